This design comes from an exercise in tuning for small area on the open sky130 flow, not from production work.
Function was checked by simulation only, so behaviour that the tests miss may differ from the original.
Order is by start time. A run may have started before the one above it ended, and the first run may already hold edits.
The series may have gaps, and a smaller design here may also do less where the tests do not look.
No activity file was given, so power comes from the tool's default toggle rates. The flow treats the clock pin as an ideal source, which a real chip does not have.

### run.sh
#!/bin/bash
# synth_recipe.tcl (not shown) runs the flow's synth.tcl, then flattens the netlist and writes it again
# the make line also repeats each setting of config.mk as NAME=value (left out here)
make -C /OpenROAD-flow-scripts/flow DESIGN_CONFIG=/design/flow/config.mk WORK_HOME=/design/flow/orfs CLKGATE_MAP_FILE= SYNTH_SCRIPT=/design/flow/synth_recipe.tcl finish
### config.mk
export PLATFORM = sky130hd
export DESIGN_NAME = fft32_frame_loader
export DESIGN_NICKNAME = fft32_frame_loader
export VERILOG_FILES = /design/flow/design.v
export SDC_FILE = /design/flow/constraint.sdc
export NUM_CORES = 4
export LEC_CHECK = 0
export CAP_MARGIN = 20
export CORE_MARGIN = 2
export CORE_UTILIZATION = 40
export PLACE_DENSITY = 0.6
export SLEW_MARGIN = 20
### constraint.sdc
create_clock -name core_clock -period 5.0 [get_ports {sys_clk}]
set_input_delay 1.0000 -clock core_clock [delete_from_list [all_inputs] [get_ports {sys_clk}]]
set_output_delay 1.0000 -clock core_clock [all_outputs]
set_load 0.01 [all_outputs]
### design.v
module fft32_frame_loader #(
    parameter  int DW  = 34,
    parameter  int NPT = 32,
    localparam int FW  = NPT * DW
) (
    input  logic          sys_clk,
    input  logic          sys_rst_n,
    input  logic [DW-1:0] s_data,
    input  logic          s_valid,
    input  logic          s_last,
    output logic          s_ready,
    output logic [FW-1:0] m_data,
    output logic          m_valid,
    input  logic          m_ready,
    output logic          frame_err,
    output logic [15:0]   frame_cnt
);
    localparam int IDXW = $clog2(NPT);
    logic [FW-1:0]   bank0_r;
    logic [FW-1:0]   bank1_r;
    logic            wr_sel_r;
    logic            rd_sel_r;
    logic [IDXW-1:0] wr_idx_r;
    logic [1:0]      full_r;
    logic            frame_err_r;
    logic [15:0]     frame_cnt_r;
    logic            ready_s;
    logic            accept_s;
    logic            last_slot_s;
    logic            commit_s;
    logic            early_s;
    logic            handoff_s;
    logic            m_valid_s;
    logic [FW-1:0]   m_data_s;
    logic [1:0]      full_next_s;
    assign ready_s     = !full_r[wr_sel_r];
    assign accept_s    = s_valid && ready_s;
    assign last_slot_s = (wr_idx_r == IDXW'(NPT - 1));
    assign commit_s    = accept_s && last_slot_s;
    assign early_s     = accept_s && s_last && !last_slot_s;
    assign m_valid_s   = full_r[rd_sel_r];
    assign handoff_s   = m_valid_s && m_ready;
    assign full_next_s[0] = (full_r[0] && !(handoff_s && !rd_sel_r)) || (commit_s && !wr_sel_r);
    assign full_next_s[1] = (full_r[1] && !(handoff_s &&  rd_sel_r)) || (commit_s &&  wr_sel_r);
    always_comb begin
        if (rd_sel_r) begin
            m_data_s = bank1_r;
        end else begin
            m_data_s = bank0_r;
        end
    end
    always_ff @(posedge sys_clk or negedge sys_rst_n) begin
        if (!sys_rst_n) begin
            bank0_r <= '0;
            bank1_r <= '0;
        end else begin
            for (int k = 0; k < NPT; k++) begin
                if (accept_s && (wr_idx_r == IDXW'(k))) begin
                    if (wr_sel_r) begin
                        bank1_r[k*DW +: DW] <= s_data;
                    end else begin
                        bank0_r[k*DW +: DW] <= s_data;
                    end
                end
            end
        end
    end
    always_ff @(posedge sys_clk or negedge sys_rst_n) begin
        if (!sys_rst_n) begin
            wr_sel_r    <= 1'b0;
            rd_sel_r    <= 1'b0;
            wr_idx_r    <= '0;
            full_r      <= 2'b00;
            frame_err_r <= 1'b0;
            frame_cnt_r <= 16'd0;
        end else begin
            full_r      <= full_next_s;
            frame_err_r <= (commit_s && !s_last) || early_s;
            if (commit_s) begin
                wr_sel_r    <= !wr_sel_r;
                wr_idx_r    <= '0;
                frame_cnt_r <= frame_cnt_r + 16'd1;
            end else if (early_s) begin
                wr_idx_r    <= '0;
            end else if (accept_s) begin
                wr_idx_r    <= wr_idx_r + IDXW'(1);
            end
            if (handoff_s) begin
                rd_sel_r <= !rd_sel_r;
            end
        end
    end
    assign s_ready   = ready_s;
    assign m_valid   = m_valid_s;
    assign m_data    = m_data_s;
    assign frame_err = frame_err_r;
    assign frame_cnt = frame_cnt_r;
endmodule
==> reports/metrics.yaml, run 1 <==
status: "no timing/DRC/antenna violations"
wl_per_cell_um: 31.11
ir_drop_mv: 0.2895
placementRows: 180
cap_violations: 0
yosys.area_share.simple_pct: 1.217
min_period_over_period_pct: 88.84
final_layout_size_suffix_gt1_share_pct: 48.41
numCtsBuffers: 234
period_needed_ps: 4442
regArea_um2: 55110
routed_via_density: 5.339
setup_slack_ps: 558.0
syn_nets: 6262
dp_slack_ps: 1054
synth_seq_cells: 2202
drtIter0Drc: 3362
final_nets: 7225
fin_skew_ps: 70.39
slew_violations: 0
rsz0062_at_grt: "no"
hold_class: "in2async"
fill_cells: 20510
grt_max_degree: 170
r2r_start: "wr_idx_r[1]"
synth_comb_area_leader: "multiplexers"
grt_overflow: 0
rrSetupSlack_ps: 1900
cts_root_buffer: "clkbuf_16"
synth_compound_area_share_pct: 0.06712
synthFlopType: "dfrtp_1"
dr.pass1.iters: 7
reg2reg_depth: 7
cp.required_ps: 4000
synth_fa_ha_area_share_pct: 0.09036
num_vias: 56380
synth_top_area_share_pct: 56.85
async_flop_share_pct: 100.0
crit_path_end: "m_data[939]"
path_class: "reg2out"
crit_start: "rd_sel_r"
core_area_um2: 240800
synthTopCellsByArea: "dfrtp_1 (57%), mux2_2 (33%), mux2_1 (3.9%)"
synthTopCellsByCount: "mux2_2 (2,814), dfrtp_1 (2,202), mux2_1 (332)"
avgSynthCellArea_um2: 15.59
die-area_um2: 246300
ctsResizeCount: 0
initial_core_util_pct: 40.26
syn-cell-area_um2: 96930
die_w_um: 496.3
synth_most_common_cell: "mux2_2"
grt_use_total_pct: 26.16
synth_xor_area_share_pct: 0.1446
final-setup-viol-count: 0
worst-path-max-fanout: 39
slew-limit-headroom_pct: 22.77
cp-start-kind: "register"
insertion_delay_ps: 880
wl_mm: 328.6
clk_pin_slew_ps: 60
syn_inst: 6216
die_y_um: 496.3
place_congestion: 0.8101
ys_types: 41
hold_viol_final: 0
reg2reg_to: "bank0_r[1072]"
io_buffers: 1145
syn_to_final_growth_pct: 22.70
tns_ps: 0
cellPowerDensity_nw_per_um2: 352.7
synth_top_area_cell: "dfrtp_1"
cts_tree: "done"
ant_nets: 0
hold_buffers: 0
pin_count: 1146
multiInputGateArea_um2: 38770
clock_sinks: 2202
antenna_found_initial: 21
ys_warn_count: 1
grt_pass1_vias: 59060
clockBufferDepth: 3
grt_pass1_wl_mm: 460.8
dp_hpwl_mm: 212.7
p_leak_nw: 58.30
synth_edf_count: 0
seq_area_frac_synth_pct: 56.85
end_kind: "output pin"
cts_setup_buffers: 0
synthMuxAreaShare_pct: 38.42
route.detailed.drc: 0
critPathArrivalTime_ps: 3440
htreeDepth: 4
worstMarginPinSlew_ps: 1158
fmax_ghz: 0.2251
-- critical path: stages (launching register included) --
cell and delay [ps]:
dfrtp_4 720, buf_12 250, buf_4 510, mux2_2 400, clkdlybuf4s50_1 650
-- layer usage --
layer | up-vias | global-route usage [%] | wire, µm
met5 | - | 0 | 16
met4 | 2 | 9.162 | 12900
met3 | 393 | 7.396 | 24630
met2 | 1453 | 41.71 | 153100
met1 | 30570 | 34.08 | 137900
li1 | 23960 | - | -
-- how the worst min path moves through the flow --
stage	start	end	slack [ps]	cells past startpoint
2_1_floorplan	bank1_r[1000]	bank1_r[1000]	450	1
3_3_place_gp	bank1_r[968]	bank1_r[968]	460	1
3_5_place_dp	bank1_r[857]	bank1_r[857]	470	1
4_1_cts	sys_rst_n	bank1_r[890]	130	1
5_1_grt	sys_rst_n	bank0_r[132]	110	1
6_report	sys_rst_n	bank0_r[132]	90	1
-- stage by stage --
step / std cells / util [%] / cell area, µm² / total power [mW] / hold WS [ps]
finish: 10560 / 49.40 / 118900 / 41.94 / 91.03
global route: 10550 / 49.39 / 118900 / 43.41 / 108.1
CTS: 10550 / 49.39 / 118900 / 42.37 / 132.5
detailed placement: 10130 / 46.05 / 110900 / 24.25 / 468.4
global placement: 10130 / 46.05 / 110900 / 24.16 / 460.8
floorplan: 6216 / - / 96930 / 21.16 / 452.2
-- where the power goes --
group	internal, mW	leakage [nW]	switching (mW)
Clock	10.7	3.96	7.36
Sequential	18.6	30.4	0.327
Combinational	2.38	23.9	2.61
Total	31.7	58.3	10.3
-- sequential cells by signal (all words and copies together) (netlist names) --
signal       count
bank1_r       1088
wr_idx_r         5
frame_cnt_r     16
full_r           2
bank0_r       1088
frame_err_r      1
wr_sel_r         1
rd_sel_r         1
-- layout by cell type, fill, tap and decap left out, drive strengths merged, types with 7 or more instances in the layout --
master	instances
clkdlybuf4s50	1110
nor2	49
bufinv	21
clkinv	38
ha	7
nand3	13
and2	7
nand2	41
clkbuf	359
xnor2	12
inv	8
buf	188
mux2	3266
and3	9
dfrtp	2202
diode	9
-- area by class of cell --
cell class	instances	area share, %
inverter	4	0.01262
antenna	9	0.01894
timing repair buffer	1298	10.93
multi-input combinational	3439	32.60
clock buffer	359	5.919
sequential	2202	46.33
tap	3185	3.351
clock inverter	65	0.8385
-- logic make-up (layout without fill, tap and decap cells) --
logic type                 Yosys count  count (layout)
AOI/OAI and AO/OA                   11              11
xor gates and xnor gates            16              16
adders and majority gates            7               7
buffers and inverters              575            1726
DFF                               2202            2202
muxes                             3267            3267
other                                0               9
and+or+nand+nor                    138             138
==> run 2: changes to the inputs <==
==> design.v (replaced) <==
module fft32_frame_loader #(
    parameter  int DW  = 34,
    parameter  int NPT = 32,
    localparam int FW  = NPT * DW
) (
    input  logic          sys_clk,
    input  logic          sys_rst_n,
    input  logic [DW-1:0] s_data,
    input  logic          s_valid,
    input  logic          s_last,
    output logic          s_ready,
    output logic [FW-1:0] m_data,
    output logic          m_valid,
    input  logic          m_ready,
    output logic          frame_err,
    output logic [15:0]   frame_cnt
);
    localparam int IDXW = $clog2(NPT);
    logic [FW-1:0]   fill_r;
    logic [FW-1:0]   pres_r;
    logic [FW-1:0]   fill_d;
    logic [IDXW-1:0] wr_idx_r;
    logic            one_r;      
    logic            two_r;      
    logic            frame_err_r;
    logic [15:0]     frame_cnt_r;
    logic            accept_s;
    logic            last_slot_s;
    logic            commit_s;
    logic            early_s;
    assign accept_s    = s_valid && !two_r;
    assign last_slot_s = (wr_idx_r == IDXW'(NPT - 1));
    assign commit_s    = accept_s && last_slot_s;
    assign early_s     = accept_s && s_last && !last_slot_s;
    assign fill_d = accept_s ? {s_data, fill_r[FW-1:DW]} : fill_r;
    always_ff @(posedge sys_clk) begin
        fill_r <= fill_d;
        if (!one_r || m_ready) begin
            pres_r <= fill_d;
        end
    end
    always_ff @(posedge sys_clk or negedge sys_rst_n) begin
        if (!sys_rst_n) begin
            wr_idx_r    <= '0;
            one_r       <= 1'b0;
            two_r       <= 1'b0;
            frame_err_r <= 1'b0;
            frame_cnt_r <= 16'd0;
        end else begin
            one_r       <= commit_s || two_r || (one_r && !m_ready);
            two_r       <= two_r ? !m_ready : (one_r && commit_s && !m_ready);
            frame_err_r <= (commit_s && !s_last) || early_s;
            if (commit_s) begin
                wr_idx_r    <= '0;
                frame_cnt_r <= frame_cnt_r + 16'd1;
            end else if (early_s) begin
                wr_idx_r    <= '0;
            end else if (accept_s) begin
                wr_idx_r    <= wr_idx_r + IDXW'(1);
            end
        end
    end
    assign s_ready   = !two_r;
    assign m_valid   = one_r;
    assign m_data    = pres_r;
    assign frame_err = frame_err_r;
    assign frame_cnt = frame_cnt_r;
endmodule
==> run 2 against run 1 <==
Effect of this change:
- sequential cell count is 2 lower
- critical path depth fell by 3
- still clean
- clock power fell by 9%
==> reports/metrics.yaml, run 2 <==
status: "no timing/DRC/antenna violations"
dp.cells: 9066
p_leak_nw: 39.74
crit_family: "buffers and inverters"
pin_count: 1146
htreeDepth: 4
worstPathBufferInverterCount: 1
rsz0062_at_grt: "no"
fin_skew_ps: 30.30
final_layout_size_suffix_gt1_share_pct: 5.740
die_y_um: 419.1
wl_mm: 206.0
wl_per_cell_um: 21.75
grt_pass1_wl_mm: 290.2
cts_tree: "done"
synthTopCellsByArea: "edfxtp_1 (47%), dfxtp_1 (32%), nand2_1 (18%)"
cp_slowest_cell: "clkdlybuf4s50_1"
avgSynthCellArea_um2: 11.93
fin_util_pct: 52.80
min_period_over_period_pct: 60.27
rrSetupSlack_ps: 2670
path_class: "reg2out"
cellPowerDensity_nw_per_um2: 504.9
fmax_ghz: 0.3318
multiInputGateArea_um2: 12750
clk_pin_slew_ps: 60
r2r_start: "two_r"
dr.pass1.iters: 6
syn-cell-area_um2: 68930
grt_overflow: 0
ir_drop_mv: 0.3528
die_w_um: 419.1
slew-limit-headroom_pct: 23.02
place_congestion: 0.9054
period_needed_ps: 3014
synth_most_common_cell: "nand2_1"
final_cells: 9471
hold_buffers: 0
clock_sinks: 2200
hold_end: "fill_r[654]"
fill_cells: 14730
clockBufferDepth: 3
synth_top_area_share_pct: 47.40
end_kind: "output pin"
dp_hpwl_mm: 148.6
seq_area_frac_synth_pct: 79.87
worst_path_largest_cell_delay_ps: 700
insertion_delay_ps: 860
async_flop_share_pct: 1.091
final_nets: 7013
tns_ps: 0
synthTopCellsByCount: "nand2_1 (3,269), dfxtp_1 (1,088), edfxtp_1 (1,088)"
cp-start-kind: "register"
num_vias: 44480
hold_class: "reg2reg"
ys_warn_count: 1
routed_via_density: 4.696
synth_top_area_cell: "edfxtp_1"
initial_core_util_pct: 40.23
hold_viol_final: 0
ctsResizeCount: 0
cap_violations: 0
syn_to_final_growth_pct: 31.25
route.detailed.drc: 0
final_cell_mix: "nand2_1 (3,269), clkdlybuf4s50_1 (1,145), dfxtp_1 (1,088), edfxtp_1 (1,088), clkbuf_16 (215)"
reg2reg_to: "pres_r[1049]"
numCtsBuffers: 213
io_buffers: 1145
die-area_um2: 175700
synth_seq_cells: 2200
largestRegisters: "fill_r (1088), pres_r (1088), frame_cnt_r (16)"
placementRows: 152
min_path_cells: 2
worst-path-max-fanout: 6
drtIter0Drc: 3592
grt_pass1_vias: 43390
synth_edf_count: 1088
hp-start: "fill_r[688]"
grt_use_total_pct: 22.71
cts_setup_buffers: 0
cp.required_ps: 4000
reg2reg_depth: 5
core_area_um2: 171400
critPathArrivalTime_ps: 2010
regArea_um2: 55050
worstMarginPinSlew_ps: 1155
ant_nets: 0
syn_inst: 5777
ys_types: 28
cp_num_cells: 1
final-setup-viol-count: 0
whs_ps: 440.7
crit_path_cell_trace: "clkdlybuf4s50_1"
antenna_found_initial: 3
final_common_cell: "nand2_1"
grt_max_degree: 191
cts_root_buffer: "clkbuf_16"
slew_violations: 0
syn_nets: 5819
synthFlopType: "edfxtp_1"
run 2: final cells by class:
type                    instances  area share [%]
diodes                          1        0.002766
clock inverters                73           1.128
repair buffers               1223           13.77
inverters                       2        0.008298
flip-flops and latches       2200           60.85
clock buffers                 331           6.948
well taps                    2310           3.195
multi-input cells            3331           14.10
run 2: kinds of logic after synthesis:
| logic type | after synthesis | synth area share (%) |
|---|---|---|
| flip-flops | 2200 | 79.87 |
| XOR/XNOR | 16 | 0.2033 |
| multiplexers | 2 | 0.03267 |
| AO/OA/AOI/OAI | 8 | 0.07441 |
| adder cells (fa/ha/maj) | 3 | 0.05446 |
| AND/OR/NAND/NOR | 3302 | 18.10 |
| buffers and inverters | 246 | 1.663 |
run 2: where the power goes:
part	switching [mW]	internal, mW	leakage, nW
clock network	6.84	9.70	3.57
logic	3.28	2.68	13.9
registers	1.32	21.9	22.3
run 2: metal layers:
metal | wire length, µm | part of all wire [%] | track usage, %
met3 | 15450 | 7.5 | 6.711
met1 | 77450 | 38 | 26.03
met5 | 0 | 0 | 0
met2 | 103200 | 50 | 38.91
met4 | 9832 | 4.8 | 10.59
run 2: worst max-delay path by stage:
| stage | startpoint | end |
|---|---|---|
| floorplan | m_ready | pres_r[0] |
| global placement | s_valid | pres_r[1068] |
| detailed placement | s_valid | pres_r[1013] |
| CTS | frame_cnt_r[0] | frame_cnt[0] |
| global route | frame_cnt_r[0] | frame_cnt[0] |
| finish | frame_cnt_r[0] | frame_cnt[0] |
run 2: metrics by stage:
step                      area (µm²)  setup slack [ps]  power, mW
after global placement         83160              1651      29.46
final                          90470              1986      45.68
after floorplan                68940             -4073      25.16
after CTS                      90470              1874      46.08
after detailed placement       83160              1575      29.55
after global routing           90470              1857      47.28
==> run 3: changes to the inputs <==
==> flow/run.sh (new file) <==
#!/bin/bash
# Standard ORFS layout; only the port buffer cell and CTS dummy loads differ.
set -euo pipefail
export BUFFER_PORTS_ARGS="-buffer_cell sky130_fd_sc_hd__buf_1"
export CTS_ARGS="-sink_clustering_enable -repair_clock_nets -dont_use_dummy_load -buf_list {sky130_fd_sc_hd__clkbuf_4 sky130_fd_sc_hd__clkbuf_8}"
bash standard.sh > standard.log 2>&1
==> standard.sh (new file) <==
#!/bin/bash
# synth_recipe.tcl (not shown) runs the flow's synth.tcl, then flattens the netlist and writes it again
# the make line also repeats each setting of config.mk as NAME=value (left out here)
make -C /OpenROAD-flow-scripts/flow DESIGN_CONFIG=/design/flow/config.mk WORK_HOME=/design/flow/orfs CLKGATE_MAP_FILE= SYNTH_SCRIPT=/design/flow/synth_recipe.tcl "${@:-finish}"
--- a/config.mk
+++ b/config.mk
@@ -9,4 +9,5 @@
 export CORE_MARGIN = 2
 export CORE_UTILIZATION = 40
+export CTS_BUF_LIST = sky130_fd_sc_hd__clkbuf_4 sky130_fd_sc_hd__clkbuf_8
 export PLACE_DENSITY = 0.6
 export SLEW_MARGIN = 20
removed: run.sh
==> run 3 against run 2 <==
Effect of this change:
- still clean
- design area down 11%
- critical path type unchanged
- area after synthesis unchanged
- synthesized cell count unchanged
- via count up 0.79%
- largest power group unchanged
- die area unchanged
- worst hold slack worse by 280 ps
- sequential share of layout area up 7.2 points
- critical path depth unchanged
- utilization down 5.6 points
- combinational power down 31%
==> reports/metrics.yaml, run 3 <==
hold_buffers: 1
syn_to_final_growth_pct: 17.41
finalPower_mw: 40.04
synthTopCellsByArea: "edfxtp_1 (47%), dfxtp_1 (32%), nand2_1 (18%)"
final-setup-viol-count: 0
fin_skew_ps: 97.57
r2r_start: "two_r"
final_common_cell: "nand2_1"
routed_via_density: 4.754
rrSetupSlack_ps: 2580
cp-start-kind: "register"
critPathArrivalTime_ps: 1850
end_kind: "output pin"
dp_hpwl_mm: 143.0
numCtsBuffers: 361
core_area_um2: 171400
clockBufferDepth: 4
die_w_um: 419.1
ys_warn_count: 1
grt_use_total_pct: 22.07
period_needed_ps: 2846
grt_pass1_vias: 44270
syn_nets: 5819
antenna_found_initial: 3
reg2reg_depth: 4
worstPathBufferInverterCount: 1
initial_core_util_pct: 40.23
hold_class: "in2reg"
hp-start: "m_ready"
crit_path_cell_trace: "buf_1"
crit_family: "flip-flops"
globalRouteMet1Util_pct: 25.14
grt_pass1_wl_mm: 284.0
worst_path_largest_cell_delay_ps: 480
hold_viol_final: 0
met3_usage_pct: 6.939
synth_top_area_cell: "edfxtp_1"
ant_nets: 0
num_vias: 44830
ctsResizeCount: 0
cellPowerDensity_nw_per_um2: 494.7
dr.pass1.iters: 6
fill_cells: 15860
met2_usage_pct: 37.62
synth_most_common_cell: "nand2_1"
die_y_um: 419.1
worstMarginPinSlew_ps: 1043
place_congestion: 0.9283
cap_violations: 0
cp_slowest_cell: "dfrtp_1"
syn_inst: 5777
final_cell_mix: "nand2_1 (3,269), buf_1 (1,145), dfxtp_1 (1,088), edfxtp_1 (1,088), clkbuf_8 (361)"
cp.required_ps: 4000
cts_root_buffer: "clkbuf_8"
clk_pin_slew_ps: 60
fmax_ghz: 0.3513
grt.busiest_layer: "met2"
synthTopCellsByCount: "nand2_1 (3,269), dfxtp_1 (1,088), edfxtp_1 (1,088)"
reg2reg_to: "pres_r[608]"
io_buffers: 1145
cts_setup_buffers: 0
min_period_over_period_pct: 56.93
avgSynthCellArea_um2: 11.93
synth_top_area_share_pct: 47.40
clock_sinks: 2200
path_class: "reg2out"
final_nets: 7162
crit_start: "frame_cnt_r[0]"
grt_overflow: 0
ys_types: 28
synth_edf_count: 1088
cts_tree: "done"
regArea_um2: 55050
syn-cell-area_um2: 68930
synth_seq_cells: 2200
min_path_cells: 2
slew-limit-headroom_pct: 30.49
seq_area_frac_synth_pct: 79.87
pin_count: 1146
htreeDepth: 5
async_flop_share_pct: 1.091
slew_violations: 0
grt_max_degree: 159
p_leak_nw: 36.07
placementRows: 152
multiInputGateArea_um2: 12750
ir_drop_mv: 0.2674
synthFlopType: "edfxtp_1"
tns_ps: 0
wl_mm: 200.8
hold_end: "two_r"
status: "no timing/DRC/antenna violations"
route.detailed.drc: 0
final_layout_size_suffix_gt1_share_pct: 6.294
insertion_delay_ps: 1060
wl_per_cell_um: 21.29
die-area_um2: 175700
worst-path-max-fanout: 6
rsz0062_at_grt: "no"
largestRegisters: "fill_r (1088), pres_r (1088), frame_cnt_r (16)"
drtIter0Drc: 3254
run 3: cell counts after synthesis:
Identical to the previous run, type by type.
run 3: how the worst max path moves through the flow:
stage              endpoint  slack, ps  depth (start not counted)
6_report       frame_cnt[0]       2150                          1
5_1_grt        frame_cnt[0]       2050                          1
4_1_cts        frame_cnt[0]       2030                          1
3_5_place_dp     pres_r[77]       1860                          6
3_3_place_gp    pres_r[645]       1920                          5
2_1_floorplan     pres_r[0]      -4070                          1
run 3: power breakdown:
group	internal (mW)	switching, mW	leakage [nW]
logic	1.05	3.09	11.2
clock network	6.35	6.19	2.60
registers	21.9	1.48	22.3
run 3: kinds of logic (layout without fill, tap and decap cells):
family | Yosys count | after routing | synth area share, %
and+or+nand+nor | 3302 | 3302 | 18.10
DFF | 2200 | 2200 | 79.87
buffers and inverters | 246 | 1587 | 1.663
xor gates and xnor gates | 16 | 16 | 0.2033
AOI/OAI and AO/OA | 8 | 8 | 0.07441
adders and majority gates | 3 | 3 | 0.05446
muxes | 2 | 2 | 0.03267
other | 0 | 2 | 0
run 3: through the flow:
stage	cell area [µm²]	std cells	setup slack [ps]	util, %	hold WS (ps)
finish	80930	9430	2154	47.23	165.2
CTS	80930	9428	2028	47.23	17.63
global route	80930	9429	2048	47.23	96.46
detailed placement	75950	9066	1859	44.32	429.0
floorplan	68940	5777	-4073	-	414.3
global placement	75950	9066	1917	44.32	423.8
run 3: routing by layer:
layer  part of all wire [%]  routed length, µm  up-vias
met5                      0                  0        -
met4                    4.5               8991        0
met3                    8.0              16060      384
met2                     50             100400     1543
met1                     38              75300    21750
li1                       -                  -    21150
run 3: cell type report:
class                      count  area share (%)
sequential                  2200           68.02
multi-input combinational   3331           15.76
timing repair buffer        1224           6.495
clock buffer                 361           6.139
tap                         2310           3.571
inverter                       2        0.009276
antenna                        2        0.006184
==> run 4: changes to the inputs <==
--- a/design.v
+++ b/design.v
@@ -17,7 +17,8 @@
 );
     localparam int IDXW = $clog2(NPT);
-    logic [FW-1:0]   fill_r;
+    localparam int SW   = FW - DW;
+    logic [SW-1:0]   fill_r;
+    logic [DW-1:0]   last_r;
     logic [FW-1:0]   pres_r;
-    logic [FW-1:0]   fill_d;
     logic [IDXW-1:0] wr_idx_r;
     logic            one_r;      
@@ -33,9 +34,13 @@
     assign commit_s    = accept_s && last_slot_s;
     assign early_s     = accept_s && s_last && !last_slot_s;
-    assign fill_d = accept_s ? {s_data, fill_r[FW-1:DW]} : fill_r;
     always_ff @(posedge sys_clk) begin
-        fill_r <= fill_d;
+        if (accept_s && !last_slot_s) begin
+            fill_r <= {s_data, fill_r[SW-1:DW]};
+        end
+        if (commit_s) begin
+            last_r <= s_data;
+        end
         if (!one_r || m_ready) begin
-            pres_r <= fill_d;
+            pres_r <= {(two_r ? last_r : s_data), fill_r};
         end
     end
==> flow/run.sh (replaced) <==
#!/bin/bash
# Standard ORFS layout; only the port buffer cell and the CTS options differ.
set -euo pipefail
export BUFFER_PORTS_ARGS="-buffer_cell sky130_fd_sc_hd__buf_1"
export CTS_ARGS="-sink_clustering_enable -repair_clock_nets -dont_use_dummy_load -buf_list {sky130_fd_sc_hd__clkbuf_4 sky130_fd_sc_hd__clkbuf_8 sky130_fd_sc_hd__clkbuf_16} -sink_clustering_size 25 -sink_clustering_max_diameter 100"
bash standard.sh > standard.log 2>&1
--- a/config.mk
+++ b/config.mk
@@ -9,5 +9,4 @@
 export CORE_MARGIN = 2
 export CORE_UTILIZATION = 40
-export CTS_BUF_LIST = sky130_fd_sc_hd__clkbuf_4 sky130_fd_sc_hd__clkbuf_8
 export PLACE_DENSITY = 0.6
 export SLEW_MARGIN = 20
==> run 4 against run 3 <==
Effect of this change:
- first-iteration DRC count is 22% lower
- highest routed layer unchanged
- non-clock buffer count is 12 lower
- clock-buffer cell count is 261 lower
- critical path depth is 5 higher
- area after synthesis is 3.0% lower
==> reports/metrics.yaml, run 4 <==
cellPowerDensity_nw_per_um2: 406.8
grt_max_degree: 154
placementRows: 150
synth_xor_area_share_pct: 0.2208
worstMarginPinSlew_ps: 1022
antenna_found_initial: 1
grt.busiest_layer: "met2"
drtIter0Drc: 2545
htreeDepth: 3
grt_pass1_vias: 26310
numCtsBuffers: 100
num_vias: 27210
fmax_ghz: 0.3494
hold_buffers: 0
final_cells: 5816
cts_root_buffer: "clkbuf_16"
ir_drop_mv: 0.2783
clockBufferDepth: 3
globalRouteMet1Util_pct: 18.60
synthTopCellsByArea: "edfxtp_1 (98%), dfrtp_1 (0.90%), mux2_2 (0.59%)"
syn_to_final_growth_pct: 15.31
critPathArrivalTime_ps: 3160
wl_per_cell_um: 24.29
period_needed_ps: 2862
synth_comb_area_leader: "multiplexers"
cp.required_ps: 5300
end_kind: "register"
top_register: "pres_r"
final_cell_mix: "edfxtp_1 (2,176), buf_1 (1,145), clkbuf_16 (100)"
async_flop_share_pct: 1.091
hold_viol_final: 0
synth_fa_ha_area_share_pct: 0.05614
synthMuxAreaShare_pct: 0.5895
dp.cells: 5715
syn-cell-area_um2: 66860
tns_ps: 0
slew_violations: 0
crit_top_cell: "buf_12"
grt_use_total_pct: 15.62
min_period_over_period_pct: 57.24
cts_setup_buffers: 0
die_y_um: 412.8
die_w_um: 412.8
worst-path-max-fanout: 153
met3_usage_pct: 4.533
cap_violations: 0
clk_pin_slew_ps: 90
final-setup-viol-count: 0
synthTopCellsByCount: "edfxtp_1 (2,176), mux2_2 (35), dfrtp_1 (24)"
worst_path_largest_cell_delay_ps: 520
ctsResizeCount: 0
met2_usage_pct: 27.17
final_common_cell: "edfxtp_1"
wl_mm: 141.3
cp_slowest_cell: "buf_12"
largest_reg_flops: 1088
pin_count: 1146
synth_most_common_cell: "edfxtp_1"
avgSynthCellArea_um2: 28.98
synth_top_area_cell: "edfxtp_1"
crit_path_cell_trace: "ha_1 -> and3_1 -> ha_2 -> nor2_4 -> buf_12 -> buf_12"
cp-start-kind: "register"
rsz0062_at_grt: "no"
placed_cell_area_um2: 74590
ys_warn_count: 1
fill_cells: 13780
dr.pass1.iters: 6
routed_via_density: 4.678
dp_hpwl_mm: 102.0
fin_area_um2: 77100
setup_slack_ps: 2138
largestRegisters: "pres_r (1088), fill_r (1054), last_r (34)"
grt_overflow: 0
crit_family: "buffers and inverters"
final_layout_size_suffix_gt1_share_pct: 5.926
whs_ps: 244.3
grt_pass1_wl_mm: 188.4
syn_nets: 2349
ant_nets: 0
path_class: "reg2reg"
yosys.area_share.simple_pct: 0.3425
syn_inst: 2307
ys_types: 29
status: "no timing/DRC/antenna violations"
p_leak_nw: 25.78
final_nets: 3655
initial_core_util_pct: 40.12
worstPathBufferInverterCount: 2
io_buffers: 1145
synthFlopType: "edfxtp_1"
clock_sinks: 2200
slew-limit-headroom_pct: 31.90
hold_class: "in2async"
seq_area_frac_synth_pct: 98.63
synth_edf_count: 2176
synth_compound_area_share_pct: 0.08421
fin_skew_ps: 109.8
route.detailed.drc: 0
synth_seq_cells: 2200
die-area_um2: 170400
place_congestion: 0.8315
insertion_delay_ps: 710
dp_slack_ps: 1908
core_area_um2: 166700
synth_top_area_share_pct: 97.73
cts_tree: "done"
[run 4: cell count changes in the layout (fill, tap and decap cells not counted), sizes merged, moves of 4 or more]
cell and change:
nand2 -3263, edfxtp +1088, nand3 -10, xor2 -4, xnor2 +4, nand4 +4
clkbuf -261, buf -11, dfxtp -1088, mux2 +33
[run 4: worst paths after layout]
path	startpoint	endpoint	slack (ps)	depth (start not counted)
min in group core_clock	fill_r[245]	pres_r[245]	390	0
min reg2reg	fill_r[245]	pres_r[245]	390	0
max reg2reg	wr_idx_r[0]	fill_r[280]	2140	6
max in group asynchronous	sys_rst_n	frame_cnt_r[15]	4470	2
max	wr_idx_r[0]	fill_r[280]	2140	6
min	sys_rst_n	two_r	240	2
[run 4: through the flow]
stage | util, % | power [mW]
detailed placement | 44.76 | 23.25
global route | 46.26 | 32.40
CTS | 46.26 | 31.70
global placement | 44.74 | 23.23
finish | 46.26 | 31.37
floorplan | - | 22.58
[run 4: power breakdown]
part | leakage, nW | internal (mW) | switching [mW] | total, mW
registers | 22.5 | 21.3 | 0.560 | 21.9
clock network | 1.23 | 3.57 | 5.00 | 8.57
logic | 2.07 | 0.220 | 0.701 | 0.921
[run 4: cell families (layout without fill, tap and decap cells)]
family | count (synthesis) | count (layout)
muxes | 35 | 35
DFF | 2200 | 2200
other | 0 | 1
adders and majority gates | 3 | 3
buffers and inverters | 9 | 1313
and+or+nand+nor | 35 | 35
xor gates and xnor gates | 16 | 16
AOI/OAI and AO/OA | 9 | 9
[run 4: per-layer routing]
layer | up-vias | part of all wire [%] | routed length [µm]
li1 | 11870 | - | -
met1 | 14070 | 37 | 52330
met2 | 1101 | 52 | 73190
met3 | 176 | 8.2 | 11610
met4 | 0 | 2.9 | 4128
met5 | - | 0 | 0
[run 4: worst register-to-register path: cells and delay by family, from the launching register on]
kind	cells	cell delay (ps)
AND/OR/NAND/NOR	2	360
buffers and inverters	2	930
adder cells (fa/ha/maj)	2	470
flip-flops	1	440
[run 4: area by class of cell]
class,instances,area [µm²],area share (%)
diodes,1,2.502,0.003246
clock buffers,100,2502,3.246
inverters,1,3.754,0.004869
multi-input cells,98,890.9,1.155
flip-flops and latches,2200,65940,85.53
well taps,2204,2758,3.577
repair buffers,1212,4996,6.480
==> run 5: changes to the inputs <==
==> flow/run.sh (replaced) <==
#!/bin/bash
# Standard ORFS layout; only the port buffer cell and the CTS options differ.
set -euo pipefail
export BUFFER_PORTS_ARGS="-buffer_cell sky130_fd_sc_hd__buf_1"
export CTS_ARGS="-sink_clustering_enable -repair_clock_nets -dont_use_dummy_load -buf_list sky130_fd_sc_hd__clkbuf_16 -sink_clustering_size 40 -sink_clustering_max_diameter 60"
bash standard.sh > standard.log 2>&1
--- a/config.mk
+++ b/config.mk
@@ -8,5 +8,5 @@
 export CAP_MARGIN = 20
 export CORE_MARGIN = 2
-export CORE_UTILIZATION = 40
-export PLACE_DENSITY = 0.6
+export CORE_UTILIZATION = 60
+export PLACE_DENSITY = 0.7
 export SLEW_MARGIN = 20
==> run 5 against run 4 <==
Effect of this change:
- combinational power increased by 7.5%
- non-clock buffer count decreased by 4
- setup slack better by 14 ps
- utilization up 23 points
==> reports/metrics.yaml, run 5 <==
placed_cell_area_um2: 73730
final_common_cell: "edfxtp_1"
p_int_mw: 25.65
top_register: "pres_r"
final_nets: 3667
period_needed_ps: 2848
initial_core_util_pct: 60.42
multiInputGateArea_um2: 890.9
grt.busiest_layer: "met2"
fin_area_um2: 76650
synth_top_area_share_pct: 97.73
grt_overflow: 0
largest_reg_flops: 1088
async_flop_share_pct: 1.091
syn-cell-area_um2: 66860
synthTopCellsByCount: "edfxtp_1 (2,176), mux2_2 (35), dfrtp_1 (24)"
ys_warn_count: 1
crit_start: "two_r"
die_w_um: 337.8
p_sw_mw: 6.341
seq_area_frac_synth_pct: 98.63
status: "no timing/DRC/antenna violations"
grt_pass1_vias: 27630
route.detailed.drc: 0
fin_skew_ps: 127.4
wl_per_cell_um: 29.53
synth_top_area_cell: "edfxtp_1"
dr.pass1.iters: 5
worstMarginPinSlew_ps: 1032
pin_count: 1146
final_layout_size_suffix_gt1_share_pct: 6.238
cellPowerDensity_nw_per_um2: 417.3
antenna_found_initial: 9
num_vias: 28180
synthTopCellsByArea: "edfxtp_1 (98%), dfrtp_1 (0.90%), mux2_2 (0.59%)"
routed_via_density: 5.510
reg2reg_depth: 6
grt_pass1_wl_mm: 201.7
cts_setup_buffers: 0
cts_tree: "done"
hold_viol_final: 0
hold_buffers: 0
globalRouteMet1Util_pct: 28.77
clock_sinks: 2200
synth_most_common_cell: "edfxtp_1"
clk_pin_slew_ps: 120
ir_drop_mv: 0.2974
seq_power_share_pct: 68.4
htreeDepth: 3
insertion_delay_ps: 760
worst_path_largest_cell_delay_ps: 470
placementRows: 122
final-setup-viol-count: 0
path_class: "reg2out"
crit_path_cell_trace: "buf_4 -> inv_1 -> buf_1"
r2r_start: "wr_idx_r[0]"
ys_types: 29
avgSynthCellArea_um2: 28.98
cp-start-kind: "register"
power_frac_comb_pct: 3.1
met2_usage_pct: 45.63
io_buffers: 1145
slew-limit-headroom_pct: 31.22
dp_hpwl_mm: 111.2
ant_nets: 0
min_period_over_period_pct: 56.97
hold_class: "in2async"
cts_root_buffer: "clkbuf_16"
largestRegisters: "pres_r (1088), fill_r (1054), last_r (34)"
clockBufferDepth: 3
grt_max_degree: 108
syn_inst: 2307
numCtsBuffers: 116
synth_seq_cells: 2200
grt_use_total_pct: 25.82
ctsResizeCount: 0
end_kind: "output pin"
core_area_um2: 110700
clkPwrFrac_pct: 28.5
place_congestion: 0.9518
cp.required_ps: 4000
fmax_ghz: 0.3511
synth_edf_count: 2176
fill_cells: 6544
syn_nets: 2349
tns_ps: 0
final_cell_mix: "edfxtp_1 (2,176), buf_1 (1,145), clkbuf_16 (116)"
regArea_um2: 65940
drtIter0Drc: 2558
p_leak_nw: 25.99
p_sw_share_pct: 19.82
critPathArrivalTime_ps: 1850
rsz0062_at_grt: "no"
die-area_um2: 114100
slew_violations: 0
cp_slowest_cell: "buf_4"
wl_mm: 151.0
cap_violations: 0
die_y_um: 337.8
worst-path-max-fanout: 38
synthFlopType: "edfxtp_1"
syn_to_final_growth_pct: 14.64
met3_usage_pct: 7.460
run 5: changes by cell type in the layout (fill, tap and decap cells not counted):
cell / before / now
buf_12: 14 / 21
clkbuf_16: 100 / 116
buf_4: 52 / 42
diode_2: 1 / 4
buf_16: 1 / 0
run 5: cell families (layout without fill, tap and decap cells):
logic type	after synthesis	in the layout	share of synthesized area (%)
xor+xnor	16	16	0.2208
compound gates	9	9	0.08420
buf+inv	9	1325	0.08046
other cells	0	4	0
flops	2200	2200	98.63
mux	35	35	0.5895
fa+ha+maj	3	3	0.05615
simple gates	35	35	0.3425
run 5: area by class of cell:
| class | instances | share of cell area (%) |
|---|---|---|
| repair buffers | 1208 | 6.567 |
| inverters | 1 | 0.004897 |
| flip-flops and latches | 2200 | 86.04 |
| multi-input cells | 98 | 1.162 |
| well taps | 1488 | 2.429 |
| diodes | 4 | 0.01306 |
| clock buffers | 116 | 3.787 |
run 5: final timing paths:
| kind | to | slack, ps |
|---|---|---|
| setup / recovery | s_ready | 2150 |
| hold / removal | two_r | 220 |
| setup reg to reg | fill_r[381] | 2210 |
| hold reg to reg | fill_r[1011] | 330 |
| max in group asynchronous | frame_cnt_r[12] | 4400 |
| min in group core_clock | fill_r[1011] | 330 |
run 5: power groups by stage:
stage	clock [mW]	sequential [mW]	combinational, mW
2_1_floorplan	0	22.4	0.136
3_3_place_gp	0	22.3	0.993
3_5_place_dp	0	22.3	0.996
4_1_cts	9.26	21.9	1.00
5_1_grt	9.83	22.0	1.05
6_report	9.10	21.9	0.990
run 5: layer usage:
metal	share of wire, %	wire, µm	vias up
li1	-	-	11880
met1	32	48420	14560
met2	53	80560	1466
met3	9.5	14410	279
met4	5.1	7638	2
met5	0.0086	13	-
run 5: worst max-delay path: cells and delay by family, from the launching register on:
kind | cells | cell delay, ps
buffers and inverters | 3 | 690
flip-flops | 1 | 390
run 5: per-stage QoR:
step	total power, mW	instances	util [%]	setup WS, ps	hold WS (ps)
floorplan	22.58	2307	-	-12140	400.3
global placement	23.25	4995	66.63	1989	400.8
detailed placement	23.30	4995	66.63	1958	404.5
CTS	32.17	5111	69.25	2087	178.6
global route	32.86	5115	69.26	2047	227.2
finish	31.99	5115	69.26	2152	218.6
==> run 6: changes to the inputs <==
==> flow/run.sh (replaced) <==
#!/bin/bash
# Standard ORFS layout; only the port buffer cell and the CTS options differ.
set -euo pipefail
export BUFFER_PORTS_ARGS="-buffer_cell sky130_fd_sc_hd__buf_1"
export CTS_ARGS="-sink_clustering_enable -repair_clock_nets -dont_use_dummy_load -buf_list sky130_fd_sc_hd__clkbuf_4 -sink_clustering_size 10 -sink_clustering_max_diameter 40"
bash standard.sh > standard.log 2>&1
==> run 6 against run 5 <==
Effect of this change:
- still clean
- register-to-register slack worse by 100 ps
- clock skew up 26 ps
- utilization shrank 0.45 points
- largest power group unchanged
- highest routed layer unchanged
==> reports/metrics.yaml, run 6 <==
grt_max_degree: 108
ir_drop_mv: 0.3001
avgSynthCellArea_um2: 28.98
syn_inst: 2307
ys_warn_count: 1
cellPowerDensity_nw_per_um2: 400.3
cts_setup_buffers: 0
synth_most_common_cell: "edfxtp_1"
drtIter0Drc: 2607
crit_family: "buffers and inverters"
cp-start-kind: "register"
fill_cells: 6719
slew-limit-headroom_pct: 30.91
top_register: "pres_r"
wl_mm: 152.5
crit_path_cell_trace: "buf_4 -> inv_1 -> buf_1"
rrSetupSlack_ps: 2110
setup_slack_ps: 1827
min_period_over_period_pct: 63.45
grt_overflow: 0
hold_viol_final: 0
async_flop_share_pct: 1.091
grt_pass1_wl_mm: 205.2
synth_seq_cells: 2200
synth_top_area_share_pct: 97.73
die-area_um2: 114100
die_w_um: 337.8
ant_nets: 0
cap_violations: 0
num_vias: 29050
final_layout_size_suffix_gt1_share_pct: 10.06
dp_hpwl_mm: 111.2
tns_ps: 0
rsz0062_at_grt: "no"
grt_use_total_pct: 26.26
largest_reg_flops: 1088
io_buffers: 1145
syn_to_final_growth_pct: 13.89
synthTopCellsByCount: "edfxtp_1 (2,176), mux2_2 (35), dfrtp_1 (24)"
synthFlopType: "edfxtp_1"
seq_area_frac_synth_pct: 98.63
synth_edf_count: 2176
p_sw_share_pct: 20.94
htreeDepth: 5
worst_path_largest_cell_delay_ps: 470
critPathArrivalTime_ps: 2170
dr.pass1.iters: 7
insertion_delay_ps: 1160
cp_slowest_cell: "buf_4"
cp.required_ps: 4000
fin_skew_ps: 153.8
ys_types: 29
hold_class: "in2reg"
syn_nets: 2349
dp_slack_ps: 1958
p_leak_nw: 25.97
ctsResizeCount: 0
hold_buffers: 35
final_common_cell: "edfxtp_1"
place_congestion: 0.9518
route.detailed.drc: 0
worst-path-max-fanout: 38
synth_top_area_cell: "edfxtp_1"
placementRows: 122
synthTopCellsByArea: "edfxtp_1 (98%), dfrtp_1 (0.90%), mux2_2 (0.59%)"
worstPathBufferInverterCount: 3
path_class: "reg2out"
clock_sinks: 2200
initial_core_util_pct: 60.42
period_needed_ps: 3173
worstMarginPinSlew_ps: 1036
antenna_found_initial: 4
clockBufferDepth: 4
seq_power_share_pct: 71.8
die_y_um: 337.8
slew_violations: 0
core_area_um2: 110700
final_nets: 3860
fin_area_um2: 76150
power_frac_comb_pct: 3.3
cts_tree: "done"
placed_cell_area_um2: 73730
p_int_mw: 24.10
clkPwrFrac_pct: 24.9
multiInputGateArea_um2: 890.9
numCtsBuffers: 274
clk_pin_slew_ps: 100
end_kind: "output pin"
status: "no timing/DRC/antenna violations"
routed_via_density: 5.475
syn-cell-area_um2: 66860
pin_count: 1146
p_sw_mw: 6.382
final_cell_mix: "edfxtp_1 (2,176), buf_1 (1,145), clkbuf_4 (274)"
cts_root_buffer: "clkbuf_4"
wl_per_cell_um: 28.74
fmax_ghz: 0.3152
fin_util_pct: 68.81
largestRegisters: "pres_r (1088), fill_r (1054), last_r (34)"
grt_pass1_vias: 29220
regArea_um2: 65940
final-setup-viol-count: 0
## run 6: changes by cell type in the layout (fill, tap and decap cells not counted), sizes merged
cell,delta
diode,-2
clkbuf,+158
dlygate4sd3,+35
## run 6: metal layers
metal  vias up  track usage [%]  wire length, µm
li1      12340                -                -
met1     14750            28.58            48340
met2      1585            44.83            79480
met3       374            9.668            16280
met4         2            14.12             8382
met5         -                0               11
## run 6: path summary, 6_finish.rpt
kind                                  start         endpoint  cells after the start
worst max-delay path                  two_r          s_ready                      3
worst min-delay path             s_data[12]       last_r[12]                      1
worst max register to register  wr_idx_r[0]      fill_r[118]                      6
worst min register to register  fill_r[475]      pres_r[475]                      0
max in group asynchronous         sys_rst_n  frame_cnt_r[15]                      3
min in group asynchronous         sys_rst_n            one_r                      3
## run 6: cells by family after synthesis
logic type / count (synthesis) / synth area share (%)
AND/OR/NAND/NOR: 35 / 0.3425
XOR/XNOR: 16 / 0.2208
multiplexers: 35 / 0.5895
AO/OA/AOI/OAI: 9 / 0.08420
adder cells (fa/ha/maj): 3 / 0.05615
flip-flops: 2200 / 98.63
buffers and inverters: 9 / 0.08046
## run 6: cell type report
| cell class | instances | share of cell area (%) |
|---|---|---|
| flip-flops and latches | 2200 | 86.60 |
| repair buffers | 1243 | 7.070 |
| clock buffers | 274 | 2.701 |
| well taps | 1488 | 2.445 |
| multi-input cells | 98 | 1.170 |
| diodes | 2 | 0.006573 |
| inverters | 1 | 0.004929 |
## run 6: power by group through the flow
stage                     logic, mW  clock network [mW]  registers (mW)
after floorplan               0.136                   0            22.4
after global placement        0.993                   0            22.3
after detailed placement      0.996                   0            22.3
after CTS                      1.02                7.84            21.9
after global routing           1.08                8.53            22.0
final                          1.02                7.58            21.9
## run 6: through the flow
step / std cells / hold WS, ps / power, mW
6_report: 5306 / 200.1 / 30.48
5_1_grt: 5306 / 39.86 / 31.57
4_1_cts: 5304 / 14.27 / 30.76
3_5_place_dp: 4995 / 404.5 / 23.30
3_3_place_gp: 4995 / 400.8 / 23.25
2_1_floorplan: 2307 / 400.3 / 22.58
==> run 7: changes to the inputs <==
==> flow/run.sh (replaced) <==
#!/bin/bash
# Standard ORFS layout; only the port buffer cell and the CTS options differ.
set -euo pipefail
export BUFFER_PORTS_ARGS="-buffer_cell sky130_fd_sc_hd__buf_1"
export CTS_ARGS="-sink_clustering_enable -repair_clock_nets -dont_use_dummy_load -buf_list sky130_fd_sc_hd__clkbuf_8 -sink_clustering_size 24 -sink_clustering_max_diameter 50"
bash standard.sh > standard.log 2>&1
--- a/config.mk
+++ b/config.mk
@@ -8,5 +8,5 @@
 export CAP_MARGIN = 20
 export CORE_MARGIN = 2
-export CORE_UTILIZATION = 60
-export PLACE_DENSITY = 0.7
+export CORE_UTILIZATION = 70
+export PLACE_DENSITY = 0.8
 export SLEW_MARGIN = 20
==> run 7 against run 6 <==
Effect of this change:
- synthesized cell count is the same
- the flow now stops in I/O pin placement (3_2_place_iop)
- area after synthesis is the same
==> reports/metrics.yaml, run 7 <==
seq_area_frac_synth_pct: 98.63
initial_core_util_pct: 70.48
failing_step: "I/O pin placement (3_2_place_iop)"
status: "aborted with a tool error"
syn_inst: 2307
synth_edf_count: 2176
avgSynthCellArea_um2: 28.98
synth_seq_cells: 2200
ys_types: 29
error_line: "[ERROR PPL-0024] Number of IO pins (1146) exceeds maximum number of available positions (1128). Increase the die perimeter from 1252.22um to 1558.56um."
syn-cell-area_um2: 66860
ys_warn_count: 1
syn_nets: 2349
synthTopCellsByArea: "edfxtp_1 (98%), dfrtp_1 (0.90%), mux2_2 (0.59%)"
synthFlopType: "edfxtp_1"
die_y_um: 313.1
die_w_um: 313.1
synthTopCellsByCount: "edfxtp_1 (2,176), mux2_2 (35), dfrtp_1 (24)"
synth_top_area_cell: "edfxtp_1"
placementRows: 113
synth_most_common_cell: "edfxtp_1"
async_flop_share_pct: 1.091
synth_top_area_share_pct: 97.73
[run 7: kinds of logic after synthesis]
group | Yosys count | synth area share (%)
xor+xnor | 16 | 0.2208
fa+ha+maj | 3 | 0.05615
simple gates | 35 | 0.3425
mux | 35 | 0.5895
flops | 2200 | 98.63
compound gates | 9 | 0.08420
buf+inv | 9 | 0.08046
==> run 8: changes to the inputs <==
==> flow/run.sh (replaced) <==
#!/bin/bash
# Standard ORFS layout; only the port buffer cell and the CTS options differ.
set -euo pipefail
export BUFFER_PORTS_ARGS="-buffer_cell sky130_fd_sc_hd__buf_1"
export CTS_ARGS="-sink_clustering_enable -repair_clock_nets -dont_use_dummy_load -buf_list sky130_fd_sc_hd__clkbuf_8 -sink_clustering_size 20 -sink_clustering_max_diameter 50"
bash standard.sh > standard.log 2>&1
--- a/config.mk
+++ b/config.mk
@@ -8,5 +8,5 @@
 export CAP_MARGIN = 20
 export CORE_MARGIN = 2
-export CORE_UTILIZATION = 70
-export PLACE_DENSITY = 0.8
+export CORE_UTILIZATION = 60
+export PLACE_DENSITY = 0.7
 export SLEW_MARGIN = 20
==> run 8 against run 7 <==
Effect of this change:
- now clean on timing, DRC and antenna
- area after synthesis is the same
- synthesized cell count is the same
==> reports/metrics.yaml, run 8 <==
fill_cells: 6642
multiInputGateArea_um2: 890.9
pin_count: 1146
dp_hpwl_mm: 111.2
die-area_um2: 114100
synth_top_area_cell: "edfxtp_1"
syn-cell-area_um2: 66860
largest_reg_flops: 1088
hold_class: "in2async"
fmax_ghz: 0.3425
dr.pass1.iters: 5
grt_use_total_pct: 25.67
cp-start-kind: "register"
antenna_found_initial: 9
num_vias: 28080
route.detailed.drc: 0
crit_path_cell_trace: "buf_4 -> inv_1 -> buf_1"
slew-limit-headroom_pct: 29.58
top_register: "pres_r"
cp_slowest_cell: "buf_4"
tns_ps: 0
min_period_over_period_pct: 58.39
insertion_delay_ps: 860
ys_types: 29
synth_top_area_share_pct: 97.73
r2r_start: "wr_idx_r[0]"
synthTopCellsByCount: "edfxtp_1 (2,176), mux2_2 (35), dfrtp_1 (24)"
fin_util_pct: 68.44
synth_most_common_cell: "edfxtp_1"
regArea_um2: 65940
placementRows: 122
final_common_cell: "edfxtp_1"
worst-path-max-fanout: 38
path_class: "reg2out"
largestRegisters: "pres_r (1088), fill_r (1054), last_r (34)"
grt_pass1_wl_mm: 199.9
worstMarginPinSlew_ps: 1056
period_needed_ps: 2919
io_buffers: 1145
wl_mm: 149.7
cap_violations: 0
avgSynthCellArea_um2: 28.98
final-setup-viol-count: 0
reg2reg_to: "fill_r[6]"
syn_to_final_growth_pct: 13.27
wl_per_cell_um: 29.09
rrSetupSlack_ps: 2110
grt_pass1_vias: 27690
fin_area_um2: 75740
cts_tree: "done"
place_congestion: 0.9518
rsz0062_at_grt: "no"
worst_path_largest_cell_delay_ps: 480
synthFlopType: "edfxtp_1"
final_nets: 3695
hold_viol_final: 0
slew_violations: 0
cts_root_buffer: "clkbuf_8"
cellPowerDensity_nw_per_um2: 399.6
end_kind: "output pin"
ys_warn_count: 1
cp.required_ps: 4000
clock_sinks: 2200
numCtsBuffers: 144
die_y_um: 337.8
final_cell_mix: "edfxtp_1 (2,176), buf_1 (1,145), clkbuf_8 (144)"
final_layout_size_suffix_gt1_share_pct: 6.957
grt_overflow: 0
critPathArrivalTime_ps: 1920
synth_edf_count: 2176
routed_via_density: 5.456
synth_seq_cells: 2200
dp_slack_ps: 1958
syn_nets: 2349
ctsResizeCount: 0
ir_drop_mv: 0.2832
setup_slack_ps: 2081
async_flop_share_pct: 1.091
clk_pin_slew_ps: 110
reg2reg_depth: 6
clockBufferDepth: 3
synthTopCellsByArea: "edfxtp_1 (98%), dfrtp_1 (0.90%), mux2_2 (0.59%)"
die_w_um: 337.8
hold_buffers: 0
status: "no timing/DRC/antenna violations"
fin_skew_ps: 110.7
drtIter0Drc: 2483
cts_setup_buffers: 0
core_area_um2: 110700
grt_max_degree: 108
htreeDepth: 4
initial_core_util_pct: 60.42
seq_area_frac_synth_pct: 98.63
p_leak_nw: 25.59
placed_cell_area_um2: 73730
syn_inst: 2307
ant_nets: 0
==> run 8: cell counts after synthesis <==
No cell type changed its count.
==> run 8: cell type report <==
type	count	share of cell area (%)
repair buffers	1208	6.646
clock buffers	144	2.617
well taps	1488	2.458
diodes	8	0.02643
inverters	1	0.004956
multi-input cells	98	1.176
flip-flops and latches	2200	87.07
==> run 8: critical path: cells and delay by family (launching register included) <==
kind                   cells  cell delay, ps
buffers and inverters      3             700
flip-flops                 1             380
==> run 8: cell families after synthesis <==
logic type      after synthesis  synth area share [%]
buf+inv                       9               0.08046
compound gates                9               0.08420
mux                          35                0.5895
simple gates                 35                0.3425
flops                      2200                 98.63
xor+xnor                     16                0.2208
fa+ha+maj                     3               0.05615
==> run 8: worst max-delay path by stage <==
stage,startpoint,end,slack [ps],depth (start not counted)
finish,two_r,s_ready,2080,3
global route,two_r,s_ready,1950,3
CTS,two_r,s_ready,1970,3
global placement,m_ready,pres_r[482],1990,4
detailed placement,s_valid,fill_r[24],1960,5
floorplan,s_valid,fill_r[0],-12140,3
==> run 8: report_power, final <==
part	total, mW	switching (mW)	internal, mW
Combinational	0.990	0.764	0.226
Clock	7.39	4.80	2.59
Sequential	21.9	0.563	21.3
==> run 8: layer usage <==
| metal | global-route usage [%] | vias up | routed length [µm] |
|---|---|---|---|
| met5 | 0 | - | 0 |
| met4 | 12.35 | 0 | 7567 |
| met3 | 8.758 | 291 | 15130 |
| met2 | 44.74 | 1440 | 79300 |
| met1 | 28.23 | 14430 | 47710 |
| li1 | - | 11920 | - |
==> run 8: through the flow <==
step	hold slack, ps	power, mW	cells
floorplan	400.3	22.58	2307
CTS	54.54	30.46	5139
finish	133.2	30.26	5147
global route	100.4	31.19	5143
global placement	400.8	23.25	4995
detailed placement	404.5	23.30	4995
==> run 9: changes to the inputs <==
==> flow/run.sh (replaced) <==
#!/bin/bash
# Standard ORFS layout; only the port buffer cell and the CTS options differ.
set -euo pipefail
export BUFFER_PORTS_ARGS="-buffer_cell sky130_fd_sc_hd__buf_1"
export CTS_ARGS="-sink_clustering_enable -repair_clock_nets -dont_use_dummy_load -buf_list sky130_fd_sc_hd__clkbuf_8 -sink_clustering_size 22 -sink_clustering_max_diameter 45"
bash standard.sh > standard.log 2>&1
--- a/config.mk
+++ b/config.mk
@@ -6,7 +6,7 @@
 export NUM_CORES = 4
 export LEC_CHECK = 0
-export CAP_MARGIN = 20
+export CAP_MARGIN = 5
 export CORE_MARGIN = 2
 export CORE_UTILIZATION = 60
 export PLACE_DENSITY = 0.7
-export SLEW_MARGIN = 20
+export SLEW_MARGIN = 5
==> run 9 against run 8 <==
Effect of this change:
- clock skew rose by 14 ps
- largest power group unchanged
- largest cell class unchanged
- still clean on timing, DRC and antenna
- routed wire length rose by 0.14%
- worst hold slack got worse by 1.6 ps
- design area rose by 0.26%
==> reports/metrics.yaml, run 9 <==
grt_use_total_pct: 25.72
synth_most_common_cell: "edfxtp_1"
p_int_mw: 24.40
die-area_um2: 114100
synth_seq_cells: 2200
final_cell_mix: "edfxtp_1 (2,176), buf_1 (1,145), clkbuf_8 (159)"
antenna_found_initial: 8
critPathArrivalTime_ps: 1940
ir_drop_mv: 0.2648
cts_tree: "done"
place_congestion: 0.9518
seq_area_frac_synth_pct: 98.63
cap_violations: 0
met2_usage_pct: 44.38
slew-limit-headroom_pct: 30.38
ant_nets: 0
ys_warn_count: 1
largest_reg_flops: 1088
cp-start-kind: "register"
cp_num_cells: 3
rsz0062_at_grt: "no"
dp_slack_ps: 1958
ys_types: 29
grt.busiest_layer: "met2"
syn_inst: 2307
min_period_over_period_pct: 58.71
tns_ps: 0
p_sw_mw: 6.176
fmax_ghz: 0.3407
ctsResizeCount: 0
cellPowerDensity_nw_per_um2: 402.6
hold_buffers: 0
end_kind: "output pin"
synth_xor_area_share_pct: 0.2208
die_w_um: 337.8
num_vias: 28190
route.detailed.drc: 0
dp_hpwl_mm: 111.2
grt_pass1_wl_mm: 200.4
final_common_cell: "edfxtp_1"
final-setup-viol-count: 0
pin_count: 1146
path_class: "reg2out"
cts_root_buffer: "clkbuf_8"
async_flop_share_pct: 1.091
status: "no timing/DRC/antenna violations"
cp_slowest_cell: "buf_4"
synth_comb_area_leader: "multiplexers"
die_y_um: 337.8
hold_class: "in2async"
setup_slack_ps: 2065
core_area_um2: 110700
dr.pass1.iters: 5
synthMuxAreaShare_pct: 0.5895
avgSynthCellArea_um2: 28.98
clockBufferDepth: 3
worstMarginPinSlew_ps: 1044
htreeDepth: 4
cts_setup_buffers: 0
routed_via_density: 5.464
syn-cell-area_um2: 66860
grt_pass1_vias: 27850
crit_path_cell_trace: "buf_4 -> inv_1 -> buf_1"
grt_overflow: 0
clk_pin_slew_ps: 100
synthTopCellsByArea: "edfxtp_1 (98%), dfrtp_1 (0.90%), mux2_2 (0.59%)"
synth_edf_count: 2176
grt_max_degree: 108
wl_mm: 149.9
initial_core_util_pct: 60.42
yosys.area_share.simple_pct: 0.3425
placementRows: 122
numCtsBuffers: 159
worst-path-max-fanout: 38
hold_viol_final: 0
drtIter0Drc: 2418
globalRouteMet1Util_pct: 28.18
largestRegisters: "pres_r (1088), fill_r (1054), last_r (34)"
synth_top_area_share_pct: 97.73
met3_usage_pct: 8.850
period_needed_ps: 2935
synthFlopType: "edfxtp_1"
clkPwrFrac_pct: 25.2
reg2reg_depth: 6
power_frac_comb_pct: 3.2
slew_violations: 0
fin_util_pct: 68.62
syn_to_final_growth_pct: 13.57
insertion_delay_ps: 880
io_buffers: 1145
seq_power_share_pct: 71.6
final_layout_size_suffix_gt1_share_pct: 7.338
worst_path_largest_cell_delay_ps: 480
crit_family: "buffers and inverters"
synthTopCellsByCount: "edfxtp_1 (2,176), mux2_2 (35), dfrtp_1 (24)"
worstPathBufferInverterCount: 3
synth_top_area_cell: "edfxtp_1"
synth_fa_ha_area_share_pct: 0.05614
final_nets: 3710
p_leak_nw: 25.70
wl_per_cell_um: 29.06
synth_compound_area_share_pct: 0.08421
syn_nets: 2349
cp.required_ps: 4000
p_sw_share_pct: 20.20
clock_sinks: 2200
whs_ps: 131.6
fin_skew_ps: 124.6
top_register: "pres_r"
[run 9: cell counts after synthesis]
No cell type changed its count.
[run 9: final cells by class]
cell class,instances,area (µm²)
tap,1488,1862
timing repair buffer,1208,5034
multi-input combinational,98,890.9
inverter,1,3.754
clock buffer,159,2188
sequential,2200,65940
fill,6598,34730
antenna,5,12.51
[run 9: kinds of logic (layout without fill, tap and decap cells)]
family	count (synthesis)	in the layout
buffers and inverters	9	1368
flip-flops	2200	2200
AO/OA/AOI/OAI	9	9
multiplexers	35	35
XOR/XNOR	16	16
other	0	5
adder cells (fa/ha/maj)	3	3
AND/OR/NAND/NOR	35	35
[run 9: power by group through the flow]
stage	sequential [mW]	combinational, mW	clock, mW
after CTS	21.9	0.998	7.88
final	21.9	0.992	7.70
after floorplan	22.4	0.136	0
after global routing	22.0	1.06	8.48
after global placement	22.3	0.993	0
after detailed placement	22.3	0.996	0
[run 9: path summary, 6_finish.rpt]
check / startpoint / end / slack (ps)
max: two_r / s_ready / 2060
min: sys_rst_n / one_r / 130
max reg2reg: wr_idx_r[0] / fill_r[152] / 2120
min reg2reg: fill_r[751] / fill_r[717] / 340
max in group asynchronous: sys_rst_n / frame_cnt_r[8] / 4570
min in group core_clock: fill_r[751] / fill_r[717] / 340
[run 9: worst register-to-register path, stage by stage (launching register included)]
cell and delay, ps:
dfrtp_1 440, ha_1 250, and3_1 200, ha_2 230
nor2_4 500, buf_12 360, buf_12 440
[run 9: per-layer routing]
metal / vias up / share of wire [%]
li1: 11950 / -
met1: 14490 / 32
met2: 1440 / 52
met3: 308 / 10
met4: 0 / 5.5
met5: - / 0
[run 9: through the flow]
stage	cells	cell area (µm²)	total power, mW
detailed placement	4995	73730	23.30
CTS	5154	75920	30.77
global route	5159	75940	31.49
global placement	4995	73730	23.25
finish	5159	75940	30.57
floorplan	2307	66900	22.58
==> run 10: changes to the inputs <==
==> flow/run.sh (replaced) <==
#!/bin/bash
# Standard ORFS layout; only the port buffer cell and the CTS options differ.
set -euo pipefail
export BUFFER_PORTS_ARGS="-buffer_cell sky130_fd_sc_hd__buf_1"
export CTS_ARGS="-sink_clustering_enable -repair_clock_nets -dont_use_dummy_load -buf_list sky130_fd_sc_hd__clkbuf_16 -sink_clustering_size 32 -sink_clustering_max_diameter 80"
bash standard.sh > standard.log 2>&1
--- a/config.mk
+++ b/config.mk
@@ -6,7 +6,7 @@
 export NUM_CORES = 4
 export LEC_CHECK = 0
-export CAP_MARGIN = 5
+export CAP_MARGIN = 20
 export CORE_MARGIN = 2
 export CORE_UTILIZATION = 60
 export PLACE_DENSITY = 0.7
-export SLEW_MARGIN = 5
+export SLEW_MARGIN = 20
==> run 10 against run 9 <==
Effect of this change:
- cell count is 1.5% lower
- total power down 0.35%
- design area is 0.28% lower
- register-to-register slack better by 70 ps
- first-iteration DRC count up 6.7%
- synthesized cell count unchanged
- die area is the same
- maximum frequency up 4.4%
- area after synthesis did not move
- sequential cell count unchanged
- clock skew fell by 59 ps
- combinational power shrank 0.4%
==> reports/metrics.yaml, run 10 <==
cts_tree: "done"
largestRegisters: "pres_r (1088), fill_r (1054), last_r (34)"
synth_most_common_cell: "edfxtp_1"
ant_nets: 0
min_period_over_period_pct: 56.22
fin_area_um2: 75730
r2r_start: "wr_idx_r[0]"
whs_ps: 288.4
initial_core_util_pct: 60.42
num_vias: 27670
seq_area_frac_synth_pct: 98.63
grt_max_degree: 108
synth_seq_cells: 2200
final_cell_mix: "edfxtp_1 (2,176), buf_1 (1,145), clkbuf_16 (79)"
drtIter0Drc: 2581
worst-path-max-fanout: 86
dp_slack_ps: 1958
syn_nets: 2349
critPathArrivalTime_ps: 3160
synth_edf_count: 2176
power_frac_comb_pct: 3.2
synthFlopType: "edfxtp_1"
avgSynthCellArea_um2: 28.98
die_w_um: 337.8
grt_pass1_vias: 27060
final_nets: 3630
htreeDepth: 3
final_common_cell: "edfxtp_1"
hold_buffers: 0
ir_drop_mv: 0.3326
p_leak_nw: 25.53
synthTopCellsByCount: "edfxtp_1 (2,176), mux2_2 (35), dfrtp_1 (24)"
routed_via_density: 5.447
status: "no timing/DRC/antenna violations"
p_sw_share_pct: 19.88
clkPwrFrac_pct: 24.9
ctsResizeCount: 0
placed_cell_area_um2: 73730
syn-cell-area_um2: 66860
syn_to_final_growth_pct: 13.26
p_int_mw: 24.41
fill_cells: 6682
synth_top_area_share_pct: 97.73
placementRows: 122
antenna_found_initial: 8
end_kind: "register"
wl_mm: 149.1
synthTopCellsByArea: "edfxtp_1 (98%), dfrtp_1 (0.90%), mux2_2 (0.59%)"
fin_util_pct: 68.43
ys_types: 29
grt_pass1_wl_mm: 198.0
fin_skew_ps: 65.32
grt_use_total_pct: 25.39
worstMarginPinSlew_ps: 1008
hold_viol_final: 0
slew-limit-headroom_pct: 32.78
period_needed_ps: 2811
final_layout_size_suffix_gt1_share_pct: 5.270
ys_warn_count: 1
cellPowerDensity_nw_per_um2: 402.3
syn_inst: 2307
seq_power_share_pct: 71.8
cp-start-kind: "register"
cts_root_buffer: "clkbuf_16"
rrSetupSlack_ps: 2190
place_congestion: 0.9518
setup_slack_ps: 2189
reg2reg_to: "fill_r[19]"
clk_pin_slew_ps: 110
clockBufferDepth: 3
pin_count: 1146
cap_violations: 0
dr.pass1.iters: 5
reg2reg_depth: 6
async_flop_share_pct: 1.091
dp_hpwl_mm: 111.2
core_area_um2: 110700
rsz0062_at_grt: "no"
fmax_ghz: 0.3558
cts_setup_buffers: 0
hold_class: "in2async"
synth_top_area_cell: "edfxtp_1"
top_register: "pres_r"
path_class: "reg2reg"
wl_per_cell_um: 29.35
largest_reg_flops: 1088
die_y_um: 337.8
grt_overflow: 0
tns_ps: 0
die-area_um2: 114100
cp.required_ps: 5350
route.detailed.drc: 0
p_sw_mw: 6.057
slew_violations: 0
insertion_delay_ps: 690
numCtsBuffers: 79
clock_sinks: 2200
io_buffers: 1145
final-setup-viol-count: 0
-- run 10: cell type report --
class / instances / area (µm²) / share of cell area [%]
Antenna cell: 6 / 15.01 / 0.01983
Clock buffer: 79 / 1977 / 2.611
Inverter: 1 / 3.754 / 0.004957
Multi-Input combinational cell: 98 / 890.9 / 1.176
Sequential cell: 2200 / 65940 / 87.08
Tap cell: 1488 / 1862 / 2.459
Timing Repair Buffer: 1208 / 5034 / 6.647
-- run 10: per-layer routing --
layer	routed length, µm	part of all wire, %	GRT usage [%]	up-vias
met3	13960	9.4	7.294	239
met1	48360	32	28.22	14300
met2	79920	54	45.62	1331
li1	-	-	-	11800
met5	0	0	0	-
met4	6879	4.6	10.87	0
-- run 10: worst max-delay path by stage --
stage	slack [ps]	to	start
6_report	2190	fill_r[19]	wr_idx_r[0]
5_1_grt	2050	fill_r[899]	wr_idx_r[0]
4_1_cts	2170	s_ready	two_r
3_5_place_dp	1960	fill_r[24]	s_valid
3_3_place_gp	1990	pres_r[482]	m_ready
2_1_floorplan	-12140	fill_r[0]	s_valid
-- run 10: kinds of logic (layout without fill, tap and decap cells) --
family,after synthesis,in the layout,share of synthesized area [%]
compound gates,9,9,0.08420
xor+xnor,16,16,0.2208
fa+ha+maj,3,3,0.05615
buf+inv,9,1288,0.08046
flops,2200,2200,98.63
mux,35,35,0.5895
other cells,0,6,0
simple gates,35,35,0.3425
-- run 10: power groups by stage --
stage	combinational (mW)	clock (mW)	sequential, mW
5_1_grt	1.05	8.28	22.0
2_1_floorplan	0.136	0	22.4
3_5_place_dp	0.996	0	22.3
3_3_place_gp	0.993	0	22.3
4_1_cts	0.998	7.75	21.9
6_report	0.988	7.60	21.9
-- run 10: per-stage QoR --
| stage | std cells | power [mW] |
|---|---|---|
| floorplan | 2307 | 22.58 |
| global placement | 4995 | 23.25 |
| detailed placement | 4995 | 23.30 |
| CTS | 5074 | 30.64 |
| global route | 5076 | 31.29 |
| finish | 5080 | 30.47 |
-- run 10: worst max-delay path: stages (launching register included) --
cell and delay (ps):
dfrtp_1 440, ha_1 250, and3_1 200, ha_2 230, nor2_4 500, buf_12 340, buf_12 410
==> run 11: changes to the inputs <==
==> flow/run.sh (replaced) <==
#!/bin/bash
# Standard ORFS layout; only the port buffer cell and the CTS options differ.
set -euo pipefail
export BUFFER_PORTS_ARGS="-buffer_cell sky130_fd_sc_hd__buf_1"
export CTS_ARGS="-sink_clustering_enable -repair_clock_nets -dont_use_dummy_load -buf_list sky130_fd_sc_hd__clkbuf_8 -sink_clustering_size 20 -sink_clustering_max_diameter 70"
bash standard.sh > standard.log 2>&1
==> run 11 against run 10 <==
Effect of this change:
- still clean
- routed wire length is 0.12% higher
- combinational power hardly changed
- die area stayed put
- critical path type is now reg2out
==> reports/metrics.yaml, run 11 <==
wl_per_cell_um: 29.14
synth_fa_ha_area_share_pct: 0.05614
finalPower_mw: 29.76
synth_comb_area_leader: "multiplexers"
syn_nets: 2349
hold_buffers: 0
cts_setup_buffers: 0
insertion_delay_ps: 840
synth_most_common_cell: "edfxtp_1"
rsz0062_at_grt: "no"
grt_max_degree: 108
syn_inst: 2307
placed_cell_area_um2: 73730
final-setup-viol-count: 0
synth_top_area_share_pct: 97.73
synthFlopType: "edfxtp_1"
grt_use_total_pct: 25.49
fin_area_um2: 75420
tns_ps: 0
cp-start-kind: "register"
worst-path-max-fanout: 38
hold_viol_final: 0
critPathArrivalTime_ps: 1910
placementRows: 122
ys_types: 29
crit_start: "two_r"
synth_top_area_cell: "edfxtp_1"
clk_pin_slew_ps: 110
grt_overflow: 0
slew-limit-headroom_pct: 32.46
initial_core_util_pct: 60.42
largestRegisters: "pres_r (1088), fill_r (1054), last_r (34)"
antenna_found_initial: 11
synthMuxAreaShare_pct: 0.5895
final_layout_size_suffix_gt1_share_pct: 6.367
synth_compound_area_share_pct: 0.08421
dp_hpwl_mm: 111.2
async_flop_share_pct: 1.091
fmax_ghz: 0.3435
routed_via_density: 5.458
fill_cells: 6679
hold_class: "in2async"
core_area_um2: 110700
cts_tree: "done"
final_cells: 5124
r2r_start: "wr_idx_r[0]"
ant_nets: 0
ir_drop_mv: 0.2679
cts_root_buffer: "clkbuf_8"
whs_ps: 134.0
grt_pass1_wl_mm: 198.7
route.detailed.drc: 0
die_w_um: 337.8
die_y_um: 337.8
fin_util_pct: 68.15
numCtsBuffers: 121
ctsResizeCount: 0
final_common_cell: "edfxtp_1"
grt_pass1_vias: 27470
syn-cell-area_um2: 66860
fin_skew_ps: 83.63
synth_seq_cells: 2200
cap_violations: 0
final_cell_mix: "edfxtp_1 (2,176), buf_1 (1,145), clkbuf_8 (121)"
synthTopCellsByArea: "edfxtp_1 (98%), dfrtp_1 (0.90%), mux2_2 (0.59%)"
min_period_over_period_pct: 58.22
dr.pass1.iters: 5
htreeDepth: 3
die-area_um2: 114100
ys_warn_count: 1
clockBufferDepth: 3
synth_edf_count: 2176
top_register: "pres_r"
pin_count: 1146
synthTopCellsByCount: "edfxtp_1 (2,176), mux2_2 (35), dfrtp_1 (24)"
drtIter0Drc: 2472
p_leak_nw: 25.43
cellPowerDensity_nw_per_um2: 394.5
period_needed_ps: 2911
final_nets: 3672
path_class: "reg2out"
syn_to_final_growth_pct: 12.80
yosys.area_share.simple_pct: 0.3425
end_kind: "output pin"
largest_reg_flops: 1088
wl_mm: 149.3
clock_sinks: 2200
dp_slack_ps: 1958
place_congestion: 0.9518
cp.required_ps: 4000
dp.cells: 4995
seq_area_frac_synth_pct: 98.63
num_vias: 27970
avgSynthCellArea_um2: 28.98
io_buffers: 1145
synth_xor_area_share_pct: 0.2208
worstMarginPinSlew_ps: 1013
status: "no timing/DRC/antenna violations"
slew_violations: 0
setup_slack_ps: 2089
==> run 11: cell counts after synthesis <==
Identical to the previous run, type by type.
==> run 11: layout make-up <==
| cell class | count | area (µm²) | area share [%] |
|---|---|---|---|
| flip-flops and latches | 2200 | 65940 | 87.44 |
| clock buffers | 121 | 1665 | 2.208 |
| inverters | 1 | 3.754 | 0.004977 |
| well taps | 1488 | 1862 | 2.469 |
| multi-input cells | 98 | 890.9 | 1.181 |
| diodes | 8 | 20.02 | 0.02654 |
| repair buffers | 1208 | 5034 | 6.674 |
==> run 11: path summary, 6_finish.rpt <==
| path | to | slack (ps) | depth (start not counted) |
|---|---|---|---|
| hold / removal | one_r | 130 | 2 |
| min in group core_clock | pres_r[495] | 390 | 0 |
| setup reg to reg | fill_r[89] | 2110 | 6 |
| hold reg to reg | pres_r[495] | 390 | 0 |
| max in group asynchronous | frame_cnt_r[10] | 4530 | 2 |
| setup / recovery | s_ready | 2090 | 3 |
==> run 11: cell families (layout without fill, tap and decap cells) <==
| group | after synthesis | count (layout) |
|---|---|---|
| AO/OA/AOI/OAI | 9 | 9 |
| XOR/XNOR | 16 | 16 |
| adder cells (fa/ha/maj) | 3 | 3 |
| buffers and inverters | 9 | 1330 |
| flip-flops | 2200 | 2200 |
| multiplexers | 35 | 35 |
| other | 0 | 8 |
| AND/OR/NAND/NOR | 35 | 35 |
==> run 11: worst max-delay path: stages, from the launching register on <==
cell	delay, ps
dfrtp_2	380
buf_4	470
inv_1	80
buf_1	140
==> run 11: metal layers <==
layer,vias up,global-route usage [%],part of all wire [%]
li1,11860,-,-
met1,14420,28.40,32
met2,1436,44.96,53
met3,255,8.054,9.6
met4,0,11.34,4.7
met5,-,0,0
==> run 11: where the power goes <==
group | switching [mW] | internal (mW) | leakage [nW]
Clock | 4.72 | 2.17 | 0.870
Sequential | 0.563 | 21.3 | 22.5
Combinational | 0.762 | 0.225 | 2.08
==> run 12: changes to the inputs <==
==> flow/run.sh (replaced) <==
#!/bin/bash
# Standard ORFS layout; only the port buffer cell and the CTS options differ.
set -euo pipefail
export BUFFER_PORTS_ARGS="-buffer_cell sky130_fd_sc_hd__buf_1"
export CTS_ARGS="-sink_clustering_enable -repair_clock_nets -dont_use_dummy_load -buf_list sky130_fd_sc_hd__clkbuf_8 -sink_clustering_size 22 -sink_clustering_max_diameter 60"
bash standard.sh > standard.log 2>&1
--- a/config.mk
+++ b/config.mk
@@ -9,4 +9,4 @@
 export CORE_MARGIN = 2
 export CORE_UTILIZATION = 60
-export PLACE_DENSITY = 0.7
+export PLACE_DENSITY = 0.85
 export SLEW_MARGIN = 20
==> run 12 against run 11 <==
Effect of this change:
- still clean
- synthesized cell count is the same
- combinational power shrank 2%
- clock-buffer cell count shrank 9
- critical path depth grew 3
- die area is the same
- setup slack lost 9.1 ps
- cell count shrank 0.31%
- worst hold slack gained 41 ps
- design area shrank 0.21%
- sequential share of layout area grew 0.18 points
- non-clock buffer count shrank 6
- critical path type is now reg2reg
==> reports/metrics.yaml, run 12 <==
dr.pass1.iters: 5
slew-limit-headroom_pct: 36.08
cap_violations: 0
final_cell_mix: "edfxtp_1 (2,176), buf_1 (1,145), clkbuf_8 (112)"
ant_nets: 0
slew_violations: 0
ctsResizeCount: 0
synth_edf_count: 2176
path_class: "reg2reg"
worst-path-max-fanout: 66
clockBufferDepth: 3
p_leak_nw: 25.35
die_y_um: 337.8
multiInputGateArea_um2: 890.9
num_vias: 28610
end_kind: "register"
fmax_ghz: 0.3424
cp.required_ps: 5400
ys_types: 29
hold_buffers: 0
grt_pass1_wl_mm: 199.5
clk_pin_slew_ps: 120
synthTopCellsByArea: "edfxtp_1 (98%), dfrtp_1 (0.90%), mux2_2 (0.59%)"
tns_ps: 0
cts_tree: "done"
largest_reg_flops: 1088
syn_inst: 2307
grt_overflow: 0
cts_setup_buffers: 0
final_cells: 5108
crit_top_cell: "buf_12"
rsz0062_at_grt: "no"
crit_start: "wr_idx_r[0]"
hold_viol_final: 0
numCtsBuffers: 112
route.detailed.drc: 0
final_layout_size_suffix_gt1_share_pct: 5.978
synth_top_area_cell: "edfxtp_1"
insertion_delay_ps: 810
final-setup-viol-count: 0
syn_to_final_growth_pct: 12.56
synth_seq_cells: 2200
synth_most_common_cell: "edfxtp_1"
worst_path_largest_cell_delay_ps: 720
largestRegisters: "pres_r (1088), fill_r (1054), last_r (34)"
period_needed_ps: 2920
drtIter0Drc: 2781
worstMarginPinSlew_ps: 958.8
place_congestion: 0.8630
dp.cells: 4989
crit_path_cell_trace: "ha_1 -> and3_1 -> ha_2 -> nor2_4 -> buf_12 -> buf_12"
seq_area_frac_synth_pct: 98.63
htreeDepth: 3
wl_mm: 148.4
r2r_start: "wr_idx_r[0]"
antenna_found_initial: 7
core_area_um2: 110700
syn_nets: 2349
cp-start-kind: "register"
cp_slowest_cell: "nor2_4"
io_buffers: 1145
placementRows: 122
synthTopCellsByCount: "edfxtp_1 (2,176), mux2_2 (35), dfrtp_1 (24)"
fin_skew_ps: 82.45
die-area_um2: 114100
final_nets: 3657
grt_max_degree: 162
grt_pass1_vias: 27790
syn-cell-area_um2: 66860
crit_family: "simple AND/OR/NAND/NOR gates"
min_period_over_period_pct: 58.41
clock_sinks: 2200
final_common_cell: "edfxtp_1"
hold_class: "in2async"
ir_drop_mv: 0.3462
regArea_um2: 65940
ys_warn_count: 1
fill_cells: 6073
wl_per_cell_um: 29.06
cellPowerDensity_nw_per_um2: 392.1
async_flop_share_pct: 1.091
routed_via_density: 5.601
cts_root_buffer: "clkbuf_8"
synthFlopType: "edfxtp_1"
avgSynthCellArea_um2: 28.98
top_register: "pres_r"
status: "no timing/DRC/antenna violations"
initial_core_util_pct: 60.42
critPathArrivalTime_ps: 3320
grt_use_total_pct: 25.18
pin_count: 1146
die_w_um: 337.8
synth_top_area_share_pct: 97.73
dp_hpwl_mm: 109.8
worstPathBufferInverterCount: 2
-- run 12: cell counts after synthesis --
Identical to the previous run, type by type.
-- run 12: report_power, final --
part	internal [mW]	leakage (nW)	switching, mW
sequential	21.3	22.5	0.608
combinational	0.230	2.07	0.740
clock	2.02	0.805	4.60
total	23.6	25.4	5.94
-- run 12: routing by layer --
layer,vias to the layer above,GRT usage (%),share of wire [%]
met5,-,0,0
met2,1991,44.77,53
met1,14430,28.49,32
met3,354,5.618,9.8
li1,11830,-,-
met4,0,13.37,5.8
-- run 12: area by class of cell --
cell class	instances	area share, %
Timing Repair Buffer	1202	6.645
Multi-Input combinational cell	98	1.184
Tap cell	1488	2.474
Clock buffer	112	2.048
Inverter	1	0.004987
Antenna cell	7	0.02327
Sequential cell	2200	87.62
-- run 12: logic make-up after synthesis --
logic type | Yosys count | synth area share [%]
flip-flops | 2200 | 98.63
multiplexers | 35 | 0.5895
AND/OR/NAND/NOR | 35 | 0.3425
XOR/XNOR | 16 | 0.2208
AO/OA/AOI/OAI | 9 | 0.08420
buffers and inverters | 9 | 0.08046
adder cells (fa/ha/maj) | 3 | 0.05615
-- run 12: path summary, 6_finish.rpt --
check / end / slack, ps / depth (start not counted)
setup / recovery: fill_r[278] / 2080 / 6
hold / removal: one_r / 170 / 2
setup reg to reg: fill_r[278] / 2080 / 6
hold reg to reg: fill_r[505] / 380 / 0
max in group asynchronous: two_r / 4550 / 2
min in group core_clock: fill_r[505] / 380 / 0
-- run 12: through the flow --
stage | hold WS (ps) | setup slack [ps] | cell area (µm²) | power [mW] | utilization [%]
2_1_floorplan | 400.3 | -12140 | 66900 | 22.58 | -
3_3_place_gp | 400.2 | 1963 | 73700 | 23.18 | 66.60
3_5_place_dp | 406.3 | 1884 | 73700 | 23.31 | 66.60
4_1_cts | 85.28 | 2010 | 75240 | 29.63 | 67.99
5_1_grt | 168.4 | 2004 | 75250 | 30.30 | 68.00
6_report | 174.6 | 2080 | 75260 | 29.51 | 68.01

port drivers added, routing unchanged:
No port has a modelled driver above. Below, the same layouts with a new extraction and two added sets of constraints. Step 1 sets driving cells, clkbuf_16 on the clock port and buf_2 on the other inputs (assumed; they add their load-dependent delay and slew). Step 2 also shifts input and output timing later by t, the mid clock arrival at the registers, as if the neighbouring blocks saw the same clock. Slacks: ideal / step 1 / step 2; pairs: ideal / step 1.
| run | shift t [ns] | slack for setup (ns) | worst setup path at the end | pins driven straight from the clock port |
|---|---|---|---|---|
| run 1 | 0.932 | 0.558 / 0.464 / 1.108 | input to register | 1 |
| run 2 | 0.938 | 1.986 / 1.898 / 1.472 | input to register | 1 |
| run 3 | 1.087 | 2.154 / 2.073 / 1.781 | input to register | 1 |
| run 4 | 0.754 | 2.138 / 2.138 / 1.851 | input to register | 1 |
| run 5 | 0.772 | 2.152 / 2.075 / 1.929 | input to register | 1 |
| run 6 | 1.167 | 1.827 / 1.752 / 1.369 | input to register | 1 |
| run 8 | 0.877 | 2.081 / 2.010 / 1.908 | input to register | 1 |
| run 9 | 0.881 | 2.065 / 1.991 / 1.884 | input to register | 1 |
| run 10 | 0.738 | 2.189 / 2.164 / 1.927 | input to register | 1 |
| run 11 | 0.871 | 2.089 / 2.014 / 1.906 | input to register | 1 |
| run 12 | 0.827 | 2.080 / 2.065 / 1.824 | input to register | 1 |
After both steps every run listed still meets setup and hold. The setup slack of run 2, which loses most, moves by -0.088 ns with the drivers and by -0.514 ns with both steps.
